Background: an optimization exercise with open tools, aiming at small area, a short achievable clock period and few clock cycles. Do not read the settings as production practice.
Function was checked by simulation only, so behaviour that the tests miss may differ from the original.
The runs stand in the order in which they began. Some may have run side by side, so a run need not build on the results above it, and the first need not be the original design.
Not every run is shown, and edits may drop behaviour that the tests do not exercise.

--- config.mk ---
export PLATFORM = sky130hd
export DESIGN_NAME = array_list_engine
export DESIGN_NICKNAME = array_list_engine
export VERILOG_FILES = /design/flow/design.v
export SDC_FILE = /design/flow/constraint.sdc
export NUM_CORES = 4
export LEC_CHECK = 0
export CAP_MARGIN = 20
export CORE_MARGIN = 2
export CORE_UTILIZATION = 30
export PLACE_DENSITY = 0.45
export SLEW_MARGIN = 20
--- constraint.sdc ---
create_clock -name core_clock -period 10.0 [get_ports {clk}]
set_input_delay 2.0000 -clock core_clock [delete_from_list [all_inputs] [get_ports {clk}]]
set_output_delay 2.0000 -clock core_clock [all_outputs]
set_load 0.01 [all_outputs]
--- design.v ---
package ale_pkg;
	localparam logic [3:0] REQ_CLEAR   = 4'd0;
	localparam logic [3:0] REQ_INSERT  = 4'd1;
	localparam logic [3:0] REQ_DELETE  = 4'd2;
	localparam logic [3:0] REQ_LOCATE  = 4'd3;
	localparam logic [3:0] REQ_GET     = 4'd4;
	localparam logic [3:0] REQ_SINSERT = 4'd5;
	localparam logic [3:0] REQ_SORT    = 4'd6;
	localparam logic [3:0] REQ_REVERSE = 4'd7;
	localparam logic [3:0] REQ_DEDUP   = 4'd8;
	localparam logic [1:0] ST_OK       = 2'd0;
	localparam logic [1:0] ST_BADPOS   = 2'd1;
	localparam logic [1:0] ST_FULL     = 2'd2;
	localparam logic [1:0] ST_NOTFOUND = 2'd3;
	typedef struct packed {
		logic        list_empty;
		logic [7:0]  element_count;
		logic [31:0] read_value;
		logic [7:0]  found_position;
		logic [1:0]  status;
	} result_t;
endpackage
module array_list_engine #(
	parameter int LIST_DEPTH = 128
) (
	input  logic        clk,
	input  logic        arst_n,
	input  logic        s_tvalid,
	output logic        s_tready,
	input  logic [47:0] s_tdata,   
	output logic        m_tvalid,
	input  logic        m_tready,
	output logic [55:0] m_tdata    
);
	localparam int AW = (LIST_DEPTH > 1) ? $clog2(LIST_DEPTH) : 1;
	localparam int CW = $clog2(LIST_DEPTH + 1);
	localparam int IW = (CW + 1 > 9) ? CW + 1 : 9;
	localparam logic [3:0] S_IDLE  = 4'd0;
	localparam logic [3:0] S_DEC   = 4'd1;
	localparam logic [3:0] S_RD    = 4'd2;   
	localparam logic [3:0] S_ACT   = 4'd3;   
	localparam logic [3:0] S_WR    = 4'd4;   
	localparam logic [3:0] S_DONE  = 4'd5;
	localparam logic [3:0] S_OUT   = 4'd6;
	logic [3:0]    state_q;
	logic [3:0]    kind_q;
	logic [7:0]    pos_q;
	logic [31:0]   val_q;
	logic [CW-1:0] count_q;
	logic [IW-1:0] i_q, j_q;     
	logic [31:0]   tmp_q;        
	logic [31:0]   a_q;          
	logic          phase_q;
	ale_pkg::result_t res_q;
	logic [1:0]    st_q;
	logic [7:0]    fpos_q;
	logic [31:0]   rval_q;
	logic [31:0] mem [LIST_DEPTH];
	logic [31:0] rd_q;
	logic [AW-1:0] addr;
	logic          we;
	logic [31:0]   wd;
	always_ff @(posedge clk) begin
		if (we)
			mem[addr] <= wd;
		rd_q <= mem[addr];
	end
	logic signed [31:0] cmp_a, cmp_b;
	logic cmp_gt, cmp_eq;
	assign cmp_gt = cmp_a > cmp_b;
	assign cmp_eq = cmp_a == cmp_b;
	always_comb begin
		cmp_a = rd_q;
		cmp_b = val_q;
		case (kind_q)
			ale_pkg::REQ_SINSERT: begin
				cmp_a = val_q; cmp_b = rd_q;
			end
			ale_pkg::REQ_SORT, ale_pkg::REQ_DEDUP: cmp_b = tmp_q;
			default: ;
		endcase
	end
	logic [IW-1:0] cnt_x, pos_x;
	assign cnt_x = {{(IW-CW){1'b0}}, count_q};
	assign pos_x = {{(IW-8){1'b0}}, pos_q};
	assign s_tready = (state_q == S_IDLE);
	assign m_tvalid = (state_q == S_OUT);
	assign m_tdata  = {5'd0, res_q};
	always_comb begin
		addr = i_q[AW-1:0];
		we = 1'b0;
		wd = rd_q;
		case (state_q)
			S_RD: begin
				case (kind_q)
					ale_pkg::REQ_INSERT, ale_pkg::REQ_SINSERT: begin
						if (phase_q) addr = AW'(i_q - 1'b1);
					end
					ale_pkg::REQ_REVERSE, ale_pkg::REQ_SORT: begin
						if (phase_q) addr = AW'(j_q - 1'b1);
					end
					default: ;
				endcase
			end
			S_ACT: begin
				case (kind_q)
					ale_pkg::REQ_INSERT, ale_pkg::REQ_SINSERT: begin
						if (phase_q) begin
							we = 1'b1; addr = i_q[AW-1:0];
						end
					end
					ale_pkg::REQ_DELETE: begin
						we = 1'b1; addr = AW'(i_q - 1'b1);
					end
					ale_pkg::REQ_REVERSE: begin
						if (phase_q) begin
							we = 1'b1; addr = i_q[AW-1:0];
						end
					end
					ale_pkg::REQ_DEDUP: begin
						if (phase_q && !cmp_eq) begin
							we = 1'b1; addr = AW'(j_q + 1'b1);
						end
					end
					ale_pkg::REQ_SORT: begin
						if (phase_q && cmp_gt) begin
							we = 1'b1; addr = j_q[AW-1:0];
						end
					end
					default: ;
				endcase
			end
			S_WR: begin
				case (kind_q)
					ale_pkg::REQ_INSERT, ale_pkg::REQ_SINSERT: begin
						we = 1'b1; addr = j_q[AW-1:0]; wd = val_q;
					end
					ale_pkg::REQ_REVERSE: begin
						we = 1'b1; addr = AW'(j_q - 1'b1); wd = a_q;
					end
					ale_pkg::REQ_SORT: begin
						we = 1'b1; addr = j_q[AW-1:0]; wd = tmp_q;
					end
					default: ;
				endcase
			end
			default: ;
		endcase
	end
	always_ff @(posedge clk or negedge arst_n) begin
		if (!arst_n) begin
			state_q <= S_IDLE;
			kind_q  <= '0;
			pos_q   <= '0;
			val_q   <= '0;
			count_q <= '0;
			i_q     <= '0;
			j_q     <= '0;
			tmp_q   <= '0;
			a_q     <= '0;
			phase_q <= 1'b0;
			res_q   <= '0;
			st_q    <= ale_pkg::ST_OK;
			fpos_q  <= '0;
			rval_q  <= '0;
		end else begin
			case (state_q)
				S_IDLE: begin
					if (s_tvalid) begin
						kind_q  <= s_tdata[3:0];
						pos_q   <= s_tdata[11:4];
						val_q   <= s_tdata[43:12];
						st_q    <= ale_pkg::ST_OK;
						fpos_q  <= '0;
						rval_q  <= '0;
						phase_q <= 1'b0;
						state_q <= S_DEC;
					end
				end
				S_DEC: begin
					state_q <= S_DONE;
					case (kind_q)
						ale_pkg::REQ_CLEAR: count_q <= '0;
						ale_pkg::REQ_INSERT: begin
							if (pos_x == '0 || pos_x > cnt_x)
								st_q <= ale_pkg::ST_BADPOS;
							else if (cnt_x >= IW'(LIST_DEPTH))
								st_q <= ale_pkg::ST_FULL;
							else begin
								i_q <= cnt_x; j_q <= pos_x - 1'b1;
								phase_q <= 1'b1; fpos_q <= pos_q; state_q <= S_RD;
							end
						end
						ale_pkg::REQ_SINSERT: begin
							if (cnt_x >= IW'(LIST_DEPTH))
								st_q <= ale_pkg::ST_FULL;
							else begin
								i_q <= '0; phase_q <= 1'b0; state_q <= S_RD;
							end
						end
						ale_pkg::REQ_DELETE, ale_pkg::REQ_GET: begin
							if (pos_x == '0 || pos_x > cnt_x)
								st_q <= ale_pkg::ST_BADPOS;
							else begin
								fpos_q <= pos_q;
								i_q <= (kind_q == ale_pkg::REQ_GET) ? pos_x - 1'b1 : pos_x;
								state_q <= S_RD;
							end
						end
						ale_pkg::REQ_LOCATE: begin
							st_q <= ale_pkg::ST_NOTFOUND;
							i_q <= '0; state_q <= S_RD;
						end
						ale_pkg::REQ_SORT: begin
							i_q <= IW'(1); phase_q <= 1'b0; state_q <= S_RD;
						end
						ale_pkg::REQ_REVERSE: begin
							i_q <= '0; j_q <= cnt_x; phase_q <= 1'b0;
							state_q <= S_RD;
						end
						ale_pkg::REQ_DEDUP: begin
							if (cnt_x > IW'(1)) begin
								i_q <= '0; j_q <= '0; phase_q <= 1'b0;
								state_q <= S_RD;
							end
						end
						default: st_q <= ale_pkg::ST_BADPOS;
					endcase
				end
				S_RD: begin
					state_q <= S_ACT;
					case (kind_q)
						ale_pkg::REQ_INSERT, ale_pkg::REQ_SINSERT: begin
							if (phase_q) begin
								if (i_q == j_q) state_q <= S_WR;   
							end else if (i_q >= cnt_x) begin
								j_q <= i_q; i_q <= cnt_x; phase_q <= 1'b1;
								fpos_q <= 8'(i_q + 1'b1);
								state_q <= S_RD;
							end
						end
						ale_pkg::REQ_DELETE: begin
							if (i_q >= cnt_x) begin
								count_q <= count_q - 1'b1; state_q <= S_DONE;
							end
						end
						ale_pkg::REQ_LOCATE: begin
							if (i_q >= cnt_x) state_q <= S_DONE;
						end
						ale_pkg::REQ_SORT: begin
							if (!phase_q && i_q >= cnt_x) state_q <= S_DONE;
							else if (phase_q && j_q == '0) state_q <= S_WR;
						end
						ale_pkg::REQ_REVERSE: begin
							if (!phase_q && i_q + 1'b1 >= j_q) state_q <= S_DONE;
						end
						ale_pkg::REQ_DEDUP: begin
							if (phase_q && i_q >= cnt_x) begin
								count_q <= CW'(j_q + 1'b1); state_q <= S_DONE;
							end
						end
						default: ;
					endcase
				end
				S_ACT: begin
					state_q <= S_RD;
					case (kind_q)
						ale_pkg::REQ_GET: begin
							rval_q <= rd_q; state_q <= S_DONE;
						end
						ale_pkg::REQ_INSERT, ale_pkg::REQ_SINSERT: begin
							if (phase_q)
								i_q <= i_q - 1'b1;
							else if (cmp_gt)
								i_q <= i_q + 1'b1;   
							else begin
								j_q <= i_q; i_q <= cnt_x; phase_q <= 1'b1;
								fpos_q <= 8'(i_q + 1'b1);
							end
						end
						ale_pkg::REQ_DELETE: i_q <= i_q + 1'b1;
						ale_pkg::REQ_LOCATE: begin
							if (cmp_eq) begin
								st_q <= ale_pkg::ST_OK;
								fpos_q <= 8'(i_q + 1'b1);
								state_q <= S_DONE;
							end else
								i_q <= i_q + 1'b1;
						end
						ale_pkg::REQ_REVERSE: begin
							if (!phase_q) begin
								a_q <= rd_q; phase_q <= 1'b1;
							end else
								state_q <= S_WR;
						end
						ale_pkg::REQ_DEDUP: begin
							if (!phase_q) begin
								tmp_q <= rd_q; phase_q <= 1'b1; i_q <= IW'(1);
							end else begin
								if (!cmp_eq) begin
									j_q <= j_q + 1'b1; tmp_q <= rd_q;
								end
								i_q <= i_q + 1'b1;
							end
						end
						ale_pkg::REQ_SORT: begin
							if (!phase_q) begin
								tmp_q <= rd_q; j_q <= i_q; phase_q <= 1'b1;
							end else if (cmp_gt)
								j_q <= j_q - 1'b1;
							else
								state_q <= S_WR;
						end
						default: state_q <= S_DONE;
					endcase
				end
				S_WR: begin
					state_q <= S_RD;
					case (kind_q)
						ale_pkg::REQ_INSERT, ale_pkg::REQ_SINSERT: begin
							count_q <= count_q + 1'b1; state_q <= S_DONE;
						end
						ale_pkg::REQ_REVERSE: begin
							i_q <= i_q + 1'b1; j_q <= j_q - 1'b1; phase_q <= 1'b0;
						end
						default: begin
							i_q <= i_q + 1'b1; phase_q <= 1'b0;
						end
					endcase
				end
				S_DONE: begin
					res_q.status         <= st_q;
					res_q.found_position <= fpos_q;
					res_q.read_value     <= rval_q;
					res_q.element_count  <= 8'(count_q);
					res_q.list_empty     <= (count_q == '0);
					state_q <= S_OUT;
				end
				S_OUT: if (m_tready) state_q <= S_IDLE;
				default: state_q <= S_IDLE;
			endcase
		end
	end
endmodule
--- run.sh ---
#!/bin/bash
# synth_recipe.tcl (not shown) runs the flow's synth.tcl, then flattens the netlist and writes it again
# the make line also repeats each setting of config.mk as NAME=value (left out here)
make -C /OpenROAD-flow-scripts/flow DESIGN_CONFIG=/design/flow/config.mk WORK_HOME=/design/flow/orfs CLKGATE_MAP_FILE= SYNTH_SCRIPT=/design/flow/synth_recipe.tcl finish
==> results by group, run 1 <==
Outcome
  – Outcome: no timing/DRC/antenna violations

Setup path
  – R2R setup slack: between 0.9 and 1 ns
  – FF-to-FF path depth: 22
  – Critical path type: reg -> reg
  – CP arrival: 9.98 ns
  – RR Endpoint: rd_q[23]
  – Crit path from: kind_q[0]
  – Critical Path Sink: rd_q[23]
  – CP Capture Type: register
  – Critical Path Start Type: register
  – WP data required: 10.91 ns
  – CP max FO: roughly 50
  – Reg-to-reg startpoint: kind_q[0]

Clock network
  – CTS tree: built
  – CTS Sinks: 4,359
  – # hold bufs at CTS: 0
  – Number of gates resized after cts: 0
  – CTS root buffer: clkbuf_16
  – Clock Path Buffers: 4
  – Setup Fix Bufs, Post-CTS: 0
  – Clock latency on the worst-skew pair: 1.06 ns
  – H-tree levels: 5
  – Cts bufs inserted: 474
  – Reg clk slew, reported paths: 0.06 ns

Place
  – RD Place Congestion: 0.857
  – Post-DP HPWL: 404 mm
  – PortBufs: 100

Die
  – Die Height: 770 um
  – Core ar.: slightly below 0.6 sq mm
  – Top Ports: 110
  – Die area: about 0.59 sq mm
  – Die Width: 770 um
  – Initial Util: 30.1%
  – Row cnt: 281

Timing
  – Max Clock Skew: 0.100 ns
  – Worst slew pin tran: ~1.2 ns
  – Rel. slew slack: approximately 17%
  – Max-slew violations: 0
  – Hold Vio Cnt, Final: 0
  – Unrepaired setup endpoints after global routing: false
  – Fin crit share: 90.7%
  – Max Fclk: 110 MHz
  – Setup TNS: 0 ns
  – # setup viols final: 0
  – Tmin final: 9.07 ns

Finish
  – Share of cells above drive strength 1: approximately 14%
  – Final nets: approximately 13,000
  – Register area: 0.129 sq mm
  – Fillers: 56,500
  – Layout area overhead: 17.0%
  – Multi-input logic area: 0.0444 sq mm

Synth
  – Synth Register Bits: approximately 4,400
  – Syn. warnings: 1
  – Synth area leader: edfxtp_1
  – Top cells by area, synth: edfxtp_1, nand2_1, mux2i_1, dfrtp_1, a21oi_1
  – Ys async rst share: 5.30%
  – Mean cell area of the mapped netlist: 14.5 sq um
  – Simple-gate share of the synthesized area: under 10%
  – Main combinational cell family by area after synthesis: compound AO/OA/AOI/OAI gates
  – Post-synth EDFFs: 4,096
  – Synthesized-area fraction occupied by adder cells: 0.477%
  – Post-synthesis compound-gate area fraction: 10.5%
  – Post-synthesis sequential area ratio: 73.6%
  – Mux share of post-synthesis cell area: 5.09%
  – XOR/XNOR Fraction of Synth Area: 0.214%
  – Top FF cell, synth: edfxtp_1
  – Cells after Synth: 12,200
  – Distinct cell type count after synthesis: 98
  – Share of the synthesized area in the top cell type: 69.9%
  – Mapped cell area: 0.176 sq mm

Global routing
  – Largest net degree at the start of global routing: 129
  – Total track usage: 21.6%
  – GRT overflow: 0
  – Vias in the first global route: 107,000
  – Global-route wire length before repair: ~910 mm
  – Initial antenna violation count: 54

Drt
  – Vias/cell: 5.44
  – Total Wirelength: 660 mm
  – Post-DRT Antenna Nets: 0
  – Pre-Repair DR Iteration Count: 7
  – DR iter-0 viols: 14,700
  – Vias: 113,000
  – Drt drc: 0
  – WL/cell: 31.8 um

Worst hold path
  – Worst hold path class: reg -> reg

Job
  – Max-cap violation count: 0
cell families (layout without fill, tap and decap cells):
kind of cell             after synthesis  after routing
flip-flops                          4359           4359
AND/OR/NAND/NOR                     3188           3188
multiplexers                         854            854
other                                  1             78
buffers and inverters                917           1659
AO/OA/AOI/OAI                       2725           2725
XOR/XNOR                              43             43
adder cells (fa/ha/maj)               67             67
Yosys cell counts (all sizes together) (237+ instances only):
cell type,instances
mux2i,608
mux2,237
nand2,1905
o21ai,409
a221oi,256
a31oi,274
nor2,327
buf,474
nand3,567
clkbuf,402
a21oi,691
edfxtp,4096
how the worst min path moves through the flow:
stage	from	endpoint	cells past startpoint
after floorplan	rval_q[0]	rval_q[0]	2
after global placement	rval_q[15]	rval_q[15]	2
after detailed placement	rval_q[11]	rval_q[11]	2
after CTS	rval_q[11]	rval_q[11]	2
after global routing	res_q[48]	res_q[48]	2
final	rval_q[11]	rval_q[11]	2
sequential cells by signal (all words and copies together) (netlist names):
register and cells:
rd_q 32, phase_q 1, tmp_q 32, count_q 8, res_q 51, kind_q 4
val_q 32, j_q 9, mem 4096, state_q 3, pos_q 8, fpos_q 8
a_q 32, i_q 9, rval_q 32, st_q 2
layout make-up:
class                      count  share of cell area [%]
tap                         7782                    4.73
antenna                       73                  0.0888
sequential                  4359                    62.9
clock buffer                 651                    6.26
timing repair buffer         732                    3.47
inverter                      41                  0.0748
clock inverter               235                   0.945
multi-input combinational   6882                    21.6
worst max-delay path, cell delays in order, from the launching register on:
cell      delay (ns)
dfrtp_2         0.34
buf_4           0.32
nor3b_2         0.24
buf_4           0.57
nand2_1         0.21
buf_4           0.29
nand2_1         0.12
nand2_1         0.07
ha_1            0.33
nand4_2         0.21
nor4_4          0.70
a211oi_2        0.30
mux2i_1         0.19
nor4_2          0.58
o31a_2          0.68
buf_4           0.55
nor2_4          0.20
buf_12          0.27
a221oi_1        0.36
o211ai_1        0.12
a221oi_1        0.92
a21oi_1         0.64
or4_1           0.63
cells in the final DEF, fill, tap and decap left out, types with 40 or more instances in the layout:
cell type	netlist	routed
nor3_1	50	44
a222oi_1	69	69
a211oi_1	132	130
and3_1	110	110
mux2_2	233	233
clkinv_1	3	112
mux2i_1	608	608
o21ai_0	397	395
clkinv_2	0	70
clkbuf_16	0	483
clkdlybuf4s50_1	0	99
nor2_4	0	152
o22ai_1	56	56
a21oi_1	690	654
o211ai_1	40	40
nand2_1	1905	1892
dfrtp_1	231	230
a22oi_1	228	227
nor2_1	326	172
edfxtp_1	4096	4096
ha_1	67	67
buf_12	0	107
nand3_1	567	566
buf_4	40	520
a22o_1	91	91
a31oi_1	274	273
o2bb2ai_1	45	45
clkbuf_1	402	152
a221oi_1	256	256
diode_2	0	73
a32oi_1	77	77
nand4_1	78	78
metrics by stage:
step	util (%)	setup WS [ns]	std cells	area [sq um]	hold WS (ns)
floorplan	-	2.44	12200	176000	0.446
global placement	32.6	0.982	19800	191000	0.460
detailed placement	32.6	1.21	19800	191000	0.467
CTS	35.1	1.22	20700	206000	0.481
global route	35.2	0.887	20700	206000	0.501
finish	35.2	0.930	20800	206000	0.470
layer usage:
metal  share of wire, %  global-route usage [%]  routed length [um]
met4                3.7                    7.29               24300
met3                7.4                    3.23               48800
met5             0.0041                       0                  27
met1                 43                    30.5              287000
met2                 45                    34.0              300000
Testbench counts, summed over its fixed seeds: cycles 328,504.
Power of run 1 is not shown: the default activity estimate is doubtful for this run.
==> run 2: changes to the inputs <==
==> design.v (replaced) <==
package ale_pkg;
	localparam logic [3:0] REQ_CLEAR   = 4'd0;
	localparam logic [3:0] REQ_INSERT  = 4'd1;
	localparam logic [3:0] REQ_DELETE  = 4'd2;
	localparam logic [3:0] REQ_LOCATE  = 4'd3;
	localparam logic [3:0] REQ_GET     = 4'd4;
	localparam logic [3:0] REQ_SINSERT = 4'd5;
	localparam logic [3:0] REQ_SORT    = 4'd6;
	localparam logic [3:0] REQ_REVERSE = 4'd7;
	localparam logic [3:0] REQ_DEDUP   = 4'd8;
	localparam logic [1:0] ST_OK       = 2'd0;
	localparam logic [1:0] ST_BADPOS   = 2'd1;
	localparam logic [1:0] ST_FULL     = 2'd2;
	localparam logic [1:0] ST_NOTFOUND = 2'd3;
	typedef struct packed {
		logic        list_empty;
		logic [7:0]  element_count;
		logic [31:0] read_value;
		logic [7:0]  found_position;
		logic [1:0]  status;
	} result_t;
endpackage
module array_list_engine #(
	parameter int LIST_DEPTH = 128
) (
	input  logic        clk,
	input  logic        arst_n,
	input  logic        s_tvalid,
	output logic        s_tready,
	input  logic [47:0] s_tdata,   
	output logic        m_tvalid,
	input  logic        m_tready,
	output logic [55:0] m_tdata    
);
	localparam int N = 128;
	logic        rv_q;            
	logic [3:0]  rk_q;
	logic [7:0]  rp_q;
	logic [31:0] rx_q;
	logic [7:0]  n_q;             
	logic        rev_q;           
	logic        par_q;           
	logic        sdone_q;         
	logic        dph_q;           
	logic [31:0] e [N];           
	logic [N-1:0] g_q, q_q;       
	logic va_q, vb_q;             
	ale_pkg::result_t oa_q, ob_q;
	logic is_clr, is_ins, is_del, is_loc, is_get, is_sin, is_srt, is_rev, is_ddp;
	assign is_clr = rk_q == ale_pkg::REQ_CLEAR;
	assign is_ins = rk_q == ale_pkg::REQ_INSERT;
	assign is_del = rk_q == ale_pkg::REQ_DELETE;
	assign is_loc = rk_q == ale_pkg::REQ_LOCATE;
	assign is_get = rk_q == ale_pkg::REQ_GET;
	assign is_sin = rk_q == ale_pkg::REQ_SINSERT;
	assign is_srt = rk_q == ale_pkg::REQ_SORT;
	assign is_rev = rk_q == ale_pkg::REQ_REVERSE;
	assign is_ddp = rk_q == ale_pkg::REQ_DEDUP;
	logic full, pos_bad;
	assign full    = n_q[7];                        
	assign pos_bad = (rp_q == 8'd0) || (rp_q > n_q);
	logic [7:0] pm1, nmp;
	assign pm1 = rp_q - 8'd1;
	assign nmp = n_q - rp_q;
	logic [7:0] ph_rd;    
	logic [7:0] ph_in;    
	assign ph_rd = rev_q ? nmp : pm1;
	assign ph_in = rev_q ? nmp + 8'd1 : pm1;
	logic [N-1:0] lt_n;
	for (genvar i = 0; i < N; i++) begin : g_mask
		assign lt_n[i] = i < n_q;
	end
	logic [31:0] xin;
	assign xin = s_tdata[43:12];
	logic adj;    
	assign adj = rv_q && ((is_srt && !sdone_q) || (is_ddp && !dph_q));
	logic [N-1:0] gt, eq;
	for (genvar i = 0; i < N; i++) begin : g_cmp
		logic [31:0] a;
		assign a = (adj && i > 0) ? e[(i > 0) ? i-1 : 0] : xin;
		assign gt[i] = {!a[31], a[30:0]} > {!e[i][31], e[i][30:0]};    
		assign eq[i] = a == e[i];
	end
	logic gtx, eqx;
	assign gtx = {!xin[31], xin[30:0]} > {!rx_q[31], rx_q[30:0]};
	assign eqx = xin == rx_q;
	logic [N-1:0] inv;
	assign inv = {lt_n[N-1:1], 1'b0} & gt;
	logic any_inv;
	assign any_inv = |inv;
	logic [N-1:0] dv;
	assign dv = {lt_n[N-1:1], 1'b0} & q_q;
	logic [N-1:0] craw, cpre, csuf;
	assign craw = is_loc ? q_q : ~g_q;
	assign cpre = is_ddp ? dv : (~lt_n | craw);
	assign csuf = lt_n & craw;
	logic [N-1:0] pre [8];
	logic [N-1:0] suf [8];
	assign pre[0] = cpre;
	for (genvar i = 0; i < N; i++) begin : g_sufin
		assign suf[0][i] = csuf[N-1-i];
	end
	for (genvar l = 0; l < 7; l++) begin : g_lvl
		for (genvar i = 0; i < N; i++) begin : g_bit
			if ((i >> l) & 1) begin : g_or
				assign pre[l+1][i] = pre[l][i] | pre[l][((i >> l) << l) - 1];
				assign suf[l+1][i] = suf[l][i] | suf[l][((i >> l) << l) - 1];
			end else begin : g_pass
				assign pre[l+1][i] = pre[l][i];
				assign suf[l+1][i] = suf[l][i];
			end
		end
	end
	logic [N:0] t_pre, t_suf, t_pos, t;
	assign t_pre = {1'b1, pre[7]};
	for (genvar i = 0; i < N; i++) begin : g_tsuf
		assign t_suf[i] = !suf[7][N-1-i];
	end
	assign t_suf[N] = 1'b1;
	logic [7:0] pos_e;
	assign pos_e = is_del ? ph_rd : ph_in;
	for (genvar i = 0; i <= N; i++) begin : g_tpos
		assign t_pos[i] = i >= pos_e;
	end
	logic srch;    
	assign srch = is_sin || is_loc || is_ddp;
	assign t = srch ? ((rev_q && !is_ddp) ? t_suf : t_pre) : t_pos;
	logic [N:0] hot;
	assign hot[0] = t[0];
	for (genvar i = 1; i <= N; i++) begin : g_hot
		assign hot[i] = t[i] && !t[i-1];
	end
	logic [7:0] edge_i;
	for (genvar b = 0; b < 8; b++) begin : g_enc
		logic [N:0] m;
		for (genvar i = 0; i <= N; i++) begin : g_m
			assign m[i] = ((i >> b) & 1) ? hot[i] : 1'b0;
		end
		assign edge_i[b] = |m;
	end
	logic dup_any, dup_more;
	assign dup_any = pre[7][N-1];
	assign dup_more = |(dv[N-1:1] & pre[7][N-2:0]);
	logic last;
	always_comb begin
		if (is_srt) last = sdone_q;
		else if (is_ddp) last = dph_q && !dup_more;
		else last = 1'b1;
	end
	logic fire, take;
	assign fire = rv_q && last && !vb_q;    
	assign s_tready = !rv_q || fire;
	assign take = s_tvalid && s_tready;
	logic do_upx, do_dn, do_srt;
	logic go;
	assign go = rv_q && !vb_q;
	assign do_upx = go && ((is_ins && !pos_bad && !full) || (is_sin && !full));
	assign do_dn  = (go && is_del && !pos_bad) || (rv_q && is_ddp && dph_q);
	assign do_srt = rv_q && is_srt && !sdone_q;
	logic [N:0] swp;    
	assign swp[0] = 1'b0;
	assign swp[N] = 1'b0;
	for (genvar i = 1; i < N; i++) begin : g_swp
		assign swp[i] = do_srt && inv[i] && ((i % 2 == 1) == par_q);
	end
	logic flag_new;
	assign flag_new = !rv_q || fire || (is_ddp && !dph_q);
	logic [N:0] fg, fq;    
	assign fg = {1'b0, flag_new ? gt : g_q};
	assign fq = {1'b0, flag_new ? eq : q_q};
	for (genvar i = 0; i < N; i++) begin : g_el
		logic tl, tc;
		logic s_up, s_dn, s_x;
		assign tl = (i > 0) ? t[i-1] : 1'b0;
		assign tc = t[i];
		assign s_up = (do_upx && tl) || swp[i];
		assign s_x  = do_upx && tc && !tl;
		assign s_dn = (do_dn && tc) || swp[i+1];
		localparam int IL = (i > 0) ? i-1 : 0;
		localparam int IH = (i < N-1) ? i+1 : N-1;
		always_ff @(posedge clk) begin
			if (s_x) begin
				e[i] <= rx_q;
				g_q[i] <= gtx;
				q_q[i] <= eqx;
			end else if (s_up) begin
				e[i] <= e[IL];
				g_q[i] <= fg[IL];
				q_q[i] <= fq[IL];
			end else if (s_dn) begin
				e[i] <= e[IH];
				g_q[i] <= fg[i+1];
				q_q[i] <= fq[i+1];
			end else begin
				g_q[i] <= fg[i];
				q_q[i] <= fq[i];
			end
		end
	end
	logic [31:0] rd;
	assign rd = e[ph_rd[6:0]];
	logic [7:0] fp_srch;
	assign fp_srch = rev_q ? n_q - edge_i + 8'd1 : edge_i + 8'd1;
	ale_pkg::result_t res;
	logic [7:0] n_new;
	always_comb begin
		res = '0;
		n_new = n_q;
		case (rk_q)
			ale_pkg::REQ_CLEAR: n_new = 8'd0;
			ale_pkg::REQ_INSERT: begin
				if (pos_bad) res.status = ale_pkg::ST_BADPOS;
				else if (full) res.status = ale_pkg::ST_FULL;
				else begin
					res.found_position = rp_q;
					n_new = n_q + 8'd1;
				end
			end
			ale_pkg::REQ_DELETE: begin
				if (pos_bad) res.status = ale_pkg::ST_BADPOS;
				else begin
					res.found_position = rp_q;
					n_new = n_q - 8'd1;
				end
			end
			ale_pkg::REQ_LOCATE: begin
				if (suf[7][N-1]) res.found_position = fp_srch;
				else res.status = ale_pkg::ST_NOTFOUND;
			end
			ale_pkg::REQ_GET: begin
				if (pos_bad) res.status = ale_pkg::ST_BADPOS;
				else begin
					res.found_position = rp_q;
					res.read_value = rd;
				end
			end
			ale_pkg::REQ_SINSERT: begin
				if (full) res.status = ale_pkg::ST_FULL;
				else begin
					res.found_position = fp_srch;
					n_new = n_q + 8'd1;
				end
			end
			ale_pkg::REQ_SORT, ale_pkg::REQ_REVERSE: ;
			ale_pkg::REQ_DEDUP: if (dup_any) n_new = n_q - 8'd1;
			default: res.status = ale_pkg::ST_BADPOS;
		endcase
		res.element_count = n_new;
		res.list_empty = n_new == 8'd0;
	end
	always_ff @(posedge clk or negedge arst_n) begin
		if (!arst_n) begin
			rv_q    <= 1'b0;
			va_q    <= 1'b0;
			vb_q    <= 1'b0;
			n_q     <= '0;
			rev_q   <= 1'b0;
			sdone_q <= 1'b0;
			dph_q   <= 1'b0;
		end else begin
			if (take) rv_q <= 1'b1;
			else if (fire) rv_q <= 1'b0;
			if (vb_q) begin
				if (m_tready) vb_q <= 1'b0;
			end else if (va_q && !m_tready) begin
				if (fire) vb_q <= 1'b1;
			end else
				va_q <= fire;
			if (fire) begin
				n_q <= n_new;
				if (is_clr || is_srt) rev_q <= 1'b0;
				else if (is_rev) rev_q <= !rev_q;
			end else if (rv_q && is_ddp && dph_q && dup_any)
				n_q <= n_q - 8'd1;
			if (fire) sdone_q <= 1'b0;
			else if (do_srt && !any_inv) sdone_q <= 1'b1;
			if (fire) dph_q <= 1'b0;
			else if (rv_q && is_ddp) dph_q <= 1'b1;
		end
	end
	always_ff @(posedge clk) begin
		if (take) begin
			rk_q <= s_tdata[3:0];
			rp_q <= s_tdata[11:4];
			rx_q <= xin;
		end
		if (vb_q) begin
			if (m_tready) oa_q <= ob_q;
		end else if (va_q && !m_tready)
			ob_q <= res;
		else
			oa_q <= res;
		if (do_srt) par_q <= !par_q;
	end
	assign m_tvalid = va_q;
	assign m_tdata  = {5'd0, oa_q};
endmodule
==> run 2 against run 1 <==
Net effect: the flow now stops in 5_1_grt; synthesized cell count grew to 4.0 times the previous value; synthesized area is 130% higher.
==> results by group, run 2 <==
Outcome
  – Outcome: aborted with a tool error (was no timing/DRC/antenna violations)
  – Failed at: 5_1_grt
  – Log Error: [ERROR GRT-0116] Global routing finished with congestion. Check the congestion regions in the DRC Viewer.

Place
  – PortBufs: 100 (unchanged)
  – RD Place Congestion: 1.58 (was 0.857)
  – Placed Cells: 68,800 (was 19,800)
  – Post-DP HPWL: 4030 mm (was 404 mm)

Die
  – Top Ports: 110 (unchanged)
  – Row cnt: 429 (was 281)
  – Die Height: 1.17 mm (was 770 um)
  – Die Width: 1.17 mm (was 770 um)
  – Initial Util: 30.0% (was 30.1%)

Clock network
  – # hold bufs at CTS: 0 (unchanged)
  – Clock Path Buffers: 5 (was 4)
  – Cts bufs inserted: 657 (was 474)
  – H-tree levels: 6 (was 5)
  – CTS root buffer: clkbuf_16 (unchanged)
  – CTS Sinks: 4,513 (was 4,359)

Global routing
  – GRT overflow: 10,400
  – Largest net degree at the start of global routing: 140
  – Vias in the first global route: 567,000
  – Global-route wire length before repair: between 7000 and 8000 mm
  – Total track usage: between 70% and 80%

Synth
  – Top FF cell, synth: edfxtp_1 (unchanged)
  – Post-synthesis sequential area ratio: 32.5% (was 73.6%)
  – Synth Register Bits: 4,513 (was 4,359)
  – Most numerous cell in the Yosys netlist: a21oi_1 (was edfxtp_1)
  – Top cells by count, synth: a21oi_1, nor2_1, a21o_1 (was edfxtp_1, nand2_1, a21oi_1)
  – Syn. warnings: 4 (was 1)
  – Mapped cell area: 0.409 sq mm (was 0.176 sq mm)
  – Ys async rst share: 0.310% (was 5.30%)
  – Post-synth EDFFs: 4,243 (was 4,096)
  – Synth area leader: edfxtp_1 (unchanged)
  – Top cells by area, synth: edfxtp_1, ha_1, a21o_1, a21oi_1, mux2i_1 (was edfxtp_1, nand2_1, mux2i_1, dfrtp_1, a21oi_1)
  – Share of the synthesized area in the top cell type: 31.1% (was 69.9%)
  – Mean cell area of the mapped netlist: 8.37 sq um (was 14.5 sq um)
  – Cells after Synth: 48,900 (was 12,200)
  – Distinct cell type count after synthesis: 120 (was 98)
==> run 2: cells by family after synthesis <==
kind of cell,Yosys count,share of synthesized area [%]
and+or+nand+nor,12600,14.2
xor gates and xnor gates,37,0.0829
muxes,2518,6.20
DFF,4513,32.5
buffers and inverters,7900,7.33
AOI/OAI and AO/OA,17200,27.0
adders and majority gates,4159,12.7
other,1,0.000917
==> run 2: metal layers <==
layer	GRT overflow	track usage, %
met1	666	81.0
met2	5789	88.3
met3	731	69.5
met4	3087	73.9
met5	90	47.4
==> run 2: worst min-delay path by stage <==
stage | startpoint | endpoint | slack [ns] | depth (start not counted)
2_1_floorplan | sdone_q | sdone_q | 0.46 | 1
3_3_place_gp | sdone_q | sdone_q | 0.48 | 1
3_5_place_dp | sdone_q | sdone_q | 0.50 | 1
4_1_cts | sdone_q | sdone_q | 0.52 | 1
==> run 2: stage by stage <==
stage               instance area [sq um]  setup WS [ns]
floorplan                          409000           1.81
global placement                   471000          -1.74
detailed placement                 474000          -1.28
CTS                                496000        -0.0800
==> run 2: repair_timing <==
action / CTS
setup buffers: 10
pin swaps: 11
hold endpoints to repair: 0
setup endpoints to repair: 312
resized for setup: 71
Testbench counts for the RTL of run 2, summed over its fixed seeds: cycles 10,011.
==> run 3: changes to the inputs <==
--- a/config.mk
+++ b/config.mk
@@ -8,5 +8,5 @@
 export CAP_MARGIN = 20
 export CORE_MARGIN = 2
-export CORE_UTILIZATION = 30
-export PLACE_DENSITY = 0.45
+export CORE_UTILIZATION = 50
+export PLACE_DENSITY = 0.65
 export SLEW_MARGIN = 20
==> run 3 against run 2 <==
Net effect: the run again fails in 5_1_grt; synthesized cell count did not move; synthesized area stayed put.
==> results by group, run 3 <==
Synth
  – Mean cell area of the mapped netlist: 8.37 sq um (unchanged)
  – Top cells by count, synth: a21oi_1, nor2_1, a21o_1 (unchanged)
  – Synth area leader: edfxtp_1 (unchanged)
  – Ys async rst share: 0.310% (unchanged)
  – Mapped cell area: 0.409 sq mm (unchanged)
  – Top FF cell, synth: edfxtp_1 (unchanged)
  – Post-synthesis sequential area ratio: 32.5% (unchanged)
  – Cells after Synth: 48,900 (unchanged)
  – Post-synth EDFFs: 4,243 (unchanged)
  – Synth Register Bits: 4,513 (unchanged)
  – Most numerous cell in the Yosys netlist: a21oi_1 (unchanged)
  – Distinct cell type count after synthesis: 120 (unchanged)
  – Share of the synthesized area in the top cell type: 31.1% (unchanged)
  – Syn. warnings: 4 (unchanged)
  – Top cells by area, synth: edfxtp_1, ha_1, a21o_1, a21oi_1, mux2i_1 (unchanged)

Die
  – Die Width: 909 um (was 1.17 mm)
  – Initial Util: 50.1% (was 30.0%)
  – Top Ports: 110 (unchanged)
  – Die Height: 909 um (was 1.17 mm)
  – Row cnt: 332 (was 429)

Outcome
  – Outcome: aborted with a tool error (unchanged)
  – Log Error: [ERROR GRT-0116] Global routing finished with congestion. Check the congestion regions in the DRC Viewer. (unchanged)
  – Failed at: 5_1_grt (unchanged)

Clock network
  – CTS Sinks: 4,513 (unchanged)
  – # hold bufs at CTS: 0 (unchanged)
  – Clock Path Buffers: 4 (was 5)
  – H-tree levels: 6 (unchanged)
  – Cts bufs inserted: 585 (was 657)
  – CTS root buffer: clkbuf_16 (unchanged)

Place
  – PortBufs: 100 (unchanged)
  – RD Place Congestion: 1.69 (was 1.58)
  – Post-DP HPWL: 3070 mm (was 4030 mm)
  – Placed Cells: 59,900 (was 68,800)

Global routing
  – Largest net degree at the start of global routing: 166
  – Total track usage: between 90% and 100%
  – Vias in the first global route: 519,000
  – GRT overflow: 47,300
  – Global-route wire length before repair: approximately 5600 mm
-- run 3: cell counts after synthesis --
Identical to the previous run, type by type.
-- run 3: per-stage QoR --
stage	setup WS [ns]	utilization, %	instance area [sq um]
after floorplan	1.81	-	409000
after global placement	-0.953	54.8	447000
after detailed placement	-0.716	54.9	448000
after CTS	-0.229	57.3	468000
-- run 3: per-layer routing --
metal / track usage, % / overflow
met5: 82.5 / 438
met4: 96.0 / 9013
met1: 96.7 / 6251
met3: 91.6 / 4345
met2: 111 / 27200
-- run 3: cell families after synthesis --
kind of cell	share of synthesized area [%]
mux	6.20
simple gates	14.2
xor+xnor	0.0829
compound gates	27.0
flops	32.5
other cells	0.000917
buf+inv	7.33
fa+ha+maj	12.7
-- run 3: how the worst max path moves through the flow --
| stage | depth (start not counted) | slack [ns] | from | to |
|---|---|---|---|---|
| after floorplan | 32 | 1.81 | n_q[0] | oa_q[9] |
| after global placement | 34 | -0.95 | n_q[0] | oa_q[9] |
| after detailed placement | 34 | -0.72 | n_q[0] | oa_q[9] |
| after CTS | 23 | -0.23 | n_q[4] | s_tready |
-- run 3: repair_timing --
action / in CTS
setup buffers: 15
endpoints found under the setup margin: 7
pin swaps: 8
gates resized for setup: 40
==> run 4: changes to the inputs <==
--- a/design.v
+++ b/design.v
@@ -35,5 +35,5 @@
 	localparam int N = 128;
 	logic        rv_q;            
-	logic [3:0]  rk_q;
+	logic [8:0]  rk_q;            
 	logic [7:0]  rp_q;
 	logic [31:0] rx_q;
@@ -41,5 +41,6 @@
 	logic        rev_q;           
 	logic        par_q;           
-	logic        sdone_q;         
+	logic        sfst_q;          
+	logic [7:0]  invg_q;          
 	logic        dph_q;           
 	logic [31:0] e [N];           
@@ -47,14 +48,15 @@
 	logic va_q, vb_q;             
 	ale_pkg::result_t oa_q, ob_q;
+	logic [1:0]  oam_q, obm_q;    
 	logic is_clr, is_ins, is_del, is_loc, is_get, is_sin, is_srt, is_rev, is_ddp;
-	assign is_clr = rk_q == ale_pkg::REQ_CLEAR;
-	assign is_ins = rk_q == ale_pkg::REQ_INSERT;
-	assign is_del = rk_q == ale_pkg::REQ_DELETE;
-	assign is_loc = rk_q == ale_pkg::REQ_LOCATE;
-	assign is_get = rk_q == ale_pkg::REQ_GET;
-	assign is_sin = rk_q == ale_pkg::REQ_SINSERT;
-	assign is_srt = rk_q == ale_pkg::REQ_SORT;
-	assign is_rev = rk_q == ale_pkg::REQ_REVERSE;
-	assign is_ddp = rk_q == ale_pkg::REQ_DEDUP;
+	assign is_clr = rk_q[ale_pkg::REQ_CLEAR];
+	assign is_ins = rk_q[ale_pkg::REQ_INSERT];
+	assign is_del = rk_q[ale_pkg::REQ_DELETE];
+	assign is_loc = rk_q[ale_pkg::REQ_LOCATE];
+	assign is_get = rk_q[ale_pkg::REQ_GET];
+	assign is_sin = rk_q[ale_pkg::REQ_SINSERT];
+	assign is_srt = rk_q[ale_pkg::REQ_SORT];
+	assign is_rev = rk_q[ale_pkg::REQ_REVERSE];
+	assign is_ddp = rk_q[ale_pkg::REQ_DEDUP];
 	logic full, pos_bad;
 	assign full    = n_q[7];                        
@@ -67,12 +69,12 @@
 	assign ph_rd = rev_q ? nmp : pm1;
 	assign ph_in = rev_q ? nmp + 8'd1 : pm1;
-	logic [N-1:0] lt_n;
-	for (genvar i = 0; i < N; i++) begin : g_mask
-		assign lt_n[i] = i < n_q;
-	end
+	logic [N-1:0] lt_n;           
+	logic [N-1:0] ltn_q;
+	assign lt_n = ltn_q;
 	logic [31:0] xin;
 	assign xin = s_tdata[43:12];
-	logic adj;    
-	assign adj = rv_q && ((is_srt && !sdone_q) || (is_ddp && !dph_q));
+	logic adj_q;
+	logic adj;
+	assign adj = adj_q;
 	logic [N-1:0] gt, eq;
 	for (genvar i = 0; i < N; i++) begin : g_cmp
@@ -87,6 +89,8 @@
 	logic [N-1:0] inv;
 	assign inv = {lt_n[N-1:1], 1'b0} & gt;
-	logic any_inv;
-	assign any_inv = |inv;
+	logic [7:0] invg;
+	for (genvar k = 0; k < 8; k++) begin : g_invg
+		assign invg[k] = |inv[16*k+15:16*k];
+	end
 	logic [N-1:0] dv;
 	assign dv = {lt_n[N-1:1], 1'b0} & q_q;
@@ -112,5 +116,5 @@
 		end
 	end
-	logic [N:0] t_pre, t_suf, t_pos, t;
+	logic [N:0] t_pre, t_suf, t_pos, t, t_srch;
 	assign t_pre = {1'b1, pre[7]};
 	for (genvar i = 0; i < N; i++) begin : g_tsuf
@@ -125,9 +129,10 @@
 	logic srch;    
 	assign srch = is_sin || is_loc || is_ddp;
-	assign t = srch ? ((rev_q && !is_ddp) ? t_suf : t_pre) : t_pos;
+	assign t = srch ? t_srch : t_pos;
 	logic [N:0] hot;
-	assign hot[0] = t[0];
+	assign t_srch = (rev_q && !is_ddp) ? t_suf : t_pre;
+	assign hot[0] = t_srch[0];
 	for (genvar i = 1; i <= N; i++) begin : g_hot
-		assign hot[i] = t[i] && !t[i-1];
+		assign hot[i] = t_srch[i] && !t_srch[i-1];
 	end
 	logic [7:0] edge_i;
@@ -140,9 +145,22 @@
 	end
 	logic dup_any, dup_more;
-	assign dup_any = pre[7][N-1];
-	assign dup_more = |(dv[N-1:1] & pre[7][N-2:0]);
+	logic [N-1:0] c_any [8];
+	logic [N-1:0] c_many [8];
+	assign c_any[0] = dv;
+	assign c_many[0] = '0;
+	for (genvar l = 0; l < 7; l++) begin : g_cnt
+		for (genvar j = 0; j < (N >> (l + 1)); j++) begin : g_node
+			assign c_any[l+1][j]  = c_any[l][2*j] | c_any[l][2*j+1];
+			assign c_many[l+1][j] = c_many[l][2*j] | c_many[l][2*j+1] |
+			                        (c_any[l][2*j] & c_any[l][2*j+1]);
+		end
+		assign c_any[l+1][N-1:(N >> (l + 1))]  = '0;
+		assign c_many[l+1][N-1:(N >> (l + 1))] = '0;
+	end
+	assign dup_any  = c_any[7][0];
+	assign dup_more = c_many[7][0];
 	logic last;
 	always_comb begin
-		if (is_srt) last = sdone_q;
+		if (is_srt) last = !adj_q;
 		else if (is_ddp) last = dph_q && !dup_more;
 		else last = 1'b1;
@@ -157,5 +175,5 @@
 	assign do_upx = go && ((is_ins && !pos_bad && !full) || (is_sin && !full));
 	assign do_dn  = (go && is_del && !pos_bad) || (rv_q && is_ddp && dph_q);
-	assign do_srt = rv_q && is_srt && !sdone_q;
+	assign do_srt = rv_q && is_srt && adj_q;
 	logic [N:0] swp;    
 	assign swp[0] = 1'b0;
@@ -198,16 +216,37 @@
 		end
 	end
+	logic [31:0] rt [8][N];
+	for (genvar i = 0; i < N; i++) begin : g_rt0
+		assign rt[0][i] = e[i];
+	end
+	for (genvar l = 0; l < 7; l++) begin : g_rtl
+		for (genvar j = 0; j < (N >> (l + 1)); j++) begin : g_rtn
+			assign rt[l+1][j] = ph_rd[l] ? rt[l][2*j+1] : rt[l][2*j];
+		end
+		for (genvar j = (N >> (l + 1)); j < N; j++) begin : g_rtz
+			assign rt[l+1][j] = '0;
+		end
+	end
 	logic [31:0] rd;
-	assign rd = e[ph_rd[6:0]];
+	assign rd = rt[7][0];
 	logic [7:0] fp_srch;
-	assign fp_srch = rev_q ? n_q - edge_i + 8'd1 : edge_i + 8'd1;
+	assign fp_srch = edge_i;
 	ale_pkg::result_t res;
+	logic [1:0] res_m;    
 	logic [7:0] n_new;
+	logic n_inc, n_dec, n_clr;
 	always_comb begin
 		res = '0;
+		res_m = 2'd0;
 		n_new = n_q;
-		case (rk_q)
-			ale_pkg::REQ_CLEAR: n_new = 8'd0;
-			ale_pkg::REQ_INSERT: begin
+		n_inc = 1'b0;
+		n_dec = 1'b0;
+		n_clr = 1'b0;
+		case (1'b1)
+			is_clr: begin
+				n_new = 8'd0;
+				n_clr = 1'b1;
+			end
+			is_ins: begin
 				if (pos_bad) res.status = ale_pkg::ST_BADPOS;
 				else if (full) res.status = ale_pkg::ST_FULL;
@@ -215,18 +254,22 @@
 					res.found_position = rp_q;
 					n_new = n_q + 8'd1;
+					n_inc = 1'b1;
 				end
 			end
-			ale_pkg::REQ_DELETE: begin
+			is_del: begin
 				if (pos_bad) res.status = ale_pkg::ST_BADPOS;
 				else begin
 					res.found_position = rp_q;
 					n_new = n_q - 8'd1;
+					n_dec = 1'b1;
 				end
 			end
-			ale_pkg::REQ_LOCATE: begin
-				if (suf[7][N-1]) res.found_position = fp_srch;
-				else res.status = ale_pkg::ST_NOTFOUND;
+			is_loc: begin
+				if (suf[7][N-1]) begin
+					res.found_position = fp_srch;
+					res_m = rev_q ? 2'd3 : 2'd1;
+				end else res.status = ale_pkg::ST_NOTFOUND;
 			end
-			ale_pkg::REQ_GET: begin
+			is_get: begin
 				if (pos_bad) res.status = ale_pkg::ST_BADPOS;
 				else begin
@@ -235,13 +278,18 @@
 				end
 			end
-			ale_pkg::REQ_SINSERT: begin
+			is_sin: begin
 				if (full) res.status = ale_pkg::ST_FULL;
 				else begin
 					res.found_position = fp_srch;
+					res_m = rev_q ? 2'd2 : 2'd1;
 					n_new = n_q + 8'd1;
+					n_inc = 1'b1;
 				end
 			end
-			ale_pkg::REQ_SORT, ale_pkg::REQ_REVERSE: ;
-			ale_pkg::REQ_DEDUP: if (dup_any) n_new = n_q - 8'd1;
+			is_srt, is_rev: ;
+			is_ddp: if (dup_any) begin
+				n_new = n_q - 8'd1;
+				n_dec = 1'b1;
+			end
 			default: res.status = ale_pkg::ST_BADPOS;
 		endcase
@@ -256,6 +304,9 @@
 			n_q     <= '0;
 			rev_q   <= 1'b0;
-			sdone_q <= 1'b0;
+			sfst_q  <= 1'b0;
+			invg_q  <= '0;
 			dph_q   <= 1'b0;
+			adj_q   <= 1'b0;
+			ltn_q   <= '0;
 		end else begin
 			if (take) rv_q <= 1'b1;
@@ -273,25 +324,49 @@
 			end else if (rv_q && is_ddp && dph_q && dup_any)
 				n_q <= n_q - 8'd1;
-			if (fire) sdone_q <= 1'b0;
-			else if (do_srt && !any_inv) sdone_q <= 1'b1;
+			if (fire && n_clr) ltn_q <= '0;
+			else if (fire && n_inc) ltn_q <= {ltn_q[N-2:0], 1'b1};
+			else if ((fire && n_dec) || (rv_q && is_ddp && dph_q && dup_any))
+				ltn_q <= {1'b0, ltn_q[N-1:1]};
+			sfst_q <= take;
+			invg_q <= invg;
 			if (fire) dph_q <= 1'b0;
 			else if (rv_q && is_ddp) dph_q <= 1'b1;
+			if (take)
+				adj_q <= (s_tdata[3:0] == ale_pkg::REQ_SORT) || (s_tdata[3:0] == ale_pkg::REQ_DEDUP);
+			else
+				adj_q <= adj_q && is_srt && (sfst_q || |invg_q);
 		end
 	end
 	always_ff @(posedge clk) begin
 		if (take) begin
-			rk_q <= s_tdata[3:0];
+			for (int k = 0; k < 9; k++) rk_q[k] <= s_tdata[3:0] == 4'(k);
 			rp_q <= s_tdata[11:4];
 			rx_q <= xin;
 		end
 		if (vb_q) begin
-			if (m_tready) oa_q <= ob_q;
-		end else if (va_q && !m_tready)
+			if (m_tready) begin
+				oa_q <= ob_q;
+				oam_q <= obm_q;
+			end
+		end else if (va_q && !m_tready) begin
 			ob_q <= res;
-		else
+			obm_q <= res_m;
+		end else begin
 			oa_q <= res;
+			oam_q <= res_m;
+		end
 		if (do_srt) par_q <= !par_q;
 	end
 	assign m_tvalid = va_q;
-	assign m_tdata  = {5'd0, oa_q};
+	ale_pkg::result_t fp_fix;
+	always_comb begin
+		fp_fix = oa_q;
+		case (oam_q)
+			2'd1: fp_fix.found_position = oa_q.found_position + 8'd1;
+			2'd2: fp_fix.found_position = oa_q.element_count - oa_q.found_position;
+			2'd3: fp_fix.found_position = oa_q.element_count - oa_q.found_position + 8'd1;
+			default: ;
+		endcase
+	end
+	assign m_tdata  = {5'd0, fp_fix};
 endmodule
--- a/config.mk
+++ b/config.mk
@@ -8,5 +8,7 @@
 export CAP_MARGIN = 20
 export CORE_MARGIN = 2
-export CORE_UTILIZATION = 50
-export PLACE_DENSITY = 0.65
+export CORE_UTILIZATION = 40
+export MIN_ROUTING_LAYER = met2
+export PLACE_DENSITY = 0.55
+export SETUP_SLACK_MARGIN = 1.0
 export SLEW_MARGIN = 20
==> run 4 against run 3 <==
Net effect: the run again fails in 5_1_grt; synthesized area is 8.0% higher; synthesized cell count is 12% higher.
==> results by group, run 4 <==
Outcome
  – Outcome: aborted with a tool error (unchanged)
  – Failed at: 5_1_grt (unchanged)
  – Log Error: [ERROR GRT-0116] Global routing finished with congestion. Check the congestion regions in the DRC Viewer. (unchanged)

Synth
  – Post-synth EDFFs: 4,252 (was 4,243)
  – Mapped cell area: 0.442 sq mm (was 0.409 sq mm)
  – Top cells by count, synth: nand2_1, a21oi_1, nor2_1 (was a21oi_1, nor2_1, a21o_1)
  – Top cells by area, synth: edfxtp_1, ha_1, nand2_1, a21oi_1, mux2i_1 (was edfxtp_1, ha_1, a21o_1, a21oi_1, mux2i_1)
  – Share of the synthesized area in the top cell type: 28.9% (was 31.1%)
  – Synth area leader: edfxtp_1 (unchanged)
  – Cells after Synth: 54,800 (was 48,900)
  – Distinct cell type count after synthesis: 109 (was 120)
  – Syn. warnings: 7 (was 4)
  – Ys async rst share: 3.24% (was 0.310%)
  – Top FF cell, synth: edfxtp_1 (unchanged)
  – Post-synthesis sequential area ratio: 30.9% (was 32.5%)
  – Synth Register Bits: 4,659 (was 4,513)
  – Most numerous cell in the Yosys netlist: nand2_1 (was a21oi_1)
  – Mean cell area of the mapped netlist: 8.07 sq um (was 8.37 sq um)

Die
  – Row cnt: 386 (was 332)
  – Die Height: 1.06 mm (was 909 um)
  – Die Width: 1.06 mm (was 909 um)
  – Initial Util: 40.1% (was 50.1%)
  – Top Ports: 110 (unchanged)

Place
  – RD Place Congestion: 1.23 (was 1.69)
  – Post-DP HPWL: 2170 mm (was 3070 mm)
  – Cell area after placement: 0.467 sq mm (was 0.448 sq mm)
  – Placed Cells: 67,500 (was 59,900)
  – PortBufs: 100 (unchanged)

Clock network
  – # hold bufs at CTS: 0 (unchanged)
  – CTS Sinks: 4,659 (was 4,513)
  – H-tree levels: 6 (unchanged)
  – CTS root buffer: clkbuf_16 (unchanged)
  – Clock Path Buffers: 5 (was 4)
  – Cts bufs inserted: 652 (was 585)

Global routing
  – Largest net degree at the start of global routing: 162
  – Vias in the first global route: 644,000
  – GRT overflow: 555
  – Total track usage: 79.2%
  – Global-route wire length before repair: 4090 mm
run 4: changes by cell type after synthesis, moves of 520 or more:
cell      before    now
ha_1        4157   5038
nand2_1     3424  11333
a21o_1      4518   1161
a211oi_1     115    742
a22oi_1      897    175
mux4_2         0   1024
a221oi_1     577     57
run 4: cell families after synthesis:
| group | after synthesis | share of synthesized area, % |
|---|---|---|
| XOR/XNOR | 42 | 0.0863 |
| other | 1 | 0.000848 |
| multiplexers | 3711 | 11.4 |
| AO/OA/AOI/OAI | 13000 | 17.2 |
| flip-flops | 4659 | 30.9 |
| buffers and inverters | 8041 | 6.95 |
| AND/OR/NAND/NOR | 20200 | 19.2 |
| adder cells (fa/ha/maj) | 5040 | 14.3 |
run 4: how the worst max path moves through the flow:
stage / start / depth (start not counted) / slack [ns] / endpoint
4_1_cts: ltn_q[6] / 10 / 1.12 / s_tready
3_5_place_dp: s_tdata[37] / 19 / 1.48 / e[26][14]
3_3_place_gp: ltn_q[6] / 13 / 1.37 / q_q[95]
2_1_floorplan: s_tdata[29] / 19 / 3.17 / e[30][0]
run 4: repair_timing:
| action | CTS |
|---|---|
| setup buffers | 0 |
| endpoints found under the setup margin | 1 |
| gates cloned | 0 |
| resized for setup | 2 |
| hold endpoints to repair | 0 |
run 4: metrics by stage:
stage	setup slack, ns	utilization (%)
after CTS	1.12	44.3
after global placement	1.37	42.3
after detailed placement	1.48	42.3
after floorplan	3.17	-
run 4: metal layers:
metal	overflow	global-route usage, %
met1	-	-
met2	2	81.5
met3	480	89.4
met4	7	58.5
met5	66	75.0
Testbench counts for the RTL of run 4, summed over its fixed seeds: cycles 10,262.
==> run 5: changes to the inputs <==
==> design.v (replaced) <==
package ale_pkg;
	localparam logic [3:0] REQ_CLEAR   = 4'd0;
	localparam logic [3:0] REQ_INSERT  = 4'd1;
	localparam logic [3:0] REQ_DELETE  = 4'd2;
	localparam logic [3:0] REQ_LOCATE  = 4'd3;
	localparam logic [3:0] REQ_GET     = 4'd4;
	localparam logic [3:0] REQ_SINSERT = 4'd5;
	localparam logic [3:0] REQ_SORT    = 4'd6;
	localparam logic [3:0] REQ_REVERSE = 4'd7;
	localparam logic [3:0] REQ_DEDUP   = 4'd8;
	localparam logic [1:0] ST_OK       = 2'd0;
	localparam logic [1:0] ST_BADPOS   = 2'd1;
	localparam logic [1:0] ST_FULL     = 2'd2;
	localparam logic [1:0] ST_NOTFOUND = 2'd3;
	typedef struct packed {
		logic        list_empty;
		logic [7:0]  element_count;
		logic [31:0] read_value;
		logic [7:0]  found_position;
		logic [1:0]  status;
	} result_t;
endpackage
module array_list_engine #(
	parameter int LIST_DEPTH = 128
) (
	input  logic        clk,
	input  logic        arst_n,
	input  logic        s_tvalid,
	output logic        s_tready,
	input  logic [47:0] s_tdata,   
	output logic        m_tvalid,
	input  logic        m_tready,
	output logic [55:0] m_tdata    
);
	localparam int AW = (LIST_DEPTH > 1) ? $clog2(LIST_DEPTH) : 1;
	localparam int CW = $clog2(LIST_DEPTH + 1);
	localparam int IW = (CW + 1 > 9) ? CW + 1 : 9;
	localparam logic [3:0] S_IDLE  = 4'd0;
	localparam logic [3:0] S_DEC   = 4'd1;
	localparam logic [3:0] S_RD    = 4'd2;   
	localparam logic [3:0] S_ACT   = 4'd3;   
	localparam logic [3:0] S_WR    = 4'd4;   
	localparam logic [3:0] S_DONE  = 4'd5;
	localparam logic [3:0] S_OUT   = 4'd6;
	logic [3:0]    state_q;
	logic [3:0]    kind_q;
	logic [7:0]    pos_q;
	logic [31:0]   val_q;
	logic [CW-1:0] count_q;
	logic [IW-1:0] i_q, j_q;     
	logic [31:0]   tmp_q;        
	logic [31:0]   a_q;          
	logic          phase_q;
	ale_pkg::result_t res_q;
	logic [1:0]    st_q;
	logic [7:0]    fpos_q;
	logic [31:0]   rval_q;
	logic [31:0] mem [LIST_DEPTH];
	logic [31:0] rd_q;
	logic [AW-1:0] addr;
	logic          we;
	logic [31:0]   wd;
	logic [AW-1:0] raddr;
	always_ff @(posedge clk) begin
		if (we)
			mem[addr] <= wd;
		rd_q <= mem[raddr];
	end
	always_comb begin
		raddr = addr;
		if (state_q == S_ACT && phase_q &&
		    (kind_q == ale_pkg::REQ_SORT || kind_q == ale_pkg::REQ_INSERT ||
		     kind_q == ale_pkg::REQ_SINSERT))
			raddr = AW'(((kind_q == ale_pkg::REQ_SORT) ? j_q : i_q) - 2'd2);
	end
	logic signed [31:0] cmp_a, cmp_b;
	logic cmp_gt, cmp_eq;
	assign cmp_gt = cmp_a > cmp_b;
	assign cmp_eq = cmp_a == cmp_b;
	always_comb begin
		cmp_a = rd_q;
		cmp_b = val_q;
		case (kind_q)
			ale_pkg::REQ_SINSERT: begin
				cmp_a = val_q; cmp_b = rd_q;
			end
			ale_pkg::REQ_SORT, ale_pkg::REQ_DEDUP: cmp_b = tmp_q;
			default: ;
		endcase
	end
	logic [IW-1:0] cnt_x, pos_x;
	assign cnt_x = {{(IW-CW){1'b0}}, count_q};
	assign pos_x = {{(IW-8){1'b0}}, pos_q};
	assign s_tready = (state_q == S_IDLE);
	assign m_tvalid = (state_q == S_OUT);
	assign m_tdata  = {5'd0, res_q};
	always_comb begin
		addr = i_q[AW-1:0];
		we = 1'b0;
		wd = rd_q;
		case (state_q)
			S_RD: begin
				case (kind_q)
					ale_pkg::REQ_INSERT, ale_pkg::REQ_SINSERT: begin
						if (phase_q) addr = AW'(i_q - 1'b1);
					end
					ale_pkg::REQ_REVERSE, ale_pkg::REQ_SORT: begin
						if (phase_q) addr = AW'(j_q - 1'b1);
					end
					default: ;
				endcase
			end
			S_ACT: begin
				case (kind_q)
					ale_pkg::REQ_INSERT, ale_pkg::REQ_SINSERT: begin
						if (phase_q) begin
							we = 1'b1; addr = i_q[AW-1:0];
						end
					end
					ale_pkg::REQ_DELETE: begin
						we = 1'b1; addr = AW'(i_q - 1'b1);
					end
					ale_pkg::REQ_REVERSE: begin
						if (phase_q) begin
							we = 1'b1; addr = i_q[AW-1:0];
						end
					end
					ale_pkg::REQ_DEDUP: begin
						if (phase_q && !cmp_eq) begin
							we = 1'b1; addr = AW'(j_q + 1'b1);
						end
					end
					ale_pkg::REQ_SORT: begin
						if (phase_q && cmp_gt) begin
							we = 1'b1; addr = j_q[AW-1:0];
						end
					end
					default: ;
				endcase
			end
			S_WR: begin
				case (kind_q)
					ale_pkg::REQ_INSERT, ale_pkg::REQ_SINSERT: begin
						we = 1'b1; addr = j_q[AW-1:0]; wd = val_q;
					end
					ale_pkg::REQ_REVERSE: begin
						we = 1'b1; addr = AW'(j_q - 1'b1); wd = a_q;
					end
					ale_pkg::REQ_SORT: begin
						we = 1'b1; addr = j_q[AW-1:0]; wd = tmp_q;
					end
					default: ;
				endcase
			end
			default: ;
		endcase
	end
	always_ff @(posedge clk or negedge arst_n) begin
		if (!arst_n) begin
			state_q <= S_IDLE;
			kind_q  <= '0;
			pos_q   <= '0;
			val_q   <= '0;
			count_q <= '0;
			i_q     <= '0;
			j_q     <= '0;
			tmp_q   <= '0;
			a_q     <= '0;
			phase_q <= 1'b0;
			res_q   <= '0;
			st_q    <= ale_pkg::ST_OK;
			fpos_q  <= '0;
			rval_q  <= '0;
		end else begin
			case (state_q)
				S_IDLE: begin
					if (s_tvalid) begin
						kind_q  <= s_tdata[3:0];
						pos_q   <= s_tdata[11:4];
						val_q   <= s_tdata[43:12];
						st_q    <= ale_pkg::ST_OK;
						fpos_q  <= '0;
						rval_q  <= '0;
						phase_q <= 1'b0;
						state_q <= S_DEC;
					end
				end
				S_DEC: begin
					state_q <= S_DONE;
					case (kind_q)
						ale_pkg::REQ_CLEAR: count_q <= '0;
						ale_pkg::REQ_INSERT: begin
							if (pos_x == '0 || pos_x > cnt_x)
								st_q <= ale_pkg::ST_BADPOS;
							else if (cnt_x >= IW'(LIST_DEPTH))
								st_q <= ale_pkg::ST_FULL;
							else begin
								i_q <= cnt_x; j_q <= pos_x - 1'b1;
								phase_q <= 1'b1; fpos_q <= pos_q; state_q <= S_RD;
							end
						end
						ale_pkg::REQ_SINSERT: begin
							if (cnt_x >= IW'(LIST_DEPTH))
								st_q <= ale_pkg::ST_FULL;
							else begin
								i_q <= '0; phase_q <= 1'b0; state_q <= S_RD;
							end
						end
						ale_pkg::REQ_DELETE, ale_pkg::REQ_GET: begin
							if (pos_x == '0 || pos_x > cnt_x)
								st_q <= ale_pkg::ST_BADPOS;
							else begin
								fpos_q <= pos_q;
								i_q <= (kind_q == ale_pkg::REQ_GET) ? pos_x - 1'b1 : pos_x;
								state_q <= S_RD;
							end
						end
						ale_pkg::REQ_LOCATE: begin
							st_q <= ale_pkg::ST_NOTFOUND;
							i_q <= '0; state_q <= S_RD;
						end
						ale_pkg::REQ_SORT: begin
							i_q <= IW'(1); phase_q <= 1'b0; state_q <= S_RD;
						end
						ale_pkg::REQ_REVERSE: begin
							i_q <= '0; j_q <= cnt_x; phase_q <= 1'b0;
							state_q <= S_RD;
						end
						ale_pkg::REQ_DEDUP: begin
							if (cnt_x > IW'(1)) begin
								i_q <= '0; j_q <= '0; phase_q <= 1'b0;
								state_q <= S_RD;
							end
						end
						default: st_q <= ale_pkg::ST_BADPOS;
					endcase
				end
				S_RD: begin
					state_q <= S_ACT;
					case (kind_q)
						ale_pkg::REQ_INSERT, ale_pkg::REQ_SINSERT: begin
							if (phase_q) begin
								if (i_q == j_q) state_q <= S_WR;   
							end else if (i_q >= cnt_x) begin
								j_q <= i_q; i_q <= cnt_x; phase_q <= 1'b1;
								fpos_q <= 8'(i_q + 1'b1);
								state_q <= S_RD;
							end
						end
						ale_pkg::REQ_DELETE: begin
							if (i_q >= cnt_x) begin
								count_q <= count_q - 1'b1; state_q <= S_DONE;
							end
						end
						ale_pkg::REQ_LOCATE: begin
							if (i_q >= cnt_x) state_q <= S_DONE;
						end
						ale_pkg::REQ_SORT: begin
							if (!phase_q && i_q >= cnt_x) state_q <= S_DONE;
							else if (phase_q && j_q == '0) state_q <= S_WR;
						end
						ale_pkg::REQ_REVERSE: begin
							if (!phase_q && i_q + 1'b1 >= j_q) state_q <= S_DONE;
						end
						ale_pkg::REQ_DEDUP: begin
							if (phase_q && i_q >= cnt_x) begin
								count_q <= CW'(j_q + 1'b1); state_q <= S_DONE;
							end
						end
						default: ;
					endcase
				end
				S_ACT: begin
					state_q <= S_RD;
					case (kind_q)
						ale_pkg::REQ_GET: begin
							rval_q <= rd_q; state_q <= S_DONE;
						end
						ale_pkg::REQ_INSERT, ale_pkg::REQ_SINSERT: begin
							if (phase_q) begin
								i_q <= i_q - 1'b1;
								state_q <= (i_q - 1'b1 == j_q) ? S_WR : S_ACT;
							end
							else if (cmp_gt)
								i_q <= i_q + 1'b1;   
							else begin
								j_q <= i_q; i_q <= cnt_x; phase_q <= 1'b1;
								fpos_q <= 8'(i_q + 1'b1);
							end
						end
						ale_pkg::REQ_DELETE: i_q <= i_q + 1'b1;
						ale_pkg::REQ_LOCATE: begin
							if (cmp_eq) begin
								st_q <= ale_pkg::ST_OK;
								fpos_q <= 8'(i_q + 1'b1);
								state_q <= S_DONE;
							end else
								i_q <= i_q + 1'b1;
						end
						ale_pkg::REQ_REVERSE: begin
							if (!phase_q) begin
								a_q <= rd_q; phase_q <= 1'b1;
							end else
								state_q <= S_WR;
						end
						ale_pkg::REQ_DEDUP: begin
							if (!phase_q) begin
								tmp_q <= rd_q; phase_q <= 1'b1; i_q <= IW'(1);
							end else begin
								if (!cmp_eq) begin
									j_q <= j_q + 1'b1; tmp_q <= rd_q;
								end
								i_q <= i_q + 1'b1;
							end
						end
						ale_pkg::REQ_SORT: begin
							if (!phase_q) begin
								tmp_q <= rd_q; j_q <= i_q; phase_q <= 1'b1;
							end else if (cmp_gt) begin
								j_q <= j_q - 1'b1;
								state_q <= (j_q == IW'(1)) ? S_WR : S_ACT;
							end else
								state_q <= S_WR;
						end
						default: state_q <= S_DONE;
					endcase
				end
				S_WR: begin
					state_q <= S_RD;
					case (kind_q)
						ale_pkg::REQ_INSERT, ale_pkg::REQ_SINSERT: begin
							count_q <= count_q + 1'b1; state_q <= S_DONE;
						end
						ale_pkg::REQ_REVERSE: begin
							i_q <= i_q + 1'b1; j_q <= j_q - 1'b1; phase_q <= 1'b0;
						end
						default: begin
							i_q <= i_q + 1'b1; phase_q <= 1'b0;
						end
					endcase
				end
				S_DONE: begin
					res_q.status         <= st_q;
					res_q.found_position <= fpos_q;
					res_q.read_value     <= rval_q;
					res_q.element_count  <= 8'(count_q);
					res_q.list_empty     <= (count_q == '0);
					state_q <= S_OUT;
				end
				S_OUT: if (m_tready) state_q <= S_IDLE;
				default: state_q <= S_IDLE;
			endcase
		end
	end
endmodule
--- a/config.mk
+++ b/config.mk
@@ -8,7 +8,5 @@
 export CAP_MARGIN = 20
 export CORE_MARGIN = 2
-export CORE_UTILIZATION = 40
-export MIN_ROUTING_LAYER = met2
-export PLACE_DENSITY = 0.55
-export SETUP_SLACK_MARGIN = 1.0
+export CORE_UTILIZATION = 30
+export PLACE_DENSITY = 0.45
 export SLEW_MARGIN = 20
==> run 5 against run 4 <==
Net effect: the run now finishes clean; synthesized cell count down 76%; synthesized area down 60%.
==> results by group, run 5 <==
Outcome
  – Outcome: no timing/DRC/antenna violations (was aborted with a tool error)

Finish
  – Most common cell after layout, fill and taps aside: edfxtp_1
  – Final nets: 13,600
  – Layout area overhead: 16.7%
  – Most frequent cells in the layout: edfxtp_1, nand2_1, and3_1, buf_4, a31oi_1
  – Share of cells above drive strength 1: 12.8%
  – Fillers: 57,000
  – Biggest regs: mem x4096, res_q x51
  – Reg with most FFs: mem
  – Max reg flops: 4,096

Drt
  – Post-DRT Antenna Nets: 0
  – Vias: 116,000
  – DR iter-0 viols: 13,300
  – Vias/cell: 5.34
  – WL/cell: 28.7 um
  – Drt drc: 0
  – Pre-Repair DR Iteration Count: 7
  – Total Wirelength: about 620 mm

Synth
  – Most numerous cell in the Yosys netlist: edfxtp_1 (was nand2_1)
  – Distinct cell type count after synthesis: 94 (was 109)
  – Cells after Synth: 13,200 (was 54,800)
  – Top FF cell, synth: edfxtp_1 (unchanged)
  – Top cells by count, synth: edfxtp_1, nand2_1, and3_1 (was nand2_1, a21oi_1, nor2_1)
  – Mapped cell area: 0.178 sq mm (was 0.442 sq mm)
  – Share of the synthesized area in the top cell type: 69.1% (was 28.9%)
  – Post-synthesis sequential area ratio: 72.7% (was 30.9%)
  – Mean cell area of the mapped netlist: 13.5 sq um (was 8.07 sq um)
  – Post-synth EDFFs: 4,096 (was 4,252)
  – Ys async rst share: 5.30% (was 3.24%)
  – Synth area leader: edfxtp_1 (unchanged)
  – Syn. warnings: 1 (was 7)
  – Top cells by area, synth: edfxtp_1, nand2_1, dfrtp_1, and3_1, a211oi_1 (was edfxtp_1, ha_1, nand2_1, a21oi_1, mux2i_1)
  – Synth Register Bits: 4,359 (was 4,659)

Timing
  – Unrepaired setup endpoints after global routing: false
  – Rel. slew slack: a little under an eighth
  – Worst slew pin tran: roughly 1.3 ns
  – Tmin final: between 8 and 9 ns
  – # setup viols final: 0
  – Fin crit share: 87.0%
  – Max-slew violations: 0
  – Setup TNS: 0 ns
  – Hold Vio Cnt, Final: 0
  – Max Clock Skew: 0.0768 ns
  – Hold Worst Slack: 0.475 ns
  – Max Fclk: 115 MHz
  – Worst setup margin: 1.30 ns

Clock network
  – H-tree levels: 5 (was 6)
  – CTS Sinks: 4,359 (was 4,659)
  – Setup Fix Bufs, Post-CTS: 0 (unchanged)
  – Number of gates resized after cts: 0 (was 2)
  – Clock Path Buffers: 4 (was 5)
  – Cts bufs inserted: 466 (was 652)
  – CTS root buffer: clkbuf_16 (unchanged)
  – CTS tree: built
  – # hold bufs at CTS: 0 (unchanged)
  – Clock latency on the worst-skew pair: 1.07 ns
  – Reg clk slew, reported paths: 0.06 ns

Setup path
  – Critical path type: reg -> reg
  – WP data required: about 11 ns
  – Crit-path leading delay family: compound AO/OA/AOI/OAI gates
  – CP max FO: 43
  – Critical Path Start Type: register
  – Slowest Stage Delay on Critical Path: 0.83 ns
  – CP Capture Type: register
  – Worst path bufs/invs: 7
  – CP arrival: 9.60 ns
  – Crit-path slowest cell: o21ai_0
  – Crit path cell chain: buf_4 -> nand2b_1 -> nor2_4 -> buf_12 -> mux2_2 -> ha_1 -> and4_1 -> nand4_1 -> o31ai_4 -> nand3_1 -> a2bb2oi_1 -> a21bo_4 -> nand2_4 -> buf_12 -> buf_4 -> buf_12 -> nand2_1 -> a31oi_1 -> buf_4 -> o21ai_0 -> mux2i_1 -> o211ai_1 -> nand4_1 -> buf_4
  – Top cell by count, worst path: buf_4

Die
  – Row cnt: 282 (was 386)
  – Die Height: 774 um (was 1.06 mm)
  – Die Width: 774 um (was 1.06 mm)
  – Die area: 0.599 sq mm
  – Top Ports: 110 (unchanged)
  – Core ar.: 0.590 sq mm
  – Initial Util: 30.1% (was 40.1%)

Place
  – Post-DP HPWL: 368 mm (was 2170 mm)
  – PortBufs: 100 (unchanged)
  – DP Worst Slack: 1.30 ns (was 1.48 ns)
  – RD Place Congestion: 0.864 (was 1.23)

Global routing
  – Vias in the first global route: 109,000
  – Global-route wire length before repair: 874 mm
  – GRT overflow: 0
  – Initial antenna violation count: 55
  – Total track usage: 20.1%
  – Largest net degree at the start of global routing: 152

Worst hold path
  – Worst hold path class: reg -> reg

Job
  – Max-cap violation count: 0
-- run 5: changes by cell type after synthesis, moves of 475 or more --
| cell | change |
|---|---|
| nand2_1 | -8324 |
| a21oi_1 | -5185 |
| ha_1 | -4969 |
| nor2_1 | -4823 |
| inv_1 | -4030 |
| o21ai_0 | -3162 |
| clkbuf_1 | -2676 |
| mux2i_1 | -2182 |
| a21o_1 | -1136 |
| mux4_2 | -1022 |
| nand4_1 | -807 |
| nor2b_1 | -506 |
| o21a_1 | -475 |
-- run 5: path summary, 6_finish.rpt --
kind	cells past startpoint	startpoint	to	slack, ns
worst max-delay path	24	kind_q[0]	rd_q[30]	1.30
worst min-delay path	2	rval_q[18]	rval_q[18]	0.47
worst max register to register	24	kind_q[0]	rd_q[30]	1.30
worst min register to register	2	rval_q[18]	rval_q[18]	0.47
max in group asynchronous	2	arst_n	a_q[9]	7.63
min in group asynchronous	1	arst_n	count_q[4]	0.94
-- run 5: final cells by class --
class / count / area (sq um) / area share (%)
Clock inverter: 237 / 2040 / 0.985
Inverter: 37 / 139 / 0.0669
Clock buffer: 613 / 12500 / 6.00
Multi-Input combinational cell: 7832 / 45700 / 22.0
Timing Repair Buffer: 809 / 7900 / 3.81
Tap cell: 7810 / 9770 / 4.71
Antenna cell: 28 / 70.1 / 0.0338
Sequential cell: 4359 / 129000 / 62.4
-- run 5: cell families (layout without fill, tap and decap cells) --
group / after synthesis / in the layout / share of synthesized area [%]
and+or+nand+nor: 4746 / 4746 / 11.7
DFF: 4359 / 4359 / 72.7
buffers and inverters: 1026 / 1696 / 2.51
other: 1 / 33 / 0.00211
xor gates and xnor gates: 56 / 56 / 0.276
adders and majority gates: 69 / 69 / 0.485
muxes: 401 / 401 / 2.40
AOI/OAI and AO/OA: 2555 / 2555 / 9.90
-- run 5: worst min-delay path, stage by stage (launching register included) --
cell	delay, ns
dfrtp_1	0.33
nand2_1	0.05
o21ai_0	0.06
-- run 5: routing by layer --
| metal | track usage (%) | part of all wire [%] |
|---|---|---|
| met4 | 5.57 | 3.0 |
| met2 | 30.8 | 45 |
| met5 | 0 | 0.0043 |
| met3 | 2.74 | 6.9 |
| met1 | 29.7 | 46 |
-- run 5: metrics by stage --
stage               utilization, %  cell area, sq um  instances
floorplan                        -            178000      13200
global placement              32.7            193000      20800
detailed placement            32.7            193000      20800
CTS                           35.1            207000      21700
global route                  35.1            207000      21700
finish                        35.2            208000      21700
Testbench counts for the RTL of run 5, summed over its fixed seeds: cycles 238,554.
Power of run 5 is not shown: the default activity estimate is doubtful for this run.
==> run 6: changes to the inputs <==
--- a/design.v
+++ b/design.v
@@ -73,4 +73,7 @@
 		     kind_q == ale_pkg::REQ_SINSERT))
 			raddr = AW'(((kind_q == ale_pkg::REQ_SORT) ? j_q : i_q) - 2'd2);
+		else if (state_q == S_ACT && ((kind_q == ale_pkg::REQ_SINSERT && !phase_q) ||
+		         kind_q == ale_pkg::REQ_DELETE || kind_q == ale_pkg::REQ_LOCATE))
+			raddr = AW'(i_q + 1'b1);
 	end
 	logic signed [31:0] cmp_a, cmp_b;
@@ -282,12 +285,24 @@
 								state_q <= (i_q - 1'b1 == j_q) ? S_WR : S_ACT;
 							end
-							else if (cmp_gt)
-								i_q <= i_q + 1'b1;   
-							else begin
+							else if (cmp_gt) begin
+								if (i_q + 1'b1 >= cnt_x) begin
+									j_q <= i_q + 1'b1; i_q <= cnt_x; phase_q <= 1'b1;
+									fpos_q <= 8'(i_q + 2'd2);
+								end else begin
+									i_q <= i_q + 1'b1;
+									state_q <= S_ACT;
+								end
+							end else begin
 								j_q <= i_q; i_q <= cnt_x; phase_q <= 1'b1;
 								fpos_q <= 8'(i_q + 1'b1);
 							end
 						end
-						ale_pkg::REQ_DELETE: i_q <= i_q + 1'b1;
+						ale_pkg::REQ_DELETE: begin
+							i_q <= i_q + 1'b1;
+							if (i_q + 1'b1 >= cnt_x) begin
+								count_q <= count_q - 1'b1; state_q <= S_DONE;
+							end else
+								state_q <= S_ACT;
+						end
 						ale_pkg::REQ_LOCATE: begin
 							if (cmp_eq) begin
@@ -295,6 +310,8 @@
 								fpos_q <= 8'(i_q + 1'b1);
 								state_q <= S_DONE;
-							end else
+							end else begin
 								i_q <= i_q + 1'b1;
+								state_q <= (i_q + 1'b1 >= cnt_x) ? S_DONE : S_ACT;
+							end
 						end
 						ale_pkg::REQ_REVERSE: begin
==> run 6 against run 5 <==
Net effect: still clean on timing, DRC and antenna; utilization about the same; synthesized area down 1.6%; worst setup slack lost 0.36 ns; wire length fell by 6.5%; highest routed layer unchanged.
==> results by group, run 6 <==
Drt
  – Vias/cell: 5.30 (was 5.34)
  – Drt drc: 0 (unchanged)
  – DR iter-0 viols: 11,100 (was 13,300)
  – Pre-Repair DR Iteration Count: 6 (was 7)
  – WL/cell: 32.2 um (was 28.7 um)
  – Post-DRT Antenna Nets: 0 (unchanged)
  – Total Wirelength: 584 mm (was 624 mm)
  – Vias: 96,300 (was 116,000)

Place
  – Cell area after placement: 0.190 sq mm (was 0.193 sq mm)
  – RD Place Congestion: 0.878 (was 0.864)
  – DP Worst Slack: 0.691 ns (was 1.30 ns)
  – PortBufs: 100 (unchanged)
  – Post-DP HPWL: 360 mm (was 368 mm)

Synth
  – Mux share of post-synthesis cell area: 14.1% (was 2.40%)
  – Top cells by area, synth: edfxtp_1, mux4_2, dfrtp_1, nand2_1, mux2i_1 (was edfxtp_1, nand2_1, dfrtp_1, and3_1, a211oi_1)
  – Synth Register Bits: 4,359 (unchanged)
  – Post-synthesis compound-gate area fraction: 4.72% (was 9.90%)
  – Synth area leader: edfxtp_1 (unchanged)
  – Mean cell area of the mapped netlist: 18.7 sq um (was 13.5 sq um)
  – Main combinational cell family by area after synthesis: multiplexers (was simple AND/OR/NAND/NOR gates)
  – Most numerous cell in the Yosys netlist: edfxtp_1 (unchanged)
  – Post-synth EDFFs: 4,096 (unchanged)
  – Distinct cell type count after synthesis: 105 (was 94)
  – Cells after Synth: 9,387 (was 13,200)
  – Simple-gate share of the synthesized area: 4.31% (was 11.7%)
  – Top cells by count, synth: edfxtp_1, mux4_2, nand2_1 (was edfxtp_1, nand2_1, and3_1)
  – Synthesized-area fraction occupied by adder cells: 0.579% (was 0.485%)
  – XOR/XNOR Fraction of Synth Area: 0.355% (was 0.276%)
  – Post-synthesis sequential area ratio: 73.9% (was 72.7%)
  – Share of the synthesized area in the top cell type: 70.3% (was 69.1%)
  – Ys async rst share: 5.30% (unchanged)
  – Syn. warnings: 1 (unchanged)
  – Top FF cell, synth: edfxtp_1 (unchanged)
  – Mapped cell area: 0.175 sq mm (was 0.178 sq mm)

Timing
  – Hold Vio Cnt, Final: 0 (unchanged)
  – Worst slew pin tran: 1.22 ns (was 1.32 ns)
  – Max Clock Skew: 0.0843 ns (was 0.0768 ns)
  – Hold Worst Slack: 0.465 ns (was 0.475 ns)
  – Setup TNS: 0 ns (unchanged)
  – Tmin final: 9.06 ns (was 8.70 ns)
  – Fin crit share: 90.6% (was 87.0%)
  – Rel. slew slack: 18.4% (was 11.8%)
  – Max Fclk: 110 MHz (was 115 MHz)
  – Unrepaired setup endpoints after global routing: false (unchanged)
  – Max-slew violations: 0 (unchanged)
  – # setup viols final: 0 (unchanged)
  – Worst setup margin: 0.940 ns (was 1.30 ns)

Setup path
  – Top cell by count, worst path: buf_4 (unchanged)
  – WP data required: 10.95 ns (was 10.90 ns)
  – Worst path bufs/invs: 6 (was 7)
  – Slowest Stage Delay on Critical Path: 0.82 ns (was 0.83 ns)
  – CP Capture Type: register (unchanged)
  – Crit path cell chain: buf_4 -> and4bb_2 -> nor2_4 -> buf_4 -> a21oi_1 -> ha_1 -> nor2b_1 -> o211ai_1 -> a21oi_1 -> o31ai_1 -> nand4_2 -> a221oi_2 -> o21a_4 -> buf_12 -> buf_12 -> mux4_2 -> mux2i_1 -> o22ai_1 -> nor4_1 -> buf_4 -> nor4_1 -> buf_4 (was buf_4 -> nand2b_1 -> nor2_4 -> buf_12 -> mux2_2 -> ha_1 -> and4_1 -> nand4_1 -> o31ai_4 -> nand3_1 -> a2bb2oi_1 -> a21bo_4 -> nand2_4 -> buf_12 -> buf_4 -> buf_12 -> nand2_1 -> a31oi_1 -> buf_4 -> o21ai_0 -> mux2i_1 -> o211ai_1 -> nand4_1 -> buf_4)
  – Crit-path leading delay family: simple AND/OR/NAND/NOR gates (was compound AO/OA/AOI/OAI gates)
  – Critical path type: reg -> reg (unchanged)
  – CP arrival: 10.01 ns (was 9.60 ns)
  – Crit-path slowest cell: o31ai_1 (was o21ai_0)
  – CP max FO: 67 (was 43)
  – Critical Path Start Type: register (unchanged)

Clock network
  – Clock Path Buffers: 4 (unchanged)
  – Cts bufs inserted: 463 (was 466)
  – Reg clk slew, reported paths: 0.06 ns (about the same)
  – CTS Sinks: 4,359 (unchanged)
  – Setup Fix Bufs, Post-CTS: 0 (unchanged)
  – # hold bufs at CTS: 0 (unchanged)
  – CTS root buffer: clkbuf_16 (unchanged)
  – Clock latency on the worst-skew pair: 1.05 ns (was 1.07 ns)
  – Number of gates resized after cts: 0 (unchanged)
  – H-tree levels: 5 (unchanged)
  – CTS tree: built (unchanged)

Global routing
  – Largest net degree at the start of global routing: 136 (was 152)
  – Vias in the first global route: 96,700 (was 109,000)
  – Initial antenna violation count: 48 (was 55)
  – Global-route wire length before repair: 805 mm (was 874 mm)
  – GRT overflow: 0 (unchanged)
  – Total track usage: 19.3% (was 20.1%)

Finish
  – Cell area after layout: 0.205 sq mm (was 0.208 sq mm)
  – Layout area overhead: 16.9% (was 16.7%)
  – Share of cells above drive strength 1: 25.0% (was 12.8%)
  – Biggest regs: mem x4096, res_q x51 (unchanged)
  – Final nets: 10,100 (was 13,600)
  – Fillers: 54,500 (was 57,000)
  – Max reg flops: 4,096 (unchanged)
  – Most frequent cells in the layout: edfxtp_1, mux4_2, nand2_1, buf_4, clkbuf_16 (was edfxtp_1, nand2_1, and3_1, buf_4, a31oi_1)
  – Reg with most FFs: mem (unchanged)
  – Most common cell after layout, fill and taps aside: edfxtp_1 (unchanged)

Die
  – Die area: 0.590 sq mm (was 0.599 sq mm)
  – Top Ports: 110 (unchanged)
  – Die Width: 768 um (was 774 um)
  – Row cnt: 280 (was 282)
  – Initial Util: 30.1% (about the same)
  – Die Height: 768 um (was 774 um)
  – Core ar.: 0.582 sq mm (was 0.590 sq mm)

Worst hold path
  – Worst hold path class: reg -> reg (unchanged)

Outcome
  – Outcome: no timing/DRC/antenna violations (unchanged)

Job
  – Max-cap violation count: 0 (unchanged)
## run 6: worst paths after layout
check                                start         end  slack [ns]  cells past startpoint
worst max-delay path             kind_q[3]    rd_q[23]        0.94                     22
worst min-delay path            rval_q[11]  rval_q[11]        0.47                      2
worst max register to register   kind_q[3]    rd_q[23]        0.94                     22
worst min register to register  rval_q[11]  rval_q[11]        0.47                      2
max in group asynchronous           arst_n  rval_q[20]        7.69                      2
min in group asynchronous           arst_n   res_q[48]        1.02                      1
## run 6: tightest hold or removal path: stages (launching register included)
cell and delay (ns):
dfrtp_1 0.33, nand2_1 0.05, nand2_1 0.05
## run 6: through the flow
step | utilization, % | cells
after detailed placement | 32.6 | 17300
after CTS | 35.2 | 18100
after floorplan | - | 9391
after global placement | 32.6 | 17300
after global routing | 35.2 | 18100
final | 35.2 | 18200
## run 6: cell type report
type	instances	area, sq um	area share [%]
clock buffers	580	12200	5.97
inverters	38	143	0.0697
multi-input cells	4412	44100	21.5
flip-flops and latches	4359	129000	63.2
well taps	7755	9700	4.74
clock inverters	269	2650	1.29
diodes	29	72.6	0.0354
repair buffers	716	6460	3.16
## run 6: cells by family after synthesis
| family | after synthesis |
|---|---|
| and+or+nand+nor | 1692 |
| adders and majority gates | 81 |
| muxes | 1346 |
| AOI/OAI and AO/OA | 1217 |
| buffers and inverters | 620 |
| DFF | 4359 |
| xor gates and xnor gates | 71 |
| other | 1 |
## run 6: routing by layer
layer	share of wire [%]	routed length [um]	track usage, %
met5	0.0057	33	0
met2	47	276000	31.4
met4	3.2	18900	5.55
met3	6.3	36900	2.50
met1	43	252000	27.1
Testbench counts for the RTL of run 6, summed over its fixed seeds: cycles 209,872.
Power of run 6 is not shown: the default activity estimate is doubtful for this run.
==> run 7: changes to the inputs <==
--- a/design.v
+++ b/design.v
@@ -95,5 +95,5 @@
 	assign cnt_x = {{(IW-CW){1'b0}}, count_q};
 	assign pos_x = {{(IW-8){1'b0}}, pos_q};
-	assign s_tready = (state_q == S_IDLE);
+	assign s_tready = (state_q == S_IDLE) || (state_q == S_OUT && m_tready);
 	assign m_tvalid = (state_q == S_OUT);
 	assign m_tdata  = {5'd0, res_q};
@@ -365,5 +365,19 @@
 					state_q <= S_OUT;
 				end
-				S_OUT: if (m_tready) state_q <= S_IDLE;
+				S_OUT: begin
+					if (m_tready) begin
+						if (s_tvalid) begin
+							kind_q  <= s_tdata[3:0];
+							pos_q   <= s_tdata[11:4];
+							val_q   <= s_tdata[43:12];
+							st_q    <= ale_pkg::ST_OK;
+							fpos_q  <= '0;
+							rval_q  <= '0;
+							phase_q <= 1'b0;
+							state_q <= S_DEC;
+						end else
+							state_q <= S_IDLE;
+					end
+				end
 				default: state_q <= S_IDLE;
 			endcase
--- a/config.mk
+++ b/config.mk
@@ -8,5 +8,5 @@
 export CAP_MARGIN = 20
 export CORE_MARGIN = 2
-export CORE_UTILIZATION = 30
-export PLACE_DENSITY = 0.45
+export CORE_UTILIZATION = 45
+export PLACE_DENSITY = 0.6
 export SLEW_MARGIN = 20
==> run 7 against run 6 <==
Net effect: worst hold slack better by 0.012 ns; largest cell class unchanged; register-to-register slack worse by 0.21 ns; synthesized cell count is 54% higher; non-clock buffer count is 59 higher; global-route usage is 10 points higher; sequential share of layout area is 0.12 points lower; wire length is 5.1% higher.
==> results by group, run 7 <==
Setup path
  – Critical Path Start Type: register (unchanged)
  – Crit-path slowest cell: a211oi_1 (was o31ai_1)
  – Top cell by count, worst path: buf_4 (unchanged)
  – Worst path bufs/invs: 3 (was 6)
  – Crit path cell chain: nand4bb_2 -> buf_4 -> nand2_1 -> nor2_2 -> buf_4 -> a21oi_1 -> ha_1 -> nand4_4 -> nor4_4 -> a31o_1 -> nor4_1 -> a31oi_1 -> nand3_1 -> o21ai_0 -> a31o_1 -> nor3_2 -> nand3_1 -> a21oi_1 -> a211oi_1 -> nand4_1 -> nor3b_1 -> buf_4 (was buf_4 -> and4bb_2 -> nor2_4 -> buf_4 -> a21oi_1 -> ha_1 -> nor2b_1 -> o211ai_1 -> a21oi_1 -> o31ai_1 -> nand4_2 -> a221oi_2 -> o21a_4 -> buf_12 -> buf_12 -> mux4_2 -> mux2i_1 -> o22ai_1 -> nor4_1 -> buf_4 -> nor4_1 -> buf_4)
  – RR Endpoint: rd_q[12] (was rd_q[23])
  – CP Capture Type: register (unchanged)
  – Reg-to-reg startpoint: kind_q[0] (was kind_q[3])
  – Crit-path leading delay family: simple AND/OR/NAND/NOR gates (unchanged)
  – FF-to-FF path depth: 22 (unchanged)
  – Critical path depth: 22 (unchanged)
  – WP data required: 11.01 ns (was 10.95 ns)
  – CP arrival: 10.28 ns (was 10.01 ns)
  – Critical path type: reg -> reg (unchanged)
  – Slowest Stage Delay on Critical Path: 0.94 ns (was 0.82 ns)
  – R2R setup slack: 0.73 ns (was 0.94 ns)
  – CP max FO: 28 (was 67)

Synth
  – Post-synthesis sequential area ratio: 71.6% (was 73.9%)
  – Mapped cell area: 0.181 sq mm (was 0.175 sq mm)
  – Top FF cell, synth: edfxtp_1 (unchanged)
  – Synth area leader: edfxtp_1 (unchanged)
  – Post-synth EDFFs: 4,096 (unchanged)
  – Synth Register Bits: 4,359 (unchanged)
  – Top cells by count, synth: nand2_1, edfxtp_1, nand3_1 (was edfxtp_1, mux4_2, nand2_1)
  – Mean cell area of the mapped netlist: 12.5 sq um (was 18.7 sq um)
  – Distinct cell type count after synthesis: 113 (was 105)
  – Syn. warnings: 1 (unchanged)
  – Cells after Synth: 14,400 (was 9,387)
  – Most numerous cell in the Yosys netlist: nand2_1 (was edfxtp_1)
  – Share of the synthesized area in the top cell type: 68.1% (was 70.3%)
  – Top cells by area, synth: edfxtp_1, nand2_1, nand3_1, dfrtp_1, buf_2 (was edfxtp_1, mux4_2, dfrtp_1, nand2_1, mux2i_1)
  – Ys async rst share: 5.30% (unchanged)

Worst hold path
  – Min-delay src: res_q[43] (was rval_q[11])
  – Hold depth: 2 (unchanged)
  – Worst hold path class: reg -> reg (unchanged)
  – Hold Path Sink: res_q[43] (was rval_q[11])

Clock network
  – # hold bufs at CTS: 0 (unchanged)
  – Clock Path Buffers: 4 (unchanged)
  – Number of gates resized after cts: 0 (unchanged)
  – Reg clk slew, reported paths: 0.06 ns (about the same)
  – CTS tree: built (unchanged)
  – CTS Sinks: 4,359 (unchanged)
  – CTS root buffer: clkbuf_16 (unchanged)
  – H-tree levels: 5 (unchanged)
  – Setup Fix Bufs, Post-CTS: 0 (unchanged)
  – Cts bufs inserted: 443 (was 463)
  – Clock latency on the worst-skew pair: 1.09 ns (was 1.05 ns)

Drt
  – DR iter-0 viols: 18,800 (was 11,100)
  – Pre-Repair DR Iteration Count: 8 (was 6)
  – Total Wirelength: 613 mm (was 584 mm)
  – WL/cell: 30.2 um (was 32.2 um)
  – Vias: 124,000 (was 96,300)
  – Post-DRT Antenna Nets: 0 (unchanged)
  – Vias/cell: 6.12 (was 5.30)
  – Drt drc: 0 (unchanged)

Global routing
  – Met3 Resource Use GR: 5.81% (was 2.50%)
  – Vias in the first global route: 114,000 (was 96,700)
  – M2 GR Usage: 44.1% (was 31.4%)
  – Initial antenna violation count: 38 (was 48)
  – Global-route wire length before repair: 861 mm (was 805 mm)
  – GRT overflow: 0 (unchanged)
  – Largest net degree at the start of global routing: 129 (was 136)
  – GR Layer Usage met1: 41.7% (was 27.1%)
  – GRT Max-Usage Layer: met2 (unchanged)
  – Total track usage: 29.4% (was 19.3%)

Timing
  – Rel. slew slack: 11.0% (was 18.4%)
  – Unrepaired setup endpoints after global routing: false (unchanged)
  – Hold Vio Cnt, Final: 0 (unchanged)
  – Tmin final: 9.27 ns (was 9.06 ns)
  – Max-slew violations: 0 (unchanged)
  – Max Clock Skew: 0.121 ns (was 0.0843 ns)
  – # setup viols final: 0 (unchanged)
  – Setup TNS: 0 ns (unchanged)
  – Max Fclk: 108 MHz (was 110 MHz)
  – Worst slew pin tran: 1.33 ns (was 1.22 ns)
  – Fin crit share: 92.7% (was 90.6%)

Finish
  – Final nets: 14,800 (was 10,100)
  – Reg with most FFs: mem (unchanged)
  – Max reg flops: 4,096 (unchanged)
  – Share of cells above drive strength 1: 11.8% (was 25.0%)
  – Layout area overhead: 13.5% (was 16.9%)
  – Fillers: 33,800 (was 54,500)
  – Most frequent cells in the layout: edfxtp_1, nand2_1, nand3_1, buf_4, a21oi_1 (was edfxtp_1, mux4_2, nand2_1, buf_4, clkbuf_16)
  – Most common cell after layout, fill and taps aside: edfxtp_1 (unchanged)
  – Biggest regs: mem x4096, res_q x51 (unchanged)

Die
  – Die Width: 638 um (was 768 um)
  – Die area: 0.407 sq mm (was 0.590 sq mm)
  – Core ar.: 0.399 sq mm (was 0.582 sq mm)
  – Row cnt: 232 (was 280)
  – Initial Util: 45.2% (was 30.1%)
  – Top Ports: 110 (unchanged)
  – Die Height: 638 um (was 768 um)

Outcome
  – Outcome: no timing/DRC/antenna violations (unchanged)

Job
  – Max-cap violation count: 0 (unchanged)

Place
  – Post-DP HPWL: 368 mm (was 360 mm)
  – RD Place Congestion: 0.923 (was 0.878)
  – PortBufs: 100 (unchanged)
## run 7: changes by cell type in the layout (fill, tap and decap cells not counted), sizes merged, moves of 24 or more
cell / previous run / this run
mux2i: 291 / 144
a311oi: 37 / 118
nand3: 233 / 1832
clkinv: 206 / 182
buf: 617 / 676
a211oi: 27 / 109
mux4: 877 / 4
o21ai: 195 / 238
o22ai: 103 / 66
nand2: 838 / 4100
a31oi: 39 / 218
a22oi: 127 / 21
a21oi: 295 / 482
and3: 26 / 301
## run 7: how the worst max path moves through the flow
stage / start / end / slack (ns)
after global placement: kind_q[0] / rd_q[18] / 0.75
after CTS: kind_q[0] / rd_q[22] / 1.04
after floorplan: kind_q[0] / mem[0][10] / 1.99
after detailed placement: kind_q[0] / rd_q[22] / 1.03
after global routing: kind_q[0] / rd_q[22] / 0.70
final: kind_q[0] / rd_q[12] / 0.73
## run 7: final cells by class
class	count	area [sq um]	area share, %
diodes	34	85.1	0.0415
clock buffers	581	12000	5.84
clock inverters	224	1820	0.889
inverters	48	180	0.0878
multi-input cells	9051	48000	23.4
flip-flops and latches	4359	129000	63.1
well taps	5265	6590	3.21
repair buffers	775	7000	3.41
## run 7: worst register-to-register path, cell delays in order (launching register included)
cell and delay, ns:
dfrtp_2 0.73, nand4bb_2 0.26, buf_4 0.32, nand2_1 0.21, nor2_2 0.69, buf_4 0.36, a21oi_1 0.10, ha_1 0.53
nand4_4 0.18, nor4_4 0.41, a31o_1 0.29, nor4_1 0.08, a31oi_1 0.22, nand3_1 0.12, o21ai_0 0.58, a31o_1 0.89
nor3_2 0.36, nand3_1 0.67, a21oi_1 0.12, a211oi_1 0.94, nand4_1 0.70, nor3b_1 0.36, buf_4 0.14
## run 7: kinds of logic after synthesis
kind of cell             synth area share [%]
AND/OR/NAND/NOR                          16.7
flip-flops                               71.6
AO/OA/AOI/OAI                            5.91
buffers and inverters                    2.77
multiplexers                             2.10
adder cells (fa/ha/maj)                 0.559
XOR/XNOR                                0.315
other                                 0.00208
## run 7: routing by layer
metal	part of all wire [%]	up-vias
met5	0.015	-
met4	4.7	14
met3	11	1141
met2	44	7380
met1	39	62500
li1	-	53400
## run 7: per-stage QoR
step	worst slack [ns]	cells	cell area (sq um)	utilization [%]	hold slack [ns]
floorplan	1.99	14400	181000	-	0.462
global placement	0.747	19500	191000	47.9	0.461
detailed placement	1.03	19500	191000	47.9	0.470
CTS	1.04	20300	205000	51.3	0.482
global route	0.702	20300	205000	51.3	0.506
finish	0.727	20300	205000	51.4	0.477
Testbench counts for the RTL of run 7, summed over its fixed seeds: cycles 204,280.
Power of run 7 is not shown: default switching activity piles up to over one toggle a cycle in this logic, so the estimate is an artifact.
==> run 8: changes to the inputs <==
--- a/design.v
+++ b/design.v
@@ -73,4 +73,8 @@
 		     kind_q == ale_pkg::REQ_SINSERT))
 			raddr = AW'(((kind_q == ale_pkg::REQ_SORT) ? j_q : i_q) - 2'd2);
+		else if (state_q == S_ACT && kind_q == ale_pkg::REQ_SORT && !phase_q)
+			raddr = AW'(i_q - 1'b1);     
+		else if (state_q == S_WR && kind_q == ale_pkg::REQ_SORT)
+			raddr = AW'(i_q + 1'b1);     
 		else if (state_q == S_ACT && ((kind_q == ale_pkg::REQ_SINSERT && !phase_q) ||
 		         kind_q == ale_pkg::REQ_DELETE || kind_q == ale_pkg::REQ_LOCATE))
@@ -334,4 +338,5 @@
 							if (!phase_q) begin
 								tmp_q <= rd_q; j_q <= i_q; phase_q <= 1'b1;
+								state_q <= S_ACT;
 							end else if (cmp_gt) begin
 								j_q <= j_q - 1'b1;
@@ -354,4 +359,5 @@
 						default: begin
 							i_q <= i_q + 1'b1; phase_q <= 1'b0;
+							state_q <= (i_q + 1'b1 >= cnt_x) ? S_DONE : S_ACT;
 						end
 					endcase
--- a/config.mk
+++ b/config.mk
@@ -8,5 +8,5 @@
 export CAP_MARGIN = 20
 export CORE_MARGIN = 2
-export CORE_UTILIZATION = 45
-export PLACE_DENSITY = 0.6
+export CORE_UTILIZATION = 30
+export PLACE_DENSITY = 0.45
 export SLEW_MARGIN = 20
==> run 8 against run 7 <==
Net effect: synthesized cell count decreased by 5.9%; worst hold slack gained 0.0026 ns; non-clock buffer count shrank 17; maximum frequency increased by 4.5%; cell count increased by 9.7%; die area is 50% higher; sequential share of layout area is 1.6 points lower; utilization decreased by 16 points; global-route usage shrank 9.6 points.
==> results by group, run 8 <==
Timing
  – Max-slew violations: 0 (unchanged)
  – # setup viols final: 0 (unchanged)
  – Setup TNS: 0 ns (unchanged)
  – Rel. slew slack: 18.4% (was 11.0%)
  – Hold Worst Slack: 0.480 ns (was 0.477 ns)
  – Fin crit share: 88.7% (was 92.7%)
  – Max Clock Skew: 0.0948 ns (was 0.121 ns)
  – Tmin final: 8.87 ns (was 9.27 ns)
  – Max Fclk: 113 MHz (was 108 MHz)
  – Unrepaired setup endpoints after global routing: false (unchanged)
  – Hold Vio Cnt, Final: 0 (unchanged)
  – Worst slew pin tran: 1.22 ns (was 1.33 ns)

Setup path
  – CP max FO: 37 (was 28)
  – CP Capture Type: register (unchanged)
  – Critical path type: reg -> reg (unchanged)
  – Critical Path Start Type: register (unchanged)
  – CP arrival: 9.80 ns (was 10.28 ns)
  – WP data required: 10.93 ns (was 11.01 ns)

Die
  – Row cnt: 285 (was 232)
  – Die Width: 781 um (was 638 um)
  – Core ar.: 0.602 sq mm (was 0.399 sq mm)
  – Die area: 0.610 sq mm (was 0.407 sq mm)
  – Initial Util: 30.1% (was 45.2%)
  – Die Height: 781 um (was 638 um)
  – Top Ports: 110 (unchanged)

Drt
  – Vias/cell: 5.22 (was 6.12)
  – Pre-Repair DR Iteration Count: 5 (was 8)
  – WL/cell: 28.1 um (was 30.2 um)
  – DR iter-0 viols: 11,800 (was 18,800)
  – Vias: 116,000 (was 124,000)
  – Total Wirelength: 626 mm (was 613 mm)
  – Drt drc: 0 (unchanged)
  – Post-DRT Antenna Nets: 0 (unchanged)

Synth
  – Share of the synthesized area in the top cell type: 67.9% (was 68.1%)
  – Synth area leader: edfxtp_1 (unchanged)
  – Top FF cell, synth: edfxtp_1 (unchanged)
  – Distinct cell type count after synthesis: 101 (was 113)
  – Cells after Synth: 13,600 (was 14,400)
  – Ys async rst share: 5.30% (unchanged)
  – Most numerous cell in the Yosys netlist: edfxtp_1 (was nand2_1)
  – Mapped cell area: 0.181 sq mm (about the same)
  – Mean cell area of the mapped netlist: 13.3 sq um (was 12.5 sq um)
  – Syn. warnings: 1 (unchanged)
  – Synth Register Bits: 4,359 (unchanged)
  – Top cells by area, synth: edfxtp_1, nand2_1, nand3_1, dfrtp_1, mux2i_1 (was edfxtp_1, nand2_1, nand3_1, dfrtp_1, buf_2)
  – Top cells by count, synth: edfxtp_1, nand2_1, nand3_1 (was nand2_1, edfxtp_1, nand3_1)
  – Post-synthesis sequential area ratio: 71.4% (was 71.6%)
  – Post-synth EDFFs: 4,096 (unchanged)

Finish
  – Most common cell after layout, fill and taps aside: edfxtp_1 (unchanged)
  – Multi-input logic area: 0.0486 sq mm (was 0.0480 sq mm)
  – Fillers: 58,500 (was 33,800)
  – Biggest regs: mem x4096, res_q x51 (unchanged)
  – Register area: 0.129 sq mm (about the same)
  – Share of cells above drive strength 1: 13.2% (was 11.8%)
  – Reg with most FFs: mem (unchanged)
  – Most frequent cells in the layout: edfxtp_1, nand2_1, nand3_1, buf_4, clkbuf_16 (was edfxtp_1, nand2_1, nand3_1, buf_4, a21oi_1)
  – Max reg flops: 4,096 (unchanged)
  – Final nets: 14,000 (was 14,800)
  – Layout area overhead: 16.2% (was 13.5%)

Global routing
  – Total track usage: 19.8% (was 29.4%)
  – Largest net degree at the start of global routing: 129 (unchanged)
  – Global-route wire length before repair: 883 mm (was 861 mm)
  – GRT overflow: 0 (unchanged)
  – Vias in the first global route: 112,000 (was 114,000)
  – Initial antenna violation count: 35 (was 38)

Clock network
  – CTS root buffer: clkbuf_16 (unchanged)
  – Setup Fix Bufs, Post-CTS: 0 (unchanged)
  – H-tree levels: 5 (unchanged)
  – CTS Sinks: 4,359 (unchanged)
  – Clock latency on the worst-skew pair: 1.08 ns (was 1.09 ns)
  – Number of gates resized after cts: 0 (unchanged)
  – Cts bufs inserted: 477 (was 443)
  – Reg clk slew, reported paths: 0.07 ns (was 0.06 ns)
  – # hold bufs at CTS: 0 (unchanged)
  – CTS tree: built (unchanged)
  – Clock Path Buffers: 4 (unchanged)

Outcome
  – Outcome: no timing/DRC/antenna violations (unchanged)

Worst hold path
  – Worst hold path class: reg -> reg (unchanged)

Place
  – PortBufs: 100 (unchanged)
  – Post-DP HPWL: 369 mm (was 368 mm)
  – RD Place Congestion: 0.838 (was 0.923)

Job
  – Max-cap violation count: 0 (unchanged)
[run 8: final timing paths]
path                           start   endpoint  slack, ns  cells after the start
setup / recovery           kind_q[1]   rd_q[11]       1.13                     24
hold / removal             res_q[42]  res_q[42]       0.48                      2
setup reg to reg           kind_q[1]   rd_q[11]       1.13                     24
hold reg to reg            res_q[42]  res_q[42]       0.48                      2
max in group asynchronous     arst_n  kind_q[0]       7.34                      2
min in group asynchronous     arst_n  res_q[40]       1.01                      1
[run 8: kinds of logic (layout without fill, tap and decap cells)]
group | Yosys count | count (layout) | synth area share, %
mux | 666 | 666 | 4.49
xor+xnor | 66 | 66 | 0.319
fa+ha+maj | 80 | 80 | 0.553
compound gates | 1947 | 1947 | 7.44
flops | 4359 | 4359 | 71.4
other cells | 1 | 16 | 0.00207
simple gates | 5383 | 5383 | 13.1
buf+inv | 1084 | 1748 | 2.65
[run 8: worst max-delay path, cell delays in order, from the launching register on]
cell,delay (ns)
dfrtp_1,0.90
nand2b_1,0.31
nor2_2,0.07
nor2_2,0.83
buf_4,0.38
a21oi_1,0.11
ha_1,0.32
nand4_1,0.17
nor4_4,0.65
and3b_1,0.30
o31ai_1,0.11
buf_4,0.20
a41oi_1,0.40
a211oi_2,0.23
o31ai_4,0.25
buf_12,0.28
buf_12,0.25
buf_4,0.62
mux2i_1,0.16
mux2_2,0.29
a211oi_1,0.54
nand3_1,0.28
nand4_1,0.30
buf_4,0.28
o32a_1,0.34
[run 8: metal layers]
layer | track usage, % | wire length [um]
met5 | 0 | 55
met4 | 4.90 | 16400
met3 | 2.14 | 33100
met2 | 32.2 | 294000
met1 | 28.3 | 283000
[run 8: final cells by class]
cell class | count | area share, %
Tap cell | 8036 | 4.78
Sequential cell | 4359 | 61.5
Multi-Input combinational cell | 8147 | 23.1
Clock buffer | 625 | 6.03
Timing Repair Buffer | 758 | 3.43
Inverter | 110 | 0.196
Antenna cell | 11 | 0.0131
Clock inverter | 255 | 0.949
[run 8: through the flow]
stage | util (%) | area, sq um | worst slack [ns] | instances
6_report | 35.0 | 210000 | 1.13 | 22300
5_1_grt | 35.0 | 210000 | 0.809 | 22300
4_1_cts | 35.0 | 210000 | 1.04 | 22300
3_5_place_dp | 32.5 | 196000 | 1.12 | 21400
3_3_place_gp | 32.5 | 196000 | 1.10 | 21400
2_1_floorplan | - | 181000 | 1.62 | 13600
Testbench counts for the RTL of run 8, summed over its fixed seeds: cycles 191,372.
Power of run 8 is left out for the same reason.
==> run 9: changes to the inputs <==
--- a/design.v
+++ b/design.v
@@ -73,4 +73,10 @@
 		     kind_q == ale_pkg::REQ_SINSERT))
 			raddr = AW'(((kind_q == ale_pkg::REQ_SORT) ? j_q : i_q) - 2'd2);
+		else if (state_q == S_ACT && kind_q == ale_pkg::REQ_REVERSE && !phase_q)
+			raddr = AW'(j_q - 1'b1);     
+		else if (state_q == S_WR && kind_q == ale_pkg::REQ_REVERSE)
+			raddr = AW'(i_q + 1'b1);     
+		else if (state_q == S_ACT && kind_q == ale_pkg::REQ_DEDUP)
+			raddr = AW'(i_q + 1'b1);     
 		else if (state_q == S_ACT && kind_q == ale_pkg::REQ_SORT && !phase_q)
 			raddr = AW'(i_q - 1'b1);     
@@ -322,8 +328,10 @@
 							if (!phase_q) begin
 								a_q <= rd_q; phase_q <= 1'b1;
+								state_q <= S_ACT;
 							end else
 								state_q <= S_WR;
 						end
 						ale_pkg::REQ_DEDUP: begin
+							state_q <= S_ACT;
 							if (!phase_q) begin
 								tmp_q <= rd_q; phase_q <= 1'b1; i_q <= IW'(1);
@@ -333,4 +341,8 @@
 								end
 								i_q <= i_q + 1'b1;
+								if (i_q + 1'b1 >= cnt_x) begin
+									count_q <= CW'(j_q + (cmp_eq ? 1'b1 : 2'd2));
+									state_q <= S_DONE;
+								end
 							end
 						end
@@ -356,4 +368,5 @@
 						ale_pkg::REQ_REVERSE: begin
 							i_q <= i_q + 1'b1; j_q <= j_q - 1'b1; phase_q <= 1'b0;
+							state_q <= (i_q + 2'd3 >= j_q) ? S_DONE : S_ACT;
 						end
 						default: begin
==> run 9 against run 8 <==
Net effect: still clean on timing, DRC and antenna; synthesized cell count up 3.0%; cell count up 2.4%; first-iteration DRC count up 39%; via count up 5.9%; die area up 0.35%; global-route usage up 3.0 points; non-clock buffer count up 114; synthesized area up 0.35%; critical path depth down 2; maximum frequency up 1.1%; critical path type unchanged; highest routed layer unchanged.
==> results by group, run 9 <==
Finish
  – Layout area overhead: 16.8% (was 16.2%)
  – Final nets: 14,500 (was 14,000)
  – Share of cells above drive strength 1: 12.8% (was 13.2%)
  – Reg with most FFs: mem (unchanged)
  – Most frequent cells in the layout: edfxtp_1, nand2_1, nand3_1, buf_4, mux2i_1 (was edfxtp_1, nand2_1, nand3_1, buf_4, clkbuf_16)
  – Biggest regs: mem x4096, res_q x51 (unchanged)
  – Fillers: 58,700 (was 58,500)
  – Max reg flops: 4,096 (unchanged)
  – Most common cell after layout, fill and taps aside: edfxtp_1 (unchanged)

Timing
  – Tmin final: 8.77 ns (was 8.87 ns)
  – Rel. slew slack: 15.9% (was 18.4%)
  – Unrepaired setup endpoints after global routing: false (unchanged)
  – Max Clock Skew: 0.0916 ns (was 0.0948 ns)
  – Worst slew pin tran: 1.26 ns (was 1.22 ns)
  – Hold Vio Cnt, Final: 0 (unchanged)
  – Fin crit share: 87.7% (was 88.7%)
  – Max Fclk: 114 MHz (was 113 MHz)
  – # setup viols final: 0 (unchanged)
  – Setup TNS: 0 ns (unchanged)
  – Max-slew violations: 0 (unchanged)

Drt
  – Total Wirelength: 723 mm (was 626 mm)
  – Top routing layer used: met5 (unchanged)
  – Met1 WL: 309 mm (was 283 mm)
  – Vias/cell: 5.40 (was 5.22)
  – Drt drc: 0 (unchanged)
  – Detail Route met2 WL: 324 mm (was 294 mm)
  – Routed wl met3: 58.3 mm (was 33.1 mm)
  – Post-DRT Antenna Nets: 0 (unchanged)
  – WL/cell: 31.6 um (was 28.1 um)
  – DR iter-0 viols: 16,500 (was 11,800)
  – Vias: 123,000 (was 116,000)
  – Pre-Repair DR Iteration Count: 8 (was 5)

Die
  – Die Width: 782 um (was 781 um)
  – Die Height: 782 um (was 781 um)
  – Die area: 0.612 sq mm (was 0.610 sq mm)
  – Top Ports: 110 (unchanged)
  – Core ar.: 0.603 sq mm (was 0.602 sq mm)
  – Initial Util: 30.1% (about the same)
  – Row cnt: 285 (unchanged)

Setup path
  – CP arrival: 9.67 ns (was 9.80 ns)
  – RR Endpoint: rd_q[2] (was rd_q[11])
  – FF-to-FF path depth: 22 (was 24)
  – CP Capture Type: register (unchanged)
  – WP data required: 10.90 ns (was 10.93 ns)
  – R2R setup slack: 1.23 ns (was 1.13 ns)
  – CP max FO: 26 (was 37)
  – Critical Path Start Type: register (unchanged)
  – Critical path type: reg -> reg (unchanged)
  – Reg-to-reg startpoint: kind_q[0] (was kind_q[1])

Clock network
  – Reg clk slew, reported paths: 0.06 ns (was 0.07 ns)
  – Setup Fix Bufs, Post-CTS: 0 (unchanged)
  – H-tree levels: 5 (unchanged)
  – Cts bufs inserted: 464 (was 477)
  – CTS Sinks: 4,359 (unchanged)
  – # hold bufs at CTS: 0 (unchanged)
  – CTS root buffer: clkbuf_16 (unchanged)
  – CTS tree: built (unchanged)
  – Clock Path Buffers: 4 (unchanged)
  – Clock latency on the worst-skew pair: 1.07 ns (was 1.08 ns)
  – Number of gates resized after cts: 0 (unchanged)

Synth
  – Syn. warnings: 1 (unchanged)
  – Post-synth EDFFs: 4,096 (unchanged)
  – Cells after Synth: 14,000 (was 13,600)
  – Share of the synthesized area in the top cell type: 67.7% (was 67.9%)
  – Post-synthesis sequential area ratio: 71.2% (was 71.4%)
  – Top FF cell, synth: edfxtp_1 (unchanged)
  – Most numerous cell in the Yosys netlist: edfxtp_1 (unchanged)
  – Mapped cell area: 0.182 sq mm (was 0.181 sq mm)
  – Top cells by count, synth: edfxtp_1, nand2_1, nand3_1 (unchanged)
  – Synth Register Bits: 4,359 (unchanged)
  – Mean cell area of the mapped netlist: 13.0 sq um (was 13.3 sq um)
  – Top cells by area, synth: edfxtp_1, nand2_1, nand3_1, mux2i_1, dfrtp_1 (was edfxtp_1, nand2_1, nand3_1, dfrtp_1, mux2i_1)
  – Synth area leader: edfxtp_1 (unchanged)
  – Ys async rst share: 5.30% (unchanged)
  – Distinct cell type count after synthesis: 108 (was 101)

Job
  – Max-cap violation count: 0 (unchanged)

Place
  – PortBufs: 100 (unchanged)
  – Post-DP HPWL: 450 mm (was 369 mm)
  – RD Place Congestion: 0.907 (was 0.838)

Outcome
  – Outcome: no timing/DRC/antenna violations (unchanged)

Global routing
  – Vias in the first global route: 115,000 (was 112,000)
  – Initial antenna violation count: 68 (was 35)
  – GRT overflow: 0 (unchanged)
  – Total track usage: 22.8% (was 19.8%)
  – Global-route wire length before repair: 988 mm (was 883 mm)
  – Largest net degree at the start of global routing: 129 (unchanged)

Worst hold path
  – Min-delay src: fpos_q[5] (was res_q[42])
  – Worst hold path class: reg -> reg (unchanged)
  – Hold depth: 2 (unchanged)
  – Hold Path Sink: fpos_q[5] (was res_q[42])
==> run 9: changes by cell type after synthesis, moves of 59 or more <==
cell	previous run	this run
a211oi_1	268	67
a311oi_1	196	88
and3_1	333	211
buf_2	282	455
clkbuf_1	519	318
mux2_2	248	189
mux2i_1	326	583
mux4_2	92	2
nand2_1	3067	3502
nand3_1	1203	1434
nor3_1	156	83
==> run 9: cell families after synthesis <==
family / after synthesis / synth area share [%]
AND/OR/NAND/NOR: 5809 / 13.7
flip-flops: 4359 / 71.2
AO/OA/AOI/OAI: 1858 / 7.14
buffers and inverters: 1016 / 2.55
multiplexers: 774 / 4.41
adder cells (fa/ha/maj): 91 / 0.630
XOR/XNOR: 80 / 0.385
other: 1 / 0.00206
==> run 9: metrics by stage <==
stage / instance area, sq um / cells / worst slack [ns] / util [%] / hold slack [ns]
final: 212000 / 22800 / 1.23 / 35.2 / 0.474
after global placement: 197000 / 22000 / 1.26 / 32.7 / 0.463
after CTS: 212000 / 22800 / 1.22 / 35.2 / 0.478
after floorplan: 182000 / 14000 / 3.15 / - / 0.445
after global routing: 212000 / 22800 / 0.870 / 35.2 / 0.496
after detailed placement: 198000 / 22000 / 1.24 / 32.8 / 0.463
==> run 9: how the worst max path moves through the flow <==
stage	end	slack (ns)	from	depth (start not counted)
finish	rd_q[2]	1.23	kind_q[0]	22
floorplan	mem[123][0]	3.15	kind_q[1]	23
global route	rd_q[2]	0.87	kind_q[0]	22
global placement	rd_q[20]	1.26	kind_q[0]	21
detailed placement	rd_q[20]	1.24	kind_q[0]	21
CTS	rd_q[20]	1.22	kind_q[0]	21
==> run 9: final cells by class <==
class                   count  area (sq um)  share of cell area (%)
flip-flops and latches   4359        129000                    60.9
multi-input cells        8617         49500                    23.3
clock buffers             588         12300                    5.78
well taps                8036         10100                    4.73
repair buffers            872          8250                    3.88
clock inverters           274          2480                    1.17
inverters                  80           300                   0.141
diodes                     16          40.0                  0.0189
==> run 9: critical path, stage by stage, from the launching register on <==
cell      delay, ns
dfrtp_2        0.73
nand2b_1       0.31
nor2_4         0.66
buf_4          0.31
mux2_2         0.35
ha_1           0.30
nand2_1        0.10
nor3_2         0.52
a22oi_1        0.20
a311o_1        0.35
nand4_1        0.42
o311ai_1       0.28
and3_1         0.42
a21oi_4        0.80
buf_12         0.35
buf_12         0.21
a31oi_1        0.06
a221oi_1       0.56
nor4_1         0.19
buf_4          0.22
o311ai_2       0.80
o211ai_1       0.19
buf_4          0.18
==> run 9: metal layers <==
metal / track usage [%] / up-vias
met5: 0 / -
met4: 8.62 / 6
met3: 3.57 / 1009
met2: 35.4 / 5331
met1: 32.2 / 64000
li1: - / 53000
Testbench counts for the RTL of run 9, summed over its fixed seeds: cycles 179,436.
Power of run 9 is left out for the same reason.

[static timing again, ports no longer ideal]
How much do the figures lean on ideal ports? The routed layouts below were timed once more, with nothing changed but the port constraints. Step 1 assumes that a clkbuf_16 drives the clock port and a buf_2 every other input. Step 2 moves the port delays by t, midway between the first and last clock arrival at a register: inputs arrive t later, outputs are due t later. That takes back most of the time a late clock gives input paths. Slacks: ideal / step 1 / step 2; pairs: ideal / step 1.
run	shift t [ns]	slack for setup (ns)	worst setup path at the end
run 1	1.139	0.930 / 0.930 / 0.930	register to register
run 5	1.155	1.301 / 1.301 / 1.301	register to register
run 6	1.139	0.940 / 0.940 / 0.940	register to register
run 7	1.120	0.727 / 0.727 / 0.727	register to register
run 8	1.151	1.131 / 1.131 / 1.131	register to register
run 9	1.147	1.229 / 1.229 / 1.229	register to register
After both steps setup and hold are still met in every run listed.
